Background: an optimization exercise with open tools, aiming at small area. Do not read the settings as production practice.
Where RTL was checked, it was by simulation tests only, not by an equivalence proof against the original.
The runs stand in the order in which they began. Some may have run side by side, so a run need not build on the results above it, and the first need not be the original design.
Some runs may be left out. An edit can pass the tests and still lose a function that they never use.
The RTL of run 2 was laid out without a check of its function.
No activity file was given, so power comes from the tool's default toggle rates.

`flow/run.sh`:
```
#!/bin/bash
# synth_recipe.tcl (not shown) runs the flow's synth.tcl, then flattens the netlist and writes it again
# the make line also repeats each setting of config.mk as NAME=value (left out here)
make -C /OpenROAD-flow-scripts/flow DESIGN_CONFIG=/design/flow/config.mk WORK_HOME=/design/flow/orfs CLKGATE_MAP_FILE= SYNTH_SCRIPT=/design/flow/synth_recipe.tcl finish
```
`flow/config.mk`:
```
export PLATFORM = sky130hd
export DESIGN_NAME = mipsCore
export DESIGN_NICKNAME = mipsCore
export VERILOG_FILES = /design/flow/design.v
export SDC_FILE = /design/flow/constraint.sdc
export NUM_CORES = 4
export LEC_CHECK = 0
export CAP_MARGIN = 20
export CORE_MARGIN = 2
export CORE_UTILIZATION = 40
export SETUP_SLACK_MARGIN = 0.2
export SLEW_MARGIN = 20
```
`flow/constraint.sdc`:
```
create_clock -name core_clock -period 14.0 [get_ports {clk}]
set_input_delay 2.8000 -clock core_clock [delete_from_list [all_inputs] [get_ports {clk}]]
set_output_delay 2.8000 -clock core_clock [all_outputs]
set_load 0.01 [all_outputs]
```
`flow/design.v`:
```
`default_nettype none
package isaPkg;
    typedef enum logic [5:0] {
        opRtype = 6'b000000,
        opJal   = 6'b000011,
        opBeq   = 6'b000100,
        opOri   = 6'b001101,
        opLui   = 6'b001111,
        opLw    = 6'b100011,
        opSw    = 6'b101011
    } opcodeE;
    typedef enum logic [5:0] {
        functJr  = 6'b001000,
        functAdd = 6'b100000,
        functSub = 6'b100010
    } functE;
    localparam logic [4:0] regRa = 5'd31;  
    typedef struct packed {
        opcodeE     opcode;
        logic [4:0] rs;
        logic [4:0] rt;
        logic [4:0] rd;
        logic [4:0] shamt;
        functE      funct;
    } rTypeT;
    typedef struct packed {
        opcodeE      opcode;
        logic [4:0]  rs;
        logic [4:0]  rt;
        logic [15:0] imm16;
    } iTypeT;
    typedef struct packed {
        opcodeE      opcode;
        logic [25:0] index26;
    } jTypeT;
    typedef union packed {
        rTypeT rType;
        iTypeT iType;
        jTypeT jType;
    } instrU;
endpackage
`default_nettype wire
`default_nettype none
package ctrlPkg;
    typedef enum logic [3:0] {
        aluAdd = 4'd0,
        aluSub = 4'd1,
        aluOr  = 4'd2
    } aluOpE;
    typedef enum logic {
        srcRt  = 1'b0,
        srcImm = 1'b1
    } aluSrcE;
    typedef enum logic [1:0] {
        regSrcAlu  = 2'd0,
        regSrcMem  = 2'd1,
        regSrcLink = 2'd2
    } regSrcE;
    typedef enum logic [1:0] {
        regDstRd = 2'd0,
        regDstRt = 2'd1,
        regDstRa = 2'd2
    } regDstE;
    typedef enum logic [1:0] {
        extZero  = 2'd0,
        extSign  = 2'd1,
        extUpper = 2'd2
    } extOpE;
    typedef enum logic {
        brNone = 1'b0,
        brZero = 1'b1
    } branchE;
    typedef enum logic [1:0] {
        jumpNone  = 2'd0,
        jumpIndex = 2'd1,
        jumpReg   = 2'd2
    } jumpE;
    typedef struct packed {
        aluOpE  aluOp;
        aluSrcE aluSrc;
        regSrcE regSrc;
        regDstE regDst;
        extOpE  extOp;
        branchE branch;
        jumpE   jump;
        logic   regWrite;
        logic   memWrite;
    } ctrlT;
    localparam ctrlT ctrlNop = {
        aluAdd,     
        srcRt,      
        regSrcAlu,  
        regDstRd,   
        extZero,    
        brNone,     
        jumpNone,   
        1'b0,       
        1'b0        
    };
endpackage
`default_nettype wire
`timescale 1ns/1ps
`default_nettype none
module instrDecoder (
    input  isaPkg::instrU  instr,
    output ctrlPkg::ctrlT  ctrl,
    output logic [31:0]    extImm
);
    logic [15:0] imm;
    assign imm = instr.iType.imm16;
    always_comb begin
        ctrl = ctrlPkg::ctrlNop;
        case (instr.rType.opcode)
            isaPkg::opRtype: begin
                case (instr.rType.funct)
                    isaPkg::functAdd: begin
                        ctrl.aluOp    = ctrlPkg::aluAdd;
                        ctrl.regDst   = ctrlPkg::regDstRd;
                        ctrl.regWrite = 1'b1;
                    end
                    isaPkg::functSub: begin
                        ctrl.aluOp    = ctrlPkg::aluSub;
                        ctrl.regDst   = ctrlPkg::regDstRd;
                        ctrl.regWrite = 1'b1;
                    end
                    isaPkg::functJr: begin
                        ctrl.jump = ctrlPkg::jumpReg;
                    end
                    default: begin
                        ctrl = ctrlPkg::ctrlNop;  
                    end
                endcase
            end
            isaPkg::opOri: begin
                ctrl.aluOp    = ctrlPkg::aluOr;
                ctrl.aluSrc   = ctrlPkg::srcImm;
                ctrl.regDst   = ctrlPkg::regDstRt;
                ctrl.extOp    = ctrlPkg::extZero;
                ctrl.regWrite = 1'b1;
            end
            isaPkg::opLw: begin
                ctrl.aluSrc   = ctrlPkg::srcImm;
                ctrl.regSrc   = ctrlPkg::regSrcMem;
                ctrl.regDst   = ctrlPkg::regDstRt;
                ctrl.extOp    = ctrlPkg::extSign;
                ctrl.regWrite = 1'b1;
            end
            isaPkg::opSw: begin
                ctrl.aluSrc   = ctrlPkg::srcImm;
                ctrl.extOp    = ctrlPkg::extSign;
                ctrl.memWrite = 1'b1;
            end
            isaPkg::opBeq: begin
                ctrl.aluOp  = ctrlPkg::aluSub;  
                ctrl.extOp  = ctrlPkg::extSign;
                ctrl.branch = ctrlPkg::brZero;
            end
            isaPkg::opLui: begin
                ctrl.aluOp    = ctrlPkg::aluOr;
                ctrl.aluSrc   = ctrlPkg::srcImm;
                ctrl.regDst   = ctrlPkg::regDstRt;
                ctrl.extOp    = ctrlPkg::extUpper;
                ctrl.regWrite = 1'b1;
            end
            isaPkg::opJal: begin
                ctrl.regSrc   = ctrlPkg::regSrcLink;
                ctrl.regDst   = ctrlPkg::regDstRa;
                ctrl.jump     = ctrlPkg::jumpIndex;
                ctrl.regWrite = 1'b1;
            end
            default: begin
                ctrl = ctrlPkg::ctrlNop;
            end
        endcase
    end
    always_comb begin
        case (ctrl.extOp)
            ctrlPkg::extSign:  extImm = {{16{imm[15]}}, imm};
            ctrlPkg::extUpper: extImm = {imm, 16'h0000};
            default:           extImm = {16'h0000, imm};
        endcase
    end
endmodule
`default_nettype wire
`timescale 1ns/1ps
`default_nettype none
module aluUnit (
    input  ctrlPkg::ctrlT ctrl,
    input  logic [31:0]   rsData,
    input  logic [31:0]   rtData,
    input  logic [31:0]   extImm,
    output logic [31:0]   aluResult,
    output logic          takeBranch
);
    logic [31:0] opA;
    logic [31:0] opB;
    logic        isZero;
    assign opA = rsData;
    assign opB = (ctrl.aluSrc == ctrlPkg::srcImm) ? extImm : rtData;
    always_comb begin
        case (ctrl.aluOp)
            ctrlPkg::aluAdd: aluResult = opA + opB;
            ctrlPkg::aluSub: aluResult = opA - opB;
            ctrlPkg::aluOr:  aluResult = opA | opB;
            default:         aluResult = opA + opB;
        endcase
    end
    assign isZero = (aluResult == 32'd0);
    assign takeBranch = (ctrl.branch == ctrlPkg::brZero) && isZero;
endmodule
`default_nettype wire
`timescale 1ns/1ps
`default_nettype none
module regFile (
    input  logic        clk,
    input  logic        arstN,
    input  logic [4:0]  rsAddr,
    input  logic [4:0]  rtAddr,
    output logic [31:0] rsData,
    output logic [31:0] rtData,
    input  logic        we,
    input  logic [4:0]  waddr,
    input  logic [31:0] wdata
);
    logic [31:0] regs [32];
    always_ff @(posedge clk or negedge arstN) begin
        if (!arstN) begin
            for (int i = 0; i < 32; i++) begin
                regs[i] <= 32'd0;
            end
        end else if (we && (waddr != 5'd0)) begin
            regs[waddr] <= wdata;
        end
    end
    assign rsData = (rsAddr == 5'd0) ? 32'd0 : regs[rsAddr];
    assign rtData = (rtAddr == 5'd0) ? 32'd0 : regs[rtAddr];
endmodule
`default_nettype wire
`timescale 1ns/1ps
`default_nettype none
module pcUnit #(
    parameter logic [31:0] RESET_PC = 32'h0000_3000
) (
    input  logic          clk,
    input  logic          arstN,
    input  ctrlPkg::ctrlT ctrl,
    input  isaPkg::instrU instr,
    input  logic          takeBranch,
    input  logic [31:0]   rsData,
    output logic [31:0]   pc,
    output logic [31:0]   linkAddr
);
    logic [31:0] pcPlus4;
    logic [31:0] branchTarget;
    logic [31:0] jumpTarget;
    logic [31:0] nextPc;
    logic [15:0] offset;
    assign offset       = instr.iType.imm16;
    assign pcPlus4      = pc + 32'd4;
    assign branchTarget = pcPlus4 + {{14{offset[15]}}, offset, 2'b00};
    assign jumpTarget   = {pcPlus4[31:28], instr.jType.index26, 2'b00};
    assign linkAddr     = pcPlus4;
    always_comb begin
        if (ctrl.jump == ctrlPkg::jumpReg) begin
            nextPc = rsData;
        end else if (ctrl.jump == ctrlPkg::jumpIndex) begin
            nextPc = jumpTarget;
        end else if (takeBranch) begin
            nextPc = branchTarget;
        end else begin
            nextPc = pcPlus4;
        end
    end
    always_ff @(posedge clk or negedge arstN) begin
        if (!arstN) begin
            pc <= RESET_PC;
        end else begin
            pc <= nextPc;
        end
    end
endmodule
`default_nettype wire
`timescale 1ns/1ps
`default_nettype none
module resultSelect (
    input  ctrlPkg::ctrlT ctrl,
    input  isaPkg::instrU instr,
    input  logic [31:0]   aluResult,
    input  logic [31:0]   memRdata,
    input  logic [31:0]   linkAddr,
    output logic [31:0]   wdata,
    output logic [4:0]    waddr,
    output logic          we
);
    always_comb begin
        case (ctrl.regSrc)
            ctrlPkg::regSrcMem:  wdata = memRdata;
            ctrlPkg::regSrcLink: wdata = linkAddr;  
            default:             wdata = aluResult;
        endcase
    end
    always_comb begin
        case (ctrl.regDst)
            ctrlPkg::regDstRt: waddr = instr.rType.rt;
            ctrlPkg::regDstRa: waddr = isaPkg::regRa;
            default:           waddr = instr.rType.rd;
        endcase
    end
    assign we = ctrl.regWrite && (waddr != 5'd0);
endmodule
`default_nettype wire
`timescale 1ns/1ps
`default_nettype none
module mipsCore #(
    parameter logic [31:0] RESET_PC = 32'h0000_3000
) (
    input  logic          clk,
    input  logic          arstN,
    output logic [31:0]   pc,
    input  logic [31:0]   instr,
    output logic [31:0]   memAddr,
    output logic [31:0]   memWdata,
    output logic          memWe,
    input  logic [31:0]   memRdata,
    output logic          regWe,
    output logic [4:0]    regWaddr,
    output logic [31:0]   regWdata
);
    isaPkg::instrU instrW;
    ctrlPkg::ctrlT ctrl;
    logic [31:0]   extImm;
    logic [31:0]   rsData;
    logic [31:0]   rtData;
    logic [31:0]   aluResult;
    logic          takeBranch;
    logic [31:0]   linkAddr;
    logic          wbWe;
    assign instrW = instr;
    assign regWe    = wbWe && arstN;
    assign memWe    = ctrl.memWrite && arstN;
    assign memAddr  = aluResult;
    assign memWdata = rtData;
    instrDecoder uDecoder (
        .instr  (instrW),
        .ctrl   (ctrl),
        .extImm (extImm)
    );
    regFile uRegFile (
        .clk    (clk),
        .arstN  (arstN),
        .rsAddr (instrW.rType.rs),
        .rtAddr (instrW.rType.rt),
        .rsData (rsData),
        .rtData (rtData),
        .we     (regWe),
        .waddr  (regWaddr),
        .wdata  (regWdata)
    );
    aluUnit uAlu (
        .ctrl       (ctrl),
        .rsData     (rsData),
        .rtData     (rtData),
        .extImm     (extImm),
        .aluResult  (aluResult),
        .takeBranch (takeBranch)
    );
    resultSelect uResult (
        .ctrl      (ctrl),
        .instr     (instrW),
        .aluResult (aluResult),
        .memRdata  (memRdata),
        .linkAddr  (linkAddr),
        .wdata     (regWdata),
        .waddr     (regWaddr),
        .we        (wbWe)
    );
    pcUnit #(
        .RESET_PC (RESET_PC)
    ) uPc (
        .clk        (clk),
        .arstN      (arstN),
        .ctrl       (ctrl),
        .instr      (instrW),
        .takeBranch (takeBranch),
        .rsData     (rsData),
        .pc         (pc),
        .linkAddr   (linkAddr)
    );
endmodule
`default_nettype wire
```
==> results of run 1 <==
-- synth_stat cells (all sizes together) (8+ instances only) --
master   instances
nor4            44
and3b            9
a21oi          227
a31oi           51
buf            113
or2             11
o21ai         1037
dfrtp         1022
xnor2           53
nor3            83
a2bb2oi         14
or4              8
nor2           219
nand3          273
a211o            8
ha              72
nand4b          10
clkbuf         534
a2111oi        156
or3             18
mux2i           31
a32oi           14
mux2            47
or3b            10
and2            34
and3           534
a21o            30
nand2b          35
xor2            51
nor2b           17
o211ai           8
nand2         1201
nor3b           17
o21a            13
nand4          147
and4            31
a221oi          45
o31a            13
a22o            51
inv             82
a22oi          370
nand3b          20
o31ai           14
a211oi          40
-- per-layer routing --
layer  up-vias  GRT usage [%]  part of all wire [%]
met2      6215          70.38                    39
met4        36          38.56                   9.3
met1     32220          64.33                    37
met3      2012          25.03                    15
li1      25710              -                     -
met5         -              0                 0.094
-- registers in the layout, indices dropped and copies added (netlist names) --
signal and flops:
uPc.pc 32, uRegFile.regs 992
-- through the flow --
step	util [%]	area [um2]	setup slack [ns]
2_1_floorplan	-	58510	1.990
3_3_place_gp	44.76	65070	0.4237
3_5_place_dp	44.77	65090	0.3570
4_1_cts	47.54	69120	0.3188
5_1_grt	47.62	69240	0.2049
6_report	47.73	69390	0.2086
-- cell families after synthesis --
group	synth area share, %
compound gates	23.39
xor+xnor	1.595
fa+ha+maj	1.608
buf+inv	5.085
flops	43.80
mux	1.480
simple gates	23.04
-- what timing repair did --
| action | in CTS | in global routing |
|---|---|---|
| hold buffers | 0 | 0 |
| endpoints found under the setup margin | 0 | 3 |
| setup buffers | 0 | 0 |
| gates resized for setup | 0 | 7 |
| hold endpoints to repair | 0 | 0 |
-- power groups by stage --
stage                     logic [mW]  registers (mW)  clock network, mW
final                           2.03            3.25               3.29
after global placement          1.94            3.29                  0
after detailed placement        1.94            3.29                  0
after global routing            2.11            3.25               3.41
after floorplan                0.896            3.23                  0
after CTS                       1.94            3.24               3.29
-- worst min-delay path, cell delays in order (launching register included) --
cell	delay (ns)
dfrtp_1	0.35
nand2_1	0.05
o21ai_0	0.06
-- worst paths after layout --
| path | endpoint | slack [ns] |
|---|---|---|
| max | regWdata[31] | 0.21 |
| min | uRegFile.regs[16][7] | 0.49 |
| max reg2reg | uPc.pc[14] | 5.97 |
| min reg2reg | uRegFile.regs[16][7] | 0.49 |
| max in group asynchronous | uPc.pc[7] | 8.91 |
| min in group asynchronous | uPc.pc[21] | 2.21 |
-- area by class of cell --
class                   instances  area (um2)
fillers                     14230       76000
multi-input cells            5164       30790
flip-flops and latches       1024       25630
repair buffers                703        6073
clock buffers                 166        3393
well taps                    1917        2399
clock inverters                49       640.6
inverters                      83       311.5
diodes                         64       160.2
==> flow_summary.json, run 1 <==
{
  "path_delay_family": "compound AO/OA/AOI/OAI gates",
  "status": "complete, no violations",
  "crit_path_max_fanout": 22,
  "post-dp-hpwl_mm": 275.7,
  "holdWs_ns": 0.4894,
  "start_kind": "input pin",
  "cts.sinks": 1024,
  "path_buf_inv": 7,
  "worst_path_most_repeated_cell": "buf_4",
  "synth_top_area_share_pct": 43.71,
  "antenna_found_initial": 59,
  "drv_cap": 0,
  "fin_crit_sh_pct": 98.51,
  "drive_above_1_share_pct": 13.44,
  "cpPeakStageDelay_ns": 0.88,
  "power_leakage_nw": 31.57,
  "hp-class": "flop to flop",
  "io_pins": 201,
  "cts_buffers": 117,
  "syn-cell-area_mm2": 0.05851,
  "slowest_stage": "nor2_4",
  "routed_via_density": 7.219,
  "rsz0062_at_grt": "no",
  "ys_seq_area_share_pct": 43.80,
  "place_inst": 8889,
  "core.rowCount": 140,
  "sw_frac_of_total_pct": 34.76,
  "grt_pass1_wl_mm": 537.4,
  "hp-start": "uRegFile.regs[16][7]",
  "seqPwrFrac_pct": 37.9,
  "ys_ff_latch": 1024,
  "firstDrtPassIters": 11,
  "worstSetupStartpoint": "instr[16]",
  "globalRouteOverflowTotal": 0,
  "finalSetupTns_ns": 0,
  "postSynthAreaPerCell_um2": 8.460,
  "grt_pass1_vias": 60450,
  "tritoncts": "built",
  "yosysTopAreaCell": "dfrtp_1",
  "synth-edff-count": 0,
  "synthArstFlopShare_pct": 100.0,
  "r2r_cells": 31,
  "finalNonFillerCells": 9170,
  "area_growth_pct": 18.59,
  "r2r-start": "uRegFile.regs[27][2]",
  "criticalPathCategory": "input pin to output port",
  "h-tree-depth": 3,
  "grt_usage_pct": 52.29,
  "tightest_slew_ns": 1.367,
  "die_y_um": 386.5,
  "clockBufferDepth": 3,
  "gp_congestion": 1.065,
  "power_switching_mw": 2.981,
  "syn_nets": 7057,
  "final_cell_mix": "1,169 x nand2_1, 1,028 x o21ai_0, 1,022 x dfrtp_1",
  "postRouteAntennaNets": 0,
  "num-nets-final": 7233,
  "cp-end-kind": "output port",
  "min_period_ns": 13.79,
  "ys_types": 105,
  "final_common_cell": "nand2_1",
  "fin_skew_ns": 0.06647,
  "cts-root-buf": "clkbuf_16",
  "grt_start_max_net_pins": 162,
  "die_x_um": 386.5,
  "die-area_mm2": 0.1494,
  "ys.flop_type": "dfrtp_1",
  "vias": 66200,
  "clock_latency_ns": 0.81,
  "yosys_warnings": 6,
  "initial_core_util_pct": 40.25,
  "arrival_ns": 10.99,
  "portBuffers": 200,
  "drt-total-wl_mm": 401.9,
  "drcViolationCount": 0,
  "clk_pin_slew_ns": 0.06,
  "yosys-top-cells-area": "dfrtp_1 44%, o21ai_0 8.8%, nand2_1 7.7%",
  "p_int_mw": 5.596,
  "ir_worst_vdd_mv": 0.1148,
  "worstHoldPathCells": 2,
  "path_depth": 31,
  "hold_viol_final": 0,
  "fmax_mhz": 72.51,
  "slew_viol_final": 0,
  "core_area_mm2": 0.1454,
  "clockPowerShare_pct": 38.4,
  "wl_per_cell_um": 43.83,
  "finalSetupViolations": 0,
  "power.density_mw_per_mm2": 123.6,
  "critPathRequiredTime_ns": 11.20,
  "synth_cells": 6917,
  "combPwrFrac_pct": 23.7,
  "drt-initial-drc-count": 11740,
  "slew_headroom_pct": 8.540,
  "finalPower_mw": 8.577
}
==> run 2: changes to the inputs <==
==> flow/design.v (replaced) <==
`default_nettype none
package isaPkg;
    typedef enum logic [5:0] {
        opRtype = 6'b000000,
        opJal   = 6'b000011,
        opBeq   = 6'b000100,
        opOri   = 6'b001101,
        opLui   = 6'b001111,
        opLw    = 6'b100011,
        opSw    = 6'b101011
    } opcodeE;
    typedef enum logic [5:0] {
        functJr  = 6'b001000,
        functAdd = 6'b100000,
        functSub = 6'b100010
    } functE;
    localparam logic [4:0] regRa = 5'd31;  
    typedef struct packed {
        opcodeE     opcode;
        logic [4:0] rs;
        logic [4:0] rt;
        logic [4:0] rd;
        logic [4:0] shamt;
        functE      funct;
    } rTypeT;
    typedef struct packed {
        opcodeE      opcode;
        logic [4:0]  rs;
        logic [4:0]  rt;
        logic [15:0] imm16;
    } iTypeT;
    typedef struct packed {
        opcodeE      opcode;
        logic [25:0] index26;
    } jTypeT;
    typedef union packed {
        rTypeT rType;
        iTypeT iType;
        jTypeT jType;
    } instrU;
endpackage
`default_nettype wire
`default_nettype none
package ctrlPkg;
    localparam int wbSum  = 0;
    localparam int wbOr   = 1;
    localparam int wbMem  = 2;
    localparam int wbLink = 3;
endpackage
`default_nettype wire
`timescale 1ns/1ps
`default_nettype none
module instrDecoder (
    input  logic [31:0] instr,
    output logic        isR,
    output logic        isJr,
    output logic        isBeq,
    output logic        isSw,
    output logic        isJal,
    output logic        regWrite,
    output logic        useImm,    
    output logic        invB,      
    output logic        cin,       
    output logic        isLui,     
    output logic [3:0]  wbSel      
);
    logic [5:0] op;
    logic [5:0] funct;
    logic       isAdd, isSub, isOri, isLw;
    assign op    = instr[31:26];
    assign funct = instr[5:0];
    assign isR   = (op == 6'b000000);
    assign isAdd = isR && (funct == 6'b100000);
    assign isSub = isR && (funct == 6'b100010);
    assign isJr  = isR && (funct == 6'b001000);
    assign isOri = (op == 6'b001101);
    assign isLw  = (op == 6'b100011);
    assign isSw  = (op == 6'b101011);
    assign isBeq = (op == 6'b000100);
    assign isJal = (op == 6'b000011);
    assign regWrite = isAdd || isSub || isOri || isLui || isLw || isJal;
    assign isLui  = (op == 6'b001111);
    assign useImm = op[5];
    assign invB   = op[2] || funct[1];
    assign cin    = invB && !useImm;
    assign wbSel[ctrlPkg::wbSum]  = !op[5] && !op[3] && !op[0];
    assign wbSel[ctrlPkg::wbOr]   = !op[5] && op[3];
    assign wbSel[ctrlPkg::wbMem]  = op[5];
    assign wbSel[ctrlPkg::wbLink] = !op[5] && !op[3] && op[0];
endmodule
`default_nettype wire
`timescale 1ns/1ps
`default_nettype none
module aluUnit (
    input  logic [31:0] rsData,
    input  logic [31:0] rtData,
    input  logic [15:0] imm,
    input  logic        useImm,
    input  logic        invB,
    input  logic        cin,
    output logic [31:0] sum,
    output logic        zero
);
    logic [31:0] opB;
    assign opB  = useImm ? {{16{imm[15]}}, imm} : (rtData ^ {32{invB}});
    assign sum  = rsData + opB + {31'd0, cin};
    assign zero = ~|sum;
endmodule
`default_nettype wire
`timescale 1ns/1ps
`default_nettype none
module rfBitMux (
    input  logic s,
    input  logic sN,
    input  logic w,
    input  logic q,
    output logic d
);
    assign d = (s & w) | (sN & q);
endmodule
module rfRow (
    input  logic        clk,
    input  logic        s,
    input  logic        sN,
    input  logic [31:0] w,
    output logic [31:0] q
);
    logic [31:0] d;
    for (genvar b = 0; b < 32; b++) begin : gBit
        rfBitMux uMux (.s(s), .sN(sN), .w(w[b]), .q(q[b]), .d(d[b]));
    end
    always_ff @(posedge clk) begin
        q <= d;
    end
endmodule
module rfSel3 (
    input  logic [2:0] s,
    input  logic [2:0] d,
    output logic       yN
);
    assign yN = ~|(s & d);
endmodule
module rfReadBit (
    input  logic [31:1] sel,
    input  logic [31:1] d,
    output logic        y
);
    logic [10:0] partN;
    for (genvar g = 0; g < 10; g++) begin : gSel
        rfSel3 uSel (.s(sel[3*g+3:3*g+1]), .d(d[3*g+3:3*g+1]), .yN(partN[g]));
    end
    assign partN[10] = ~(sel[31] & d[31]);
    assign y = ~&partN;
endmodule
module regFile (
    input  logic        clk,
    input  logic        arstN,
    input  logic [4:0]  rsAddr,
    input  logic [4:0]  rtAddr,
    output logic [31:0] rsData,
    output logic [31:0] rtData,
    input  logic        we,
    input  logic [4:0]  waddr,
    input  logic [31:0] wdata
);
    logic [31:1] valid;
    logic [31:1] wsel;
    logic [31:1] rsSel;
    logic [31:1] rtSel;
    logic [31:0] regs [1:31];
    for (genvar i = 1; i < 32; i++) begin : gRow
        assign wsel[i]  = we && (waddr == i);
        assign rsSel[i] = valid[i] && (rsAddr == i);
        assign rtSel[i] = valid[i] && (rtAddr == i);
        always_ff @(posedge clk or negedge arstN) begin
            if (!arstN)       valid[i] <= 1'b0;
            else if (wsel[i]) valid[i] <= 1'b1;
        end
        rfRow uRow (.clk(clk), .s(wsel[i]), .sN(~wsel[i]), .w(wdata), .q(regs[i]));
    end
    for (genvar b = 0; b < 32; b++) begin : gBit
        logic [31:1] col;
        for (genvar i = 1; i < 32; i++) begin : gCol
            assign col[i] = regs[i][b];
        end
        rfReadBit uRs (.sel(rsSel), .d(col), .y(rsData[b]));
        rfReadBit uRt (.sel(rtSel), .d(col), .y(rtData[b]));
    end
endmodule
`default_nettype wire
`timescale 1ns/1ps
`default_nettype none
module pcUnit #(
    parameter logic [31:0] RESET_PC = 32'h0000_3000
) (
    input  logic        clk,
    input  logic        arstN,
    input  logic [31:0] instr,
    input  logic        isJr,
    input  logic        isJal,
    input  logic        takeBr,
    input  logic [31:0] rsData,
    output logic [31:0] pc,
    output logic [31:0] linkAddr
);
    logic [31:0] pcPlus4;
    logic [31:0] branchTarget;
    logic [31:0] jumpTarget;
    logic [31:0] nextPc;
    logic        selSeq;
    assign pcPlus4      = {pc[31:2] + 30'd1, pc[1:0]};
    assign branchTarget = {pc[31:2] + {{14{instr[15]}}, instr[15:0]} + 30'd1, pc[1:0]};
    assign jumpTarget   = {pcPlus4[31:28], instr[25:0], 2'b00};
    assign linkAddr     = pcPlus4;
    assign selSeq = !(isJr || isJal || takeBr);
    assign nextPc = ({32{isJr}}   & rsData)
                  | ({32{isJal}}  & jumpTarget)
                  | ({32{takeBr}} & branchTarget)
                  | ({32{selSeq}} & pcPlus4);
    always_ff @(posedge clk or negedge arstN) begin
        if (!arstN) pc <= RESET_PC;
        else        pc <= nextPc;
    end
endmodule
`default_nettype wire
`timescale 1ns/1ps
`default_nettype none
module resultSelect (
    input  logic [3:0]  wbSel,
    input  logic        isLui,
    input  logic [15:0] imm,
    input  logic [31:0] sum,
    input  logic [31:0] rsData,
    input  logic [31:0] memRdata,
    input  logic [31:0] linkAddr,
    output logic [31:0] wdata
);
    logic [31:0] orRes;
    assign orRes = rsData | (isLui ? {imm, 16'h0000} : {16'h0000, imm});
    assign wdata = ({32{wbSel[ctrlPkg::wbSum]}}  & sum)
                 | ({32{wbSel[ctrlPkg::wbOr]}}   & orRes)
                 | ({32{wbSel[ctrlPkg::wbMem]}}  & memRdata)
                 | ({32{wbSel[ctrlPkg::wbLink]}} & linkAddr);  
endmodule
`default_nettype wire
`timescale 1ns/1ps
`default_nettype none
module mipsCore #(
    parameter logic [31:0] RESET_PC = 32'h0000_3000
) (
    input  logic          clk,
    input  logic          arstN,
    output logic [31:0]   pc,
    input  logic [31:0]   instr,
    output logic [31:0]   memAddr,
    output logic [31:0]   memWdata,
    output logic          memWe,
    input  logic [31:0]   memRdata,
    output logic          regWe,
    output logic [4:0]    regWaddr,
    output logic [31:0]   regWdata
);
    logic [31:0] rsData;
    logic [31:0] rtData;
    logic [31:0] sum;
    logic        zero;
    logic        isR, isJr, isBeq, isSw, isJal, isLui;
    logic        regWrite;
    logic        useImm, invB, cin;
    logic [3:0]  wbSel;
    logic [31:0] linkAddr;
    instrDecoder uDecoder (
        .instr    (instr),
        .isR      (isR),
        .isJr     (isJr),
        .isBeq    (isBeq),
        .isSw     (isSw),
        .isJal    (isJal),
        .regWrite (regWrite),
        .useImm   (useImm),
        .invB     (invB),
        .cin      (cin),
        .isLui    (isLui),
        .wbSel    (wbSel)
    );
    assign regWaddr = isJal ? 5'd31 : (isR ? instr[15:11] : instr[20:16]);
    assign regWe    = regWrite && (regWaddr != 5'd0) && arstN;
    assign memWe    = isSw && arstN;
    assign memAddr  = sum;
    assign memWdata = rtData;
    regFile uRegFile (
        .clk    (clk),
        .arstN  (arstN),
        .rsAddr (instr[25:21]),
        .rtAddr (instr[20:16]),
        .rsData (rsData),
        .rtData (rtData),
        .we     (regWe),
        .waddr  (regWaddr),
        .wdata  (regWdata)
    );
    aluUnit uAlu (
        .rsData (rsData),
        .rtData (rtData),
        .imm    (instr[15:0]),
        .useImm (useImm),
        .invB   (invB),
        .cin    (cin),
        .sum    (sum),
        .zero   (zero)
    );
    resultSelect uResult (
        .wbSel    (wbSel),
        .isLui    (isLui),
        .imm      (instr[15:0]),
        .sum      (sum),
        .rsData   (rsData),
        .memRdata (memRdata),
        .linkAddr (linkAddr),
        .wdata    (regWdata)
    );
    pcUnit #(
        .RESET_PC (RESET_PC)
    ) uPc (
        .clk      (clk),
        .arstN    (arstN),
        .instr    (instr),
        .isJr     (isJr),
        .isJal    (isJal),
        .takeBr   (isBeq && zero),
        .rsData   (rsData),
        .pc       (pc),
        .linkAddr (linkAddr)
    );
endmodule
`default_nettype wire
==> flow/flow/run.sh (new file) <==
#!/bin/bash
# The standard layout (standard.sh, standard synthesis unchanged) with two
# ORFS settings added to its config.mk:
#  - every port still gets its own buffer, but the smallest one (buf_1)
#  - clock tree synthesis inserts no dummy loads
# All tool output goes to standard_run.log (ORFS's per-step logs stay under orfs/logs).
set -u
cat >> "$FLOW_CONFIG" <<EOC
export BUFFER_PORTS_ARGS = -buffer_cell sky130_fd_sc_hd__buf_1
export CTS_ARGS = -sink_clustering_enable -repair_clock_nets -dont_use_dummy_load -buf_list {sky130_fd_sc_hd__clkbuf_4 sky130_fd_sc_hd__clkbuf_8} -sink_clustering_size 14 -sink_clustering_max_diameter 50
EOC
bash standard.sh > standard_run.log 2>&1
==> flow/standard.sh (new file) <==
#!/bin/bash
# synth_recipe.tcl (not shown) runs the flow's synth.tcl, then flattens the netlist and writes it again
# the make line also repeats each setting of config.mk as NAME=value (left out here)
make -C /OpenROAD-flow-scripts/flow DESIGN_CONFIG=/design/flow/config.mk WORK_HOME=/design/flow/orfs CLKGATE_MAP_FILE= SYNTH_SCRIPT=/design/flow/synth_recipe.tcl "${@:-finish}"
--- a/flow/config.mk
+++ b/flow/config.mk
@@ -7,6 +7,13 @@
 export LEC_CHECK = 0
-export CAP_MARGIN = 20
+export CAP_MARGIN = 10
 export CORE_MARGIN = 2
-export CORE_UTILIZATION = 40
-export SETUP_SLACK_MARGIN = 0.2
-export SLEW_MARGIN = 20
+export CORE_UTILIZATION = 55
+export CTS_BUF_LIST = sky130_fd_sc_hd__clkbuf_4 sky130_fd_sc_hd__clkbuf_8
+export CTS_CLUSTER_DIAMETER = 50
+export CTS_CLUSTER_SIZE = 14
+export PLACE_DENSITY_LB_ADDON = 0.1
+export SETUP_SLACK_MARGIN = 0.1
+export SLEW_MARGIN = 10
+export SYNTH_HIERARCHICAL = 1
+export BUFFER_PORTS_ARGS = -buffer_cell sky130_fd_sc_hd__buf_1
+export CTS_ARGS = -sink_clustering_enable -repair_clock_nets -dont_use_dummy_load -buf_list {sky130_fd_sc_hd__clkbuf_4 sky130_fd_sc_hd__clkbuf_8} -sink_clustering_size 14 -sink_clustering_max_diameter 50
removed: flow/run.sh
==> run 2 against run 1 <==
  * Critical path depth shrank 9
  * Synthesized cell count down 41%
  * Critical path type unchanged
  * Die area down 42%
  * Worst setup slack gained 1.0 ns
  * Still clean on timing, DRC and antenna
  * Largest cell class unchanged
  * Non-clock buffer count fell by 329
  * Cell count shrank 39%
==> flow_summary.json, run 2 <==
{
  "post_cts_resized": 0,
  "cpPeakStageDelay_ns": 0.98,
  "place_inst": 5481,
  "hp-class": "flop to flop",
  "hold_viol_final": 0,
  "grt_pass1_wl_mm": 320.7,
  "slew_headroom_pct": 7.579,
  "fmax_mhz": 78.25,
  "drive_above_1_share_pct": 8.960,
  "min_period_ns": 12.78,
  "ys_seq_area_share_pct": 46.59,
  "clockBufferDepth": 3,
  "area_growth_pct": 10.77,
  "core.rowCount": 106,
  "drcViolationCount": 0,
  "synthSimpleGateAreaFrac_pct": 7.831,
  "path_cells": "buf_1, nor3b_1, and3_1, buf_4, a222oi_1, nand4_1, a2111o_1, xnor2_1, o21ai_0, ha_1, and4_2, and2_0, a22oi_1, a21oi_1, o21a_1, a2111oi_0, o21bai_1, xor2_1, a222oi_1, o21ai_4, buf_4, buf_1",
  "firstDrtPassIters": 17,
  "die-area_mm2": 0.08600,
  "synthMostInstantiatedCell": "a22o_1",
  "synth_compound_area_share_pct": 40.57,
  "ys.flop_type": "dfxtp_1",
  "grt_start_max_net_pins": 65,
  "fin_skew_ns": 0.1473,
  "postRouteAntennaNets": 0,
  "tightest_slew_ns": 1.386,
  "synth_cells": 4112,
  "synth_comb_area_leader": "compound AO/OA/AOI/OAI gates",
  "globalRouteOverflowTotal": 0,
  "rsz0062_at_grt": "no",
  "post-dp-hpwl_mm": 141.7,
  "drt-initial-drc-count": 13200,
  "synth-edff-count": 0,
  "critPathRequiredTime_ns": 11.20,
  "holdWs_ns": 0.4685,
  "syn_nets": 4241,
  "yosysTopAreaCell": "dfxtp_1",
  "vias": 48130,
  "clock_latency_ns": 0.82,
  "core_area_mm2": 0.08329,
  "design_area_mm2": 0.05097,
  "synth_top_area_share_pct": 43.16,
  "status": "complete, no violations",
  "post_cts_buffers": 0,
  "io_pins": 201,
  "ys_ff_latch": 1055,
  "syn-cell-area_mm2": 0.04602,
  "start_kind": "input pin",
  "drt-total-wl_mm": 228.6,
  "crit_path_max_fanout": 32,
  "slowest_stage": "and3_1",
  "h-tree-depth": 3,
  "wl_per_cell_um": 40.89,
  "cts_buffers": 108,
  "ys_types": 92,
  "yosys-top-cells-area": "dfxtp_1 43%, a22o_1 19%, a222oi_1 15%",
  "worst-r2r-setup-slack_ns": 5.18,
  "die_y_um": 293.3,
  "n_fill_cell": 7138,
  "top_regs": "uRegFile.gRow.uRow.q (992), uPc.pc (32), uRegFile.valid (31)",
  "largest_register": "uRegFile.gRow.uRow.q",
  "gp_congestion": 1.059,
  "power.density_mw_per_mm2": 111.4,
  "slew_viol_final": 0,
  "die_x_um": 293.3,
  "dpl_cell_area_mm2": 0.04949,
  "final_common_cell": "a22o_1",
  "synthArstFlopShare_pct": 5.972,
  "power_leakage_nw": 19.67,
  "synthAdderAreaFrac_pct": 1.762,
  "synthMuxAreaShare_pct": 0.06797,
  "tritoncts": "built",
  "routed_via_density": 8.611,
  "clk_pin_slew_ns": 0.04,
  "finalNonFillerCells": 5590,
  "initial_core_util_pct": 55.25,
  "grt_pass1_vias": 44930,
  "num-nets-final": 4640,
  "cts_hold_buf": 0,
  "final_cell_mix": "996 x a22o_1, 992 x dfxtp_1, 698 x a222oi_1",
  "multiInputGateArea_mm2": 0.02456,
  "fin_crit_sh_pct": 91.29,
  "arrival_ns": 9.98,
  "antenna_found_initial": 7,
  "postSynthAreaPerCell_um2": 11.19,
  "finalSetupViolations": 0,
  "seq_area_mm2": 0.02144,
  "cp-end-kind": "output port",
  "largest_register_ffs": 992,
  "finalPower_mw": 5.678,
  "finalSetupTns_ns": 0,
  "cts.sinks": 1055,
  "synth_common_cells": "996 x a22o_1, 992 x dfxtp_1, 698 x a222oi_1",
  "ir_worst_vdd_mv": 0.08636,
  "portBuffers": 200,
  "yosys_warnings": 10,
  "cts-root-buf": "clkbuf_8",
  "criticalPathCategory": "input pin to output port",
  "grt_usage_pct": 50.67,
  "synth-xor-area-share_pct": 2.036,
  "drv_cap": 0
}
run 2: cell count changes after synthesis, moves of 453 or more:
cell      before  now
dfxtp_1        0  992
clkbuf_1     534   43
o21ai_0     1034   60
and3_1       534   81
dfrtp_1     1022   61
nand2_1     1201  179
a222oi_1       5  698
a22o_1        51  996
run 2: area by class of cell:
| type | instances | area share, % |
|---|---|---|
| Multi-Input combinational cell | 2951 | 48.18 |
| Sequential cell | 1055 | 42.06 |
| Timing Repair Buffer | 374 | 4.040 |
| Clock buffer | 108 | 2.916 |
| Tap cell | 1080 | 2.651 |
| Inverter | 21 | 0.1546 |
| Antenna cell | 1 | 0.004909 |
run 2: where the power goes:
group	total [mW]	internal [mW]	leakage (nW)	switching, mW
combinational	0.749	0.253	10.0	0.496
clock	1.72	0.680	0.777	1.04
sequential	3.21	3.10	8.84	0.109
total	5.68	4.03	19.7	1.64
run 2: path summary, 6_finish.rpt:
path	from	to	depth (start not counted)
max in group asynchronous	arstN	uPc.pc[28]	2
min in group asynchronous	arstN	uRegFile.valid[15]	2
worst min-delay path	uRegFile.valid[8]	uRegFile.valid[8]	1
worst min register to register	uRegFile.valid[8]	uRegFile.valid[8]	1
worst max-delay path	instr[18]	regWdata[28]	22
worst max register to register	uRegFile.valid[25]	uPc.pc[19]	23
run 2: per-module statistics from Yosys, one instance, submodules excluded, a selection:
| module | area [um2] | cells inside | flops+latches |
|---|---|---|---|
| aluUnit | 2608 | 394 | 0 |
| instrDecoder | 168.9 | 25 | 0 |
| mipsCore | 131.4 | 18 | 0 |
| rfBitMux | 8.758 | 1 | 0 |
| rfReadBit | 27.53 | 4 | 0 |
| rfSel3 | 10.01 | 1 | 0 |
run 2: logic make-up after synthesis:
family / count (synthesis)
DFF: 1055
adders and majority gates: 63
xor gates and xnor gates: 107
buffers and inverters: 106
muxes: 3
and+or+nand+nor: 667
AOI/OAI and AO/OA: 2111
run 2: per-layer routing:
| metal | vias to the layer above | GRT usage, % | routed length, um |
|---|---|---|---|
| met5 | - | 2.326 | 356 |
| met4 | 10 | 38.64 | 21400 |
| met3 | 1177 | 22.00 | 39520 |
| met2 | 4895 | 69.70 | 89170 |
| met1 | 22920 | 61.88 | 78120 |
| li1 | 19130 | - | - |
run 2: critical path: cells and delay by family:
| kind | cells | cell delay, ns |
|---|---|---|
| AND/OR/NAND/NOR | 5 | 2.36 |
| buffers and inverters | 4 | 1.50 |
| adder cells (fa/ha/maj) | 1 | 0.44 |
| AO/OA/AOI/OAI | 10 | 2.43 |
| XOR/XNOR | 2 | 0.39 |
run 2: through the flow:
stage | utilization (%) | setup WS (ns)
global route | 61.20 | 1.053
detailed placement | 59.41 | 1.716
CTS | 61.20 | 1.677
finish | 61.20 | 1.220
floorplan | - | 3.193
global placement | 59.41 | 1.774
==> run 3: changes to the inputs <==
--- a/flow/design.v
+++ b/flow/design.v
@@ -93,2 +93,43 @@
 `default_nettype none
+module addBK #(
+    parameter int W = 32,
+    parameter int L = 5     
+) (
+    input  logic [W-1:0] a,
+    input  logic [W-1:0] b,
+    input  logic         cin,
+    output logic [W-1:0] s
+);
+    logic [W-1:0] g, p;
+    logic [W-1:0] gl [0:2*L-1];
+    logic [W-1:0] pl [0:2*L-1];
+    assign g = a & b;
+    assign p = a ^ b;
+    always_comb begin
+        gl[0] = g;
+        gl[0][0] = g[0] | (p[0] & cin);
+        pl[0] = p;
+        for (int l = 1; l <= L; l++) begin
+            gl[l] = gl[l-1];
+            pl[l] = pl[l-1];
+            for (int i = 0; i < W; i++) begin
+                if (((i + 1) % (1 << l)) == 0) begin
+                    gl[l][i] = gl[l-1][i] | (pl[l-1][i] & gl[l-1][i - (1 << (l-1))]);
+                    pl[l][i] = pl[l-1][i] & pl[l-1][i - (1 << (l-1))];
+                end
+            end
+        end
+        for (int l = L - 1; l >= 1; l--) begin
+            gl[2*L-l] = gl[2*L-l-1];
+            pl[2*L-l] = pl[2*L-l-1];
+            for (int i = 0; i < W; i++) begin
+                if (((i + 1) % (1 << l)) == (1 << (l-1)) && i >= (1 << l)) begin
+                    gl[2*L-l][i] = gl[2*L-l-1][i] | (pl[2*L-l-1][i] & gl[2*L-l-1][i - (1 << (l-1))]);
+                    pl[2*L-l][i] = pl[2*L-l-1][i] & pl[2*L-l-1][i - (1 << (l-1))];
+                end
+            end
+        end
+    end
+    assign s = p ^ {gl[2*L-1][W-2:0], cin};
+endmodule
 module aluUnit (
@@ -105,3 +146,3 @@
     assign opB  = useImm ? {{16{imm[15]}}, imm} : (rtData ^ {32{invB}});
-    assign sum  = rsData + opB + {31'd0, cin};
+    addBK #(.W(32)) uAdd (.a(rsData), .b(opB), .cin(cin), .s(sum));
     assign zero = ~|sum;
@@ -211,3 +252,9 @@
     assign pcPlus4      = {pc[31:2] + 30'd1, pc[1:0]};
-    assign branchTarget = {pc[31:2] + {{14{instr[15]}}, instr[15:0]} + 30'd1, pc[1:0]};
+    addBK #(.W(30)) uBrAdd (
+        .a   (pc[31:2]),
+        .b   ({{14{instr[15]}}, instr[15:0]}),
+        .cin (1'b1),
+        .s   (branchTarget[31:2])
+    );
+    assign branchTarget[1:0] = pc[1:0];
     assign jumpTarget   = {pcPlus4[31:28], instr[25:0], 2'b00};
--- a/flow/flow/run.sh
+++ b/flow/flow/run.sh
@@ -9,3 +9,3 @@
 export BUFFER_PORTS_ARGS = -buffer_cell sky130_fd_sc_hd__buf_1
-export CTS_ARGS = -sink_clustering_enable -repair_clock_nets -dont_use_dummy_load -buf_list {sky130_fd_sc_hd__clkbuf_4 sky130_fd_sc_hd__clkbuf_8} -sink_clustering_size 14 -sink_clustering_max_diameter 50
+export CTS_ARGS = -sink_clustering_enable -repair_clock_nets -dont_use_dummy_load -buf_list {sky130_fd_sc_hd__clkbuf_4 sky130_fd_sc_hd__clkbuf_8}
 EOC
==> flow/config.mk (replaced) <==
export PLATFORM = sky130hd
export DESIGN_NAME = mipsCore
export DESIGN_NICKNAME = mipsCore
export VERILOG_FILES = /design/flow/design.v
export SDC_FILE = /design/flow/constraint.sdc
export NUM_CORES = 4
export LEC_CHECK = 0
export CAP_MARGIN = 20
export CORE_MARGIN = 2
export CORE_UTILIZATION = 40
export CTS_BUF_LIST = sky130_fd_sc_hd__clkbuf_4 sky130_fd_sc_hd__clkbuf_8
export SETUP_SLACK_MARGIN = 0.2
export SLEW_MARGIN = 20
export SYNTH_HIERARCHICAL = 1
export BUFFER_PORTS_ARGS = -buffer_cell sky130_fd_sc_hd__buf_1
export CTS_ARGS = -sink_clustering_enable -repair_clock_nets -dont_use_dummy_load -buf_list {sky130_fd_sc_hd__clkbuf_4 sky130_fd_sc_hd__clkbuf_8}
==> run 3 against run 2 <==
  * Sequential share of layout area shrank 0.73 points
  * Design area grew 1.8%
  * Synthesized cell count shrank 4.7%
  * Worst setup slack gained 0.031 ns
  * Worst hold slack lost 0.0038 ns
  * Register-to-register slack gained 1.2 ns
  * Clock power grew 33%
  * Critical path depth grew 3
  * Non-clock buffer count shrank 18
  * Global-route usage shrank 13 points
  * Combinational power shrank 8.5%
  * Critical path type unchanged
  * Highest routed layer unchanged
==> flow_summary.json, run 3 <==
{
  "hp-start": "uRegFile.valid[10]",
  "cp-end-kind": "output port",
  "drcViolationCount": 0,
  "grt.busiest_layer": "met2",
  "vias": 45670,
  "syn-cell-area_mm2": 0.04529,
  "die-area_mm2": 0.1159,
  "drt-initial-drc-count": 11640,
  "synthMostInstantiatedCell": "a22o_1",
  "core.rowCount": 123,
  "post_cts_buffers": 0,
  "gp_congestion": 0.9967,
  "ys_seq_area_share_pct": 47.33,
  "die_y_um": 340.5,
  "yosys-top-cells-area": "dfxtp_1 44%, a22o_1 20%, a222oi_1 15%",
  "r2r-start": "uRegFile.valid[16]",
  "final_common_cell": "a22o_1",
  "post_cts_resized": 0,
  "drv_cap": 0,
  "largest_register_ffs": 992,
  "power.density_mw_per_mm2": 119.6,
  "h-tree-depth": 4,
  "finalPower_mw": 6.202,
  "fin_ws_ns": 1.250,
  "tritoncts": "built",
  "routed_via_density": 7.760,
  "clk_pin_slew_ns": 0.04,
  "ir_worst_vdd_mv": 0.09149,
  "finalSetupViolations": 0,
  "finalSetupTns_ns": 0,
  "synth_common_cells": "1,011 x a22o_1, 992 x dfxtp_1, 681 x a222oi_1",
  "io_pins": 201,
  "tightest_slew_ns": 1.252,
  "criticalPathCategory": "input pin to output port",
  "pre_cts_slack_ns": 1.558,
  "start_kind": "input pin",
  "status": "complete, no violations",
  "postSynthAreaPerCell_um2": 11.56,
  "die_x_um": 340.5,
  "synthArstFlopShare_pct": 5.972,
  "use_met1_pct": 47.94,
  "synth_top_area_share_pct": 43.85,
  "initial_core_util_pct": 40.31,
  "fin_skew_ns": 0.1018,
  "min_period_ns": 12.75,
  "wl_per_cell_um": 38.68,
  "fmax_mhz": 78.43,
  "critPathRequiredTime_ns": 11.20,
  "fin_crit_sh_pct": 91.07,
  "grt_usage_pct": 37.24,
  "firstDrtPassIters": 15,
  "worstSetupStartpoint": "instr[17]",
  "antenna_found_initial": 13,
  "core_area_mm2": 0.1123,
  "cts_hold_buf": 0,
  "synth_cells": 3917,
  "postRouteAntennaNets": 0,
  "cts.sinks": 1055,
  "slew_viol_final": 0,
  "grt_start_max_net_pins": 66,
  "top_regs": "uRegFile.gRow.uRow.q (992), uPc.pc (32), uRegFile.valid (31)",
  "place_inst": 5700,
  "grt_pass1_wl_mm": 317.4,
  "hold_viol_final": 0,
  "syn_nets": 4071,
  "grt_pass1_vias": 42610,
  "globalRouteOverflowTotal": 0,
  "r2r_end": "uPc.pc[31]",
  "clockBufferDepth": 3,
  "largest_register": "uRegFile.gRow.uRow.q",
  "synth-edff-count": 0,
  "ys_ff_latch": 1055,
  "hp-class": "flop to flop",
  "yosys_warnings": 16,
  "drive_above_1_share_pct": 10.77,
  "clock_latency_ns": 0.90,
  "worst-r2r-setup-slack_ns": 6.40,
  "rsz0062_at_grt": "no",
  "gr-usage-met2_pct": 52.72,
  "drt-total-wl_mm": 227.6,
  "crit_path_end": "regWdata[27]",
  "r2r_cells": 28,
  "crit_path_max_fanout": 32,
  "cts_buffers": 176,
  "final_cell_mix": "1,011 x a22o_1, 992 x dfxtp_1, 681 x a222oi_1",
  "finalNonFillerCells": 5885,
  "met3_usage_pct": 13.92,
  "area_growth_pct": 14.52,
  "arrival_ns": 9.95,
  "power_leakage_nw": 20.10,
  "post-dp-hpwl_mm": 141.7,
  "yosysTopAreaCell": "dfxtp_1",
  "ys_types": 87,
  "portBuffers": 200,
  "num-nets-final": 4538,
  "slew_headroom_pct": 16.35,
  "ys.flop_type": "dfxtp_1",
  "cts-root-buf": "clkbuf_8"
}
[run 3: through the flow]
step | utilization, % | hold WS, ns | area (um2)
global route | 46.17 | 0.4794 | 51870
CTS | 46.03 | 0.4658 | 51710
global placement | 43.83 | 0.4502 | 49240
detailed placement | 43.87 | 0.4540 | 49290
finish | 46.17 | 0.4646 | 51870
floorplan | - | 0.4332 | 45290
[run 3: kinds of logic (layout without fill, tap and decap cells)]
kind of cell | count (synthesis) | in the layout | synth area share (%)
and+or+nand+nor | 573 | 573 | 6.920
DFF | 1055 | 1055 | 47.33
other | 1 | 4 | 0.008280
AOI/OAI and AO/OA | 1982 | 1982 | 39.51
xor gates and xnor gates | 91 | 91 | 1.776
buffers and inverters | 127 | 592 | 1.472
adders and majority gates | 88 | 88 | 2.978
[run 3: modules after synthesis (local to each module, per instance), excerpt]
module,area [um2],cells inside,flops+latches,times used
rfSel3,10.01,1,0,640
resultSelect,759.5,113,0,1
rfRow,640.6,32,32,31
regFile,2153,259,31,1
instrDecoder,168.9,25,0,1
aluUnit,719.4,119,0,1
rfBitMux,8.758,1,0,992
rfReadBit,27.53,4,0,64
[run 3: area by class of cell]
class | count | area, um2
Fill cell | 10520 | 60480
Multi-Input combinational cell | 2735 | 23830
Sequential cell | 1055 | 21440
Clock buffer | 176 | 2422
Timing Repair Buffer | 356 | 2066
Tap cell | 1500 | 1877
Inverter | 60 | 225.2
Antenna cell | 3 | 7.507
[run 3: routing by layer]
layer	share of wire, %	vias to the layer above	wire length (um)
met2	40	4056	92060
met1	37	22410	84870
met4	7.0	16	15870
li1	-	18450	-
met5	0.044	-	100
met3	15	739	34710
[run 3: worst min-delay path by stage]
stage | end | slack [ns] | cells after the start
floorplan | uRegFile.valid[10] | 0.43 | 1
global placement | uRegFile.valid[24] | 0.45 | 1
detailed placement | uRegFile.valid[24] | 0.45 | 1
CTS | uRegFile.valid[24] | 0.47 | 1
global route | uRegFile.valid[20] | 0.48 | 1
finish | uRegFile.valid[10] | 0.46 | 1
[run 3: report_power, final]
group,internal [mW],leakage [nW],switching (mW)
clock,1.10,1.27,1.19
combinational,0.230,9.99,0.455
sequential,3.11,8.84,0.120
[run 3: worst max-delay path: stages]
cell and delay [ns]:
buf_1 0.53, nor3b_1 0.24, and3_1 0.43, buf_4 0.36, a222oi_1 0.39, nand4_1 0.45
a2111o_1 0.50, xnor2_1 0.24, o21ai_1 0.10, inv_1 0.10, fa_1 0.17, inv_1 0.05
fa_1 0.40, a211o_1 0.31, a211oi_2 0.33, o32a_2 0.26, a21oi_2 0.10, a21o_1 0.19
a21o_1 0.19, fa_1 0.38, xor2_1 0.20, a222oi_1 0.60, o21ai_4 0.10, buf_4 0.30
buf_1 0.19
==> run 4: changes to the inputs <==
--- a/flow/flow/run.sh
+++ b/flow/flow/run.sh
@@ -9,3 +9,3 @@
 export BUFFER_PORTS_ARGS = -buffer_cell sky130_fd_sc_hd__buf_1
-export CTS_ARGS = -sink_clustering_enable -repair_clock_nets -dont_use_dummy_load -buf_list {sky130_fd_sc_hd__clkbuf_4 sky130_fd_sc_hd__clkbuf_8}
+export CTS_ARGS = -sink_clustering_enable -repair_clock_nets -dont_use_dummy_load -buf_list {sky130_fd_sc_hd__clkbuf_4 sky130_fd_sc_hd__clkbuf_8} -sink_clustering_size 14 -sink_clustering_max_diameter 50
 EOC
==> flow/config.mk (replaced) <==
export PLATFORM = sky130hd
export DESIGN_NAME = mipsCore
export DESIGN_NICKNAME = mipsCore
export VERILOG_FILES = /design/flow/design.v
export SDC_FILE = /design/flow/constraint.sdc
export NUM_CORES = 4
export LEC_CHECK = 0
export CAP_MARGIN = 10
export CORE_MARGIN = 2
export CORE_UTILIZATION = 55
export CTS_BUF_LIST = sky130_fd_sc_hd__clkbuf_4 sky130_fd_sc_hd__clkbuf_8
export CTS_CLUSTER_DIAMETER = 50
export CTS_CLUSTER_SIZE = 14
export PLACE_DENSITY_LB_ADDON = 0.1
export SETUP_SLACK_MARGIN = 0.1
export SLEW_MARGIN = 10
export SYNTH_HIERARCHICAL = 1
export BUFFER_PORTS_ARGS = -buffer_cell sky130_fd_sc_hd__buf_1
export CTS_ARGS = -sink_clustering_enable -repair_clock_nets -dont_use_dummy_load -buf_list {sky130_fd_sc_hd__clkbuf_4 sky130_fd_sc_hd__clkbuf_8} -sink_clustering_size 14 -sink_clustering_max_diameter 50
==> run 4 against run 3 <==
  * Cell count fell by 8.1%
  * Global-route usage increased by 11 points
  * Power shrank 9.5%
  * Largest cell class unchanged
  * Critical endpoint is now regWdata[18]
  * Non-clock buffer count rose by 19
  * Count of clock-buffer cells in the layout shrank 66
  * Critical path type unchanged
  * Worst hold slack improved by 0.0065 ns
  * Clock skew increased by 0.024 ns
  * Sequential power is essentially flat
==> flow_summary.json, run 4 <==
{
  "die_y_um": 291.0,
  "finalNonFillerCells": 5409,
  "yosys_warnings": 16,
  "core_area_mm2": 0.08185,
  "grt_usage_pct": 48.00,
  "grt_pass1_wl_mm": 302.2,
  "criticalPathCategory": "input pin to output port",
  "globalRouteOverflowTotal": 0,
  "path_cells": "buf_1, nor3b_1, and3_1, a222oi_1, nand4_1, a2111o_1, xnor2_1, o21ai_1, inv_1, fa_1, inv_1, fa_1, a211o_1, a211oi_2, o32a_2, nand3b_2, a21o_1, a21o_1, fa_1, a222oi_1, o21ai_4, buf_4, buf_1",
  "post-dp-hpwl_mm": 133.3,
  "die_x_um": 291.0,
  "synthArstFlopShare_pct": 5.972,
  "grt_start_max_net_pins": 62,
  "r2r_end": "uPc.pc[30]",
  "hp-class": "flop to flop",
  "finalSetupViolations": 0,
  "rsz0062_at_grt": "no",
  "synth_top_area_share_pct": 43.85,
  "path_buf_inv": 5,
  "tritoncts": "built",
  "ys_types": 87,
  "ys_seq_area_share_pct": 47.33,
  "clk_pin_slew_ns": 0.06,
  "critPathRequiredTime_ns": 11.20,
  "portBuffers": 200,
  "slew_headroom_pct": 6.025,
  "hp-start": "uRegFile.valid[14]",
  "fin_crit_sh_pct": 89.88,
  "drive_above_1_share_pct": 9.389,
  "worstHoldPathCells": 1,
  "final_common_cell": "a22o_1",
  "core.rowCount": 105,
  "cts-root-buf": "clkbuf_8",
  "tightest_slew_ns": 1.410,
  "drt-initial-drc-count": 13900,
  "hold_viol_final": 0,
  "finalSetupTns_ns": 0,
  "syn-cell-area_mm2": 0.04529,
  "syn_nets": 4071,
  "gp_congestion": 1.039,
  "status": "complete, no violations",
  "r2r-start": "uRegFile.valid[13]",
  "cp-end-kind": "output port",
  "clock_latency_ns": 0.81,
  "h-tree-depth": 3,
  "final_cell_mix": "1,011 x a22o_1, 992 x dfxtp_1, 681 x a222oi_1",
  "worst_path_most_repeated_cell": "fa_1",
  "area_growth_pct": 10.99,
  "clockBufferDepth": 3,
  "path_delay_family": "compound AO/OA/AOI/OAI gates",
  "worst-r2r-setup-slack_ns": 5.86,
  "post_cts_buffers": 0,
  "initial_core_util_pct": 55.34,
  "r2r_cells": 26,
  "die-area_mm2": 0.08466,
  "min_to": "uRegFile.valid[14]",
  "synth_cells": 3917,
  "yosysTopAreaCell": "dfxtp_1",
  "postRouteAntennaNets": 0,
  "grt_pass1_vias": 42300,
  "synth_common_cells": "1,011 x a22o_1, 992 x dfxtp_1, 681 x a222oi_1",
  "synth-edff-count": 0,
  "power.density_mw_per_mm2": 111.6,
  "ir_worst_vdd_mv": 0.09006,
  "min_period_ns": 12.58,
  "synthMostInstantiatedCell": "a22o_1",
  "slew_viol_final": 0,
  "firstDrtPassIters": 17,
  "post_cts_resized": 0,
  "slowest_stage": "and3_1",
  "largest_register_ffs": 992,
  "largest_register": "uRegFile.gRow.uRow.q",
  "pre_cts_slack_ns": 1.795,
  "cts_buffers": 110,
  "drv_cap": 0,
  "arrival_ns": 9.78,
  "vias": 46410,
  "num-nets-final": 4491,
  "place_inst": 5295,
  "antenna_found_initial": 10,
  "cpPeakStageDelay_ns": 1.08,
  "io_pins": 201,
  "power_leakage_nw": 19.67,
  "cts.sinks": 1055,
  "drcViolationCount": 0,
  "postSynthAreaPerCell_um2": 11.56,
  "fin_ws_ns": 1.416,
  "ys.flop_type": "dfxtp_1",
  "yosys-top-cells-area": "dfxtp_1 44%, a22o_1 20%, a222oi_1 15%",
  "start_kind": "input pin",
  "cts_hold_buf": 0,
  "wl_per_cell_um": 39.85,
  "top_regs": "uRegFile.gRow.uRow.q (992), uPc.pc (32), uRegFile.valid (31)",
  "ys_ff_latch": 1055,
  "fmax_mhz": 79.47,
  "n_fill_cell": 6754,
  "fin_skew_ns": 0.1263,
  "crit_path_max_fanout": 32,
  "drt-total-wl_mm": 215.6,
  "routed_via_density": 8.580
}
run 4: power breakdown:
part           switching [mW]  internal, mW  leakage (nW)
registers               0.119          3.10          8.84
logic                   0.425         0.224          10.0
clock network            1.05         0.693         0.791
total                    1.59          4.02          19.7
run 4: worst max path at each step:
stage | start | end | slack, ns | cells past startpoint
3_3_place_gp | instr[20] | regWdata[18] | 1.84 | 23
3_5_place_dp | instr[20] | regWdata[18] | 1.79 | 23
5_1_grt | instr[20] | regWdata[18] | 1.35 | 23
6_report | instr[20] | regWdata[18] | 1.42 | 23
4_1_cts | instr[20] | regWdata[18] | 1.77 | 23
2_1_floorplan | instr[18] | regWdata[19] | 3.08 | 21
run 4: final cells by class:
| class | count | area (um2) | share of cell area (%) |
|---|---|---|---|
| well taps | 1070 | 1339 | 2.663 |
| clock buffers | 110 | 1514 | 3.012 |
| flip-flops and latches | 1055 | 21440 | 42.65 |
| inverters | 60 | 225.2 | 0.4480 |
| multi-input cells | 2735 | 23670 | 47.09 |
| repair buffers | 375 | 2069 | 4.117 |
| diodes | 4 | 10.01 | 0.01991 |
run 4: metrics by stage:
step / instance area (um2) / util (%) / hold slack [ns] / power (mW)
after floorplan: 45290 / - / 0.4332 / 3.643
after detailed placement: 48740 / 59.56 / 0.4558 / 3.907
final: 50270 / 61.42 / 0.4711 / 5.612
after CTS: 50260 / 61.40 / 0.4677 / 5.566
after global placement: 48740 / 59.56 / 0.4543 / 3.898
after global routing: 50260 / 61.41 / 0.4795 / 5.757
run 4: per-module statistics from Yosys (local to each module, per instance), excerpt:
module | times used | flops+latches
aluUnit | 1 | 0
resultSelect | 1 | 0
mipsCore | 1 | 0
instrDecoder | 1 | 0
rfBitMux | 992 | 0
rfRow | 31 | 32
rfSel3 | 640 | 0
regFile | 1 | 31
rfReadBit | 64 | 0
run 4: logic make-up (layout without fill, tap and decap cells):
group                      after synthesis  after routing  synth area share, %
xor gates and xnor gates                91             91                1.776
AOI/OAI and AO/OA                     1982           1982                39.51
DFF                                   1055           1055                47.33
and+or+nand+nor                        573            573                6.920
adders and majority gates               88             88                2.978
other                                    1              5             0.008280
buffers and inverters                  127            545                1.472
run 4: routing by layer:
layer | routed length, um | global-route usage (%)
met5 | 106 | 0
met4 | 15820 | 27.06
met3 | 40350 | 21.78
met2 | 83580 | 66.38
met1 | 75690 | 61.64
==> run 5: changes to the inputs <==
--- a/flow/design.v
+++ b/flow/design.v
@@ -44,6 +44,5 @@
 package ctrlPkg;
-    localparam int wbSum  = 0;
-    localparam int wbOr   = 1;
-    localparam int wbMem  = 2;
-    localparam int wbLink = 3;
+    localparam int wbAlu  = 0;
+    localparam int wbMem  = 1;
+    localparam int wbLink = 2;
 endpackage
@@ -54,3 +53,2 @@
     input  logic [31:0] instr,
-    output logic        isR,
     output logic        isJr,
@@ -61,6 +59,7 @@
     output logic        useImm,    
-    output logic        invB,      
-    output logic        cin,       
+    output logic        subOp,     
+    output logic        orOp,      
     output logic        isLui,     
-    output logic [3:0]  wbSel      
+    output logic        dstRt,     
+    output logic [2:0]  wbSel      
 );
@@ -68,3 +67,3 @@
     logic [5:0] funct;
-    logic       isAdd, isSub, isOri, isLw;
+    logic       isR, isAdd, isSub, isOri, isLw;
     assign op    = instr[31:26];
@@ -76,2 +75,3 @@
     assign isOri = (op == 6'b001101);
+    assign isLui = (op == 6'b001111);
     assign isLw  = (op == 6'b100011);
@@ -81,10 +81,9 @@
     assign regWrite = isAdd || isSub || isOri || isLui || isLw || isJal;
-    assign isLui  = (op == 6'b001111);
-    assign useImm = op[5];
-    assign invB   = op[2] || funct[1];
-    assign cin    = invB && !useImm;
-    assign wbSel[ctrlPkg::wbSum]  = !op[5] && !op[3] && !op[0];
-    assign wbSel[ctrlPkg::wbOr]   = !op[5] && op[3];
-    assign wbSel[ctrlPkg::wbMem]  = op[5];
-    assign wbSel[ctrlPkg::wbLink] = !op[5] && !op[3] && op[0];
+    assign useImm = isLw || isSw;
+    assign subOp  = isSub || isBeq;
+    assign orOp   = isOri || isLui;
+    assign dstRt  = isOri || isLui || isLw;
+    assign wbSel[ctrlPkg::wbAlu]  = !isLw && !isJal;
+    assign wbSel[ctrlPkg::wbMem]  = isLw;
+    assign wbSel[ctrlPkg::wbLink] = isJal;
 endmodule
@@ -139,5 +138,6 @@
     input  logic        useImm,
-    input  logic        invB,
-    input  logic        cin,
-    output logic [31:0] sum,
+    input  logic        subOp,
+    input  logic        orOp,
+    input  logic        isLui,
+    output logic [31:0] result,
     output logic        zero
@@ -145,4 +145,8 @@
     logic [31:0] opB;
-    assign opB  = useImm ? {{16{imm[15]}}, imm} : (rtData ^ {32{invB}});
-    addBK #(.W(32)) uAdd (.a(rsData), .b(opB), .cin(cin), .s(sum));
+    logic [31:0] sum;
+    logic [31:0] orRes;
+    assign opB = useImm ? {{16{imm[15]}}, imm} : (rtData ^ {32{subOp}});
+    addBK #(.W(32)) uAdd (.a(rsData), .b(opB), .cin(subOp), .s(sum));
+    assign orRes  = rsData | (isLui ? {imm, 16'h0000} : {16'h0000, imm});
+    assign result = orOp ? orRes : sum;
     assign zero = ~|sum;
@@ -275,7 +279,4 @@
 module resultSelect (
-    input  logic [3:0]  wbSel,
-    input  logic        isLui,
-    input  logic [15:0] imm,
-    input  logic [31:0] sum,
-    input  logic [31:0] rsData,
+    input  logic [2:0]  wbSel,
+    input  logic [31:0] aluResult,
     input  logic [31:0] memRdata,
@@ -284,6 +285,3 @@
 );
-    logic [31:0] orRes;
-    assign orRes = rsData | (isLui ? {imm, 16'h0000} : {16'h0000, imm});
-    assign wdata = ({32{wbSel[ctrlPkg::wbSum]}}  & sum)
-                 | ({32{wbSel[ctrlPkg::wbOr]}}   & orRes)
+    assign wdata = ({32{wbSel[ctrlPkg::wbAlu]}}  & aluResult)
                  | ({32{wbSel[ctrlPkg::wbMem]}}  & memRdata)
@@ -311,8 +309,8 @@
     logic [31:0] rtData;
-    logic [31:0] sum;
+    logic [31:0] aluResult;
     logic        zero;
-    logic        isR, isJr, isBeq, isSw, isJal, isLui;
+    logic        isJr, isBeq, isSw, isJal, isLui;
     logic        regWrite;
-    logic        useImm, invB, cin;
-    logic [3:0]  wbSel;
+    logic        useImm, subOp, orOp, dstRt;
+    logic [2:0]  wbSel;
     logic [31:0] linkAddr;
@@ -320,3 +318,2 @@
         .instr    (instr),
-        .isR      (isR),
         .isJr     (isJr),
@@ -327,11 +324,12 @@
         .useImm   (useImm),
-        .invB     (invB),
-        .cin      (cin),
+        .subOp    (subOp),
+        .orOp     (orOp),
         .isLui    (isLui),
+        .dstRt    (dstRt),
         .wbSel    (wbSel)
     );
-    assign regWaddr = isJal ? 5'd31 : (isR ? instr[15:11] : instr[20:16]);
+    assign regWaddr = isJal ? 5'd31 : (dstRt ? instr[20:16] : instr[15:11]);
     assign regWe    = regWrite && (regWaddr != 5'd0) && arstN;
     assign memWe    = isSw && arstN;
-    assign memAddr  = sum;
+    assign memAddr  = aluResult;
     assign memWdata = rtData;
@@ -353,5 +351,6 @@
         .useImm (useImm),
-        .invB   (invB),
-        .cin    (cin),
-        .sum    (sum),
+        .subOp  (subOp),
+        .orOp   (orOp),
+        .isLui  (isLui),
+        .result (aluResult),
         .zero   (zero)
@@ -359,10 +358,7 @@
     resultSelect uResult (
-        .wbSel    (wbSel),
-        .isLui    (isLui),
-        .imm      (instr[15:0]),
-        .sum      (sum),
-        .rsData   (rsData),
-        .memRdata (memRdata),
-        .linkAddr (linkAddr),
-        .wdata    (regWdata)
+        .wbSel     (wbSel),
+        .aluResult (aluResult),
+        .memRdata  (memRdata),
+        .linkAddr  (linkAddr),
+        .wdata     (regWdata)
     );
==> run 5 against run 4 <==
  * Synthesized area increased by 0.52%
  * Die area increased by 0.52%
  * Maximum frequency decreased by 6.6%
  * First-iteration DRC count increased by 8.0%
  * Via count increased by 1.6%
  * Count of clock-buffer cells in the layout decreased by 4
  * Worst hold slack improved by 0.010 ns
  * Critical path depth unchanged
  * Sequential share of layout area increased by 0.062 points
==> flow_summary.json, run 5 <==
{
  "status": "complete, no violations",
  "area_growth_pct": 10.25,
  "routed_via_density": 8.629,
  "cts_buffers": 106,
  "fin_crit_sh_pct": 96.24,
  "synth_comb_area_leader": "compound AO/OA/AOI/OAI gates",
  "synth-xor-area-share_pct": 1.751,
  "fin_skew_ns": 0.1290,
  "core.rowCount": 105,
  "top_regs": "uRegFile.gRow.uRow.q (992), uPc.pc (32), uRegFile.valid (31)",
  "drcViolationCount": 0,
  "syn-cell-area_mm2": 0.04553,
  "post_cts_resized": 0,
  "largest_register_ffs": 992,
  "ys.flop_type": "dfxtp_1",
  "drt-initial-drc-count": 15010,
  "die_y_um": 291.7,
  "slowest_stage": "a222oi_1",
  "clk_pin_slew_ns": 0.08,
  "synth_compound_area_share_pct": 39.33,
  "post-dp-hpwl_mm": 145.4,
  "gp_congestion": 1.042,
  "criticalPathCategory": "input pin to output port",
  "initial_core_util_pct": 55.54,
  "postSynthAreaPerCell_um2": 11.41,
  "ys_ff_latch": 1055,
  "grt_pass1_wl_mm": 318.1,
  "synthMostInstantiatedCell": "a22o_1",
  "grt_pass1_vias": 42570,
  "critPathRequiredTime_ns": 11.20,
  "synthAdderAreaFrac_pct": 2.963,
  "synth_common_cells": "1,011 x a22o_1, 992 x dfxtp_1, 681 x a222oi_1",
  "clockBufferDepth": 3,
  "clock_latency_ns": 0.80,
  "tightest_slew_ns": 1.419,
  "grt_usage_pct": 51.23,
  "fmax_mhz": 74.22,
  "arrival_ns": 10.67,
  "num-nets-final": 4547,
  "drv_cap": 0,
  "yosysTopAreaCell": "dfxtp_1",
  "final_cell_mix": "1,011 x a22o_1, 992 x dfxtp_1, 681 x a222oi_1",
  "cts_hold_buf": 0,
  "slew_headroom_pct": 5.369,
  "fin_util_pct": 61.23,
  "portBuffers": 200,
  "yosys_warnings": 16,
  "cts-root-buf": "clkbuf_8",
  "cts.sinks": 1055,
  "grt_start_max_net_pins": 67,
  "fin_ws_ns": 0.5271,
  "finalSetupViolations": 0,
  "ys_seq_area_share_pct": 47.09,
  "ir_worst_vdd_mv": 0.08866,
  "die-area_mm2": 0.08509,
  "synth-edff-count": 0,
  "tritoncts": "built",
  "cpPeakStageDelay_ns": 1.23,
  "syn_nets": 4143,
  "crit_path_max_fanout": 20,
  "rsz0062_at_grt": "no",
  "post_cts_buffers": 0,
  "final_common_cell": "a22o_1",
  "path_cells": "buf_1, nor2_1, and3_1, buf_4, a222oi_1, nand4_1, a2111o_1, xnor2_1, o21ai_1, fa_1, a211o_1, a211oi_2, o32a_2, nand3b_2, a21oi_1, nand2_1, fa_1, xor2_1, nor2_1, a21oi_1, a222oi_1, inv_1, buf_1",
  "hp-class": "flop to flop",
  "largest_register": "uRegFile.gRow.uRow.q",
  "n_fill_cell": 6935,
  "hold_viol_final": 0,
  "synth_top_area_share_pct": 43.62,
  "power_leakage_nw": 19.91,
  "synth_cells": 3989,
  "yosys-top-cells-area": "dfxtp_1 44%, a22o_1 19%, a222oi_1 15%",
  "seq_area_mm2": 0.02144,
  "drive_above_1_share_pct": 8.039,
  "h-tree-depth": 3,
  "die_x_um": 291.7,
  "min_period_ns": 13.47,
  "vias": 47160,
  "pre_cts_slack_ns": 1.370,
  "design_area_mm2": 0.05020,
  "power.density_mw_per_mm2": 108.5,
  "drt-total-wl_mm": 230.4,
  "core_area_mm2": 0.08198,
  "finalSetupTns_ns": 0,
  "ys_types": 83,
  "globalRouteOverflowTotal": 0,
  "antenna_found_initial": 8,
  "firstDrtPassIters": 15,
  "synthArstFlopShare_pct": 5.972,
  "synthSimpleGateAreaFrac_pct": 7.123,
  "cp-end-kind": "output port",
  "postRouteAntennaNets": 0,
  "wl_per_cell_um": 42.15,
  "synthMuxAreaShare_pct": 0,
  "multiInputGateArea_mm2": 0.02357,
  "io_pins": 201,
  "start_kind": "input pin",
  "dpl_cell_area_mm2": 0.04872,
  "slew_viol_final": 0
}
-- run 5: cells by family after synthesis --
group                    after synthesis
adder cells (fa/ha/maj)               88
AND/OR/NAND/NOR                      608
flip-flops                          1055
buffers and inverters                163
XOR/XNOR                              91
AO/OA/AOI/OAI                       1983
other                                  1
-- run 5: modules after synthesis, one instance, submodules excluded, a selection --
module	area (um2)	cells	flip-flops and latches
regFile	2176	263	31
aluUnit	1222	226	0
instrDecoder	161.4	24	0
rfReadBit	27.53	4	0
rfSel3	10.01	1	0
rfBitMux	8.758	1	0
-- run 5: worst max-delay path, delay by kind of cell --
family | cells | cell delay [ns]
simple gates | 6 | 1.76
fa+ha+maj | 2 | 0.87
compound gates | 9 | 3.52
buf+inv | 4 | 1.35
xor+xnor | 2 | 0.34
-- run 5: worst paths after layout --
kind,start,endpoint,slack (ns),cells after the start
worst max-delay path,instr[17],regWdata[23],0.53,23
worst min-delay path,uRegFile.valid[31],uRegFile.valid[31],0.48,1
worst max register to register,uRegFile.valid[25],uPc.pc[31],5.95,24
worst min register to register,uRegFile.valid[31],uRegFile.valid[31],0.48,1
max in group asynchronous,arstN,uPc.pc[13],10.87,2
min in group asynchronous,arstN,uPc.pc[21],2.09,1
-- run 5: cell type report --
type                       count  share of cell area, %
antenna                        4                0.01994
timing repair buffer         367                  4.053
tap                         1070                  2.667
clock buffer                 106                  2.906
inverter                      92                 0.6880
sequential                  1055                  42.71
multi-input combinational   2771                  46.96
-- run 5: per-stage QoR --
| step | std cells | total power [mW] | hold WS [ns] |
|---|---|---|---|
| 5_1_grt | 5462 | 5.566 | 0.5061 |
| 3_5_place_dp | 5354 | 3.758 | 0.4604 |
| 6_report | 5465 | 5.445 | 0.4814 |
| 2_1_floorplan | 3989 | 3.519 | 0.4332 |
| 4_1_cts | 5460 | 5.389 | 0.4787 |
| 3_3_place_gp | 5354 | 3.748 | 0.4666 |
-- run 5: metal layers --
| layer | GRT usage, % | part of all wire [%] | up-vias |
|---|---|---|---|
| li1 | - | - | 18500 |
| met4 | 34.33 | 8.5 | 9 |
| met1 | 65.01 | 35 | 22600 |
| met2 | 67.42 | 38 | 5006 |
| met5 | 2.042 | 0.10 | - |
| met3 | 25.32 | 19 | 1047 |
-- run 5: power by group --
part | total, mW | internal (mW) | switching (mW)
sequential | 3.16 | 3.06 | 0.0980
combinational | 0.568 | 0.189 | 0.380
clock | 1.72 | 0.669 | 1.05
total | 5.45 | 3.92 | 1.53
==> run 6: changes to the inputs <==
--- a/flow/flow/run.sh
+++ b/flow/flow/run.sh
@@ -9,3 +9,3 @@
 export BUFFER_PORTS_ARGS = -buffer_cell sky130_fd_sc_hd__buf_1
-export CTS_ARGS = -sink_clustering_enable -repair_clock_nets -dont_use_dummy_load -buf_list {sky130_fd_sc_hd__clkbuf_4 sky130_fd_sc_hd__clkbuf_8} -sink_clustering_size 14 -sink_clustering_max_diameter 50
+export CTS_ARGS = -sink_clustering_enable -repair_clock_nets -dont_use_dummy_load -buf_list {sky130_fd_sc_hd__clkbuf_8} -sink_clustering_size 16 -sink_clustering_max_diameter 50
 EOC
==> flow/config.mk (replaced) <==
export PLATFORM = sky130hd
export DESIGN_NAME = mipsCore
export DESIGN_NICKNAME = mipsCore
export VERILOG_FILES = /design/flow/design.v
export SDC_FILE = /design/flow/constraint.sdc
export NUM_CORES = 4
export LEC_CHECK = 0
export CAP_MARGIN = 5
export CORE_MARGIN = 2
export CORE_UTILIZATION = 55
export CTS_BUF_LIST = sky130_fd_sc_hd__clkbuf_8
export CTS_CLUSTER_DIAMETER = 50
export CTS_CLUSTER_SIZE = 16
export PLACE_DENSITY_LB_ADDON = 0.1
export SETUP_SLACK_MARGIN = 0.1
export SLEW_MARGIN = 5
export SYNTH_HIERARCHICAL = 1
export BUFFER_PORTS_ARGS = -buffer_cell sky130_fd_sc_hd__buf_1
export CTS_ARGS = -sink_clustering_enable -repair_clock_nets -dont_use_dummy_load -buf_list {sky130_fd_sc_hd__clkbuf_8} -sink_clustering_size 16 -sink_clustering_max_diameter 50
==> run 6 against run 5 <==
  * Still clean
  * Synthesized area unchanged
  * Maximum frequency rose by 1.3%
  * Core utilization fell by 0.054 points
  * Critical path depth unchanged
  * Synthesized cell count did not move
  * Register-to-register slack improved by 0.14 ns
  * Global-route usage about the same
  * Worst setup slack improved by 0.17 ns
  * Clock skew is 0.026 ns higher
  * Die area is the same
  * Design area hardly changed
  * Largest cell class unchanged
==> flow_summary.json, run 6 <==
{
  "status": "complete, no violations",
  "cts.sinks": 1055,
  "finalSetupViolations": 0,
  "grt_pass1_wl_mm": 317.9,
  "power_leakage_nw": 19.88,
  "clk_pin_slew_ns": 0.07,
  "power.density_mw_per_mm2": 108.1,
  "gp_congestion": 1.042,
  "hp-start": "uRegFile.valid[31]",
  "fin_util_pct": 61.18,
  "synthSimpleGateAreaFrac_pct": 7.123,
  "postRouteAntennaNets": 0,
  "slew_viol_final": 0,
  "hp-class": "flop to flop",
  "drt-initial-drc-count": 15100,
  "clock_latency_ns": 0.81,
  "synthArstFlopShare_pct": 5.972,
  "grt_start_max_net_pins": 67,
  "fin_skew_ns": 0.1552,
  "drt-total-wl_mm": 230.3,
  "fmax_mhz": 75.19,
  "final_cell_mix": "1,011 x a22o_1, 992 x dfxtp_1, 681 x a222oi_1",
  "grt_pass1_vias": 42360,
  "r2r-start": "uRegFile.valid[25]",
  "multiInputGateArea_mm2": 0.02357,
  "r2r_cells": 24,
  "initial_core_util_pct": 55.54,
  "synthAdderAreaFrac_pct": 2.963,
  "cts_buffers": 103,
  "synth-edff-count": 0,
  "clockBufferDepth": 3,
  "slew_headroom_pct": 2.202,
  "area_growth_pct": 10.16,
  "final_common_cell": "a22o_1",
  "worstHoldPathCells": 1,
  "synth_comb_area_leader": "compound AO/OA/AOI/OAI gates",
  "wl_per_cell_um": 42.16,
  "synth_common_cells": "1,011 x a22o_1, 992 x dfxtp_1, 681 x a222oi_1",
  "critPathRequiredTime_ns": 11.20,
  "rsz0062_at_grt": "no",
  "globalRouteOverflowTotal": 0,
  "post_cts_buffers": 0,
  "cts-root-buf": "clkbuf_8",
  "hold_viol_final": 0,
  "postSynthAreaPerCell_um2": 11.41,
  "largest_register_ffs": 992,
  "seq_area_mm2": 0.02144,
  "arrival_ns": 10.50,
  "syn_nets": 4143,
  "routed_via_density": 8.639,
  "worst-r2r-setup-slack_ns": 6.09,
  "synthMostInstantiatedCell": "a22o_1",
  "place_inst": 5354,
  "worstSetupStartpoint": "instr[17]",
  "core.rowCount": 105,
  "io_pins": 201,
  "synth_top_area_share_pct": 43.62,
  "finalPower_mw": 5.420,
  "ys.flop_type": "dfxtp_1",
  "yosys_warnings": 16,
  "die-area_mm2": 0.08509,
  "criticalPathCategory": "input pin to output port",
  "min_period_ns": 13.30,
  "cts_hold_buf": 0,
  "cp-end-kind": "output port",
  "antenna_found_initial": 8,
  "post-dp-hpwl_mm": 145.4,
  "tightest_slew_ns": 1.467,
  "post_cts_resized": 0,
  "finalSetupTns_ns": 0,
  "start_kind": "input pin",
  "synth_cells": 3989,
  "syn-cell-area_mm2": 0.04553,
  "synthMuxAreaShare_pct": 0,
  "yosysTopAreaCell": "dfxtp_1",
  "crit_path_max_fanout": 20,
  "synth-xor-area-share_pct": 1.751,
  "ys_types": 83,
  "die_y_um": 291.7,
  "tritoncts": "built",
  "drive_above_1_share_pct": 7.955,
  "largest_register": "uRegFile.gRow.uRow.q",
  "grt_usage_pct": 51.19,
  "portBuffers": 200,
  "drcViolationCount": 0,
  "core_area_mm2": 0.08198,
  "top_regs": "uRegFile.gRow.uRow.q (992), uPc.pc (32), uRegFile.valid (31)",
  "finalNonFillerCells": 5463,
  "ys_ff_latch": 1055,
  "min_to": "uRegFile.valid[31]",
  "n_fill_cell": 6931,
  "firstDrtPassIters": 19,
  "die_x_um": 291.7,
  "ir_worst_vdd_mv": 0.08868,
  "r2r_end": "uPc.pc[14]",
  "h-tree-depth": 3,
  "vias": 47190,
  "fin_crit_sh_pct": 95.00,
  "yosys-top-cells-area": "dfxtp_1 44%, a22o_1 19%, a222oi_1 15%",
  "num-nets-final": 4543,
  "drv_cap": 0,
  "synth_compound_area_share_pct": 39.33,
  "ys_seq_area_share_pct": 47.09
}
==> run 6: cell count changes in the layout (fill, tap and decap cells not counted), sizes merged <==
cell and delta:
clkbuf -4, diode +2
==> run 6: Yosys stat by module, one instance, submodules excluded, a selection <==
| module | cell area [um2] | cells | flops+latches | copies in the design |
|---|---|---|---|---|
| regFile | 2176 | 263 | 31 | 1 |
| aluUnit | 1222 | 226 | 0 | 1 |
| rfRow | 640.6 | 32 | 32 | 31 |
| resultSelect | 504.2 | 73 | 0 | 1 |
| instrDecoder | 161.4 | 24 | 0 | 1 |
| mipsCore | 131.4 | 18 | 0 | 1 |
| rfReadBit | 27.53 | 4 | 0 | 64 |
| rfSel3 | 10.01 | 1 | 0 | 640 |
==> run 6: routing by layer <==
metal	track usage [%]	wire (um)	up-vias
met5	1.248	208	-
met4	33.40	19530	10
met3	24.19	42760	1108
met2	67.96	86780	5043
li1	-	-	18480
met1	65.61	81010	22560
==> run 6: cell families after synthesis <==
| logic type | count (synthesis) |
|---|---|
| buffers and inverters | 163 |
| AO/OA/AOI/OAI | 1983 |
| flip-flops | 1055 |
| adder cells (fa/ha/maj) | 88 |
| XOR/XNOR | 91 |
| AND/OR/NAND/NOR | 608 |
| other | 1 |
==> run 6: where the power goes <==
part           switching, mW  internal (mW)  leakage, nW
combinational          0.381          0.188         10.3
clock                   1.04          0.651        0.741
sequential            0.0971           3.06         8.82
total                   1.52           3.90         19.9
==> run 6: metrics by stage <==
stage / setup slack (ns) / hold slack [ns] / instance area (um2)
floorplan: 3.228 / 0.4332 / 45530
global placement: 1.436 / 0.4666 / 48720
detailed placement: 1.370 / 0.4604 / 48720
CTS: 1.355 / 0.4786 / 50140
global route: 0.8301 / 0.5061 / 50140
finish: 0.7000 / 0.4853 / 50150
==> run 6: cell type report <==
cell class / count / share of cell area, %
multi-input cells: 2771 / 47.00
diodes: 6 / 0.02994
repair buffers: 366 / 4.042
inverters: 92 / 0.6886
flip-flops and latches: 1055 / 42.75
clock buffers: 103 / 2.827
well taps: 1070 / 2.669
==> run 6: how the worst max path moves through the flow <==
stage	endpoint	slack, ns	cells after the start
after floorplan	regWdata[19]	3.23	23
after global placement	regWdata[26]	1.44	25
after detailed placement	regWdata[26]	1.37	25
after CTS	regWdata[26]	1.36	25
after global routing	regWdata[23]	0.83	23
final	regWdata[23]	0.70	23
==> run 6: worst max-delay path, stage by stage <==
cell and delay [ns]:
buf_1 0.50, nor2_1 0.21, and3_1 0.51, buf_4 0.40
a222oi_1 0.40, nand4_1 0.55, a2111o_1 0.61, xnor2_1 0.15
o21ai_1 0.11, fa_1 0.48, a211o_1 0.31, a211oi_2 0.32
o32a_2 0.25, nand3b_2 0.14, a21oi_1 0.17, nand2_1 0.11
fa_1 0.39, xor2_1 0.19, nor2_1 0.10, a21oi_1 0.06
a222oi_1 1.26, inv_1 0.24, buf_1 0.21
==> run 7: changes to the inputs <==
--- a/flow/flow/run.sh
+++ b/flow/flow/run.sh
@@ -9,3 +9,3 @@
 export BUFFER_PORTS_ARGS = -buffer_cell sky130_fd_sc_hd__buf_1
-export CTS_ARGS = -sink_clustering_enable -repair_clock_nets -dont_use_dummy_load -buf_list {sky130_fd_sc_hd__clkbuf_8} -sink_clustering_size 16 -sink_clustering_max_diameter 50
+export CTS_ARGS = -sink_clustering_enable -repair_clock_nets -dont_use_dummy_load -buf_list {sky130_fd_sc_hd__clkbuf_4 sky130_fd_sc_hd__clkbuf_8} -sink_clustering_size 14 -sink_clustering_max_diameter 50
 EOC
--- a/flow/config.mk
+++ b/flow/config.mk
@@ -10,5 +10,5 @@
 export CORE_UTILIZATION = 55
-export CTS_BUF_LIST = sky130_fd_sc_hd__clkbuf_8
+export CTS_BUF_LIST = sky130_fd_sc_hd__clkbuf_4 sky130_fd_sc_hd__clkbuf_8
 export CTS_CLUSTER_DIAMETER = 50
-export CTS_CLUSTER_SIZE = 16
+export CTS_CLUSTER_SIZE = 14
 export PLACE_DENSITY_LB_ADDON = 0.1
@@ -18,2 +18,2 @@
 export BUFFER_PORTS_ARGS = -buffer_cell sky130_fd_sc_hd__buf_1
-export CTS_ARGS = -sink_clustering_enable -repair_clock_nets -dont_use_dummy_load -buf_list {sky130_fd_sc_hd__clkbuf_8} -sink_clustering_size 16 -sink_clustering_max_diameter 50
+export CTS_ARGS = -sink_clustering_enable -repair_clock_nets -dont_use_dummy_load -buf_list {sky130_fd_sc_hd__clkbuf_4 sky130_fd_sc_hd__clkbuf_8} -sink_clustering_size 14 -sink_clustering_max_diameter 50
==> run 7 against run 6 <==
  * First-iteration DRC count down 2.1%
  * Synthesized area did not move
  * Largest cell class unchanged
  * Synthesized cell count did not move
  * Count of clock-buffer cells in the layout rose by 3
  * Non-clock buffer count is the same
  * Combinational power is 0.7% lower
  * Register-to-register slack worse by 0.15 ns
  * Design area about the same
  * Critical path depth is 1 lower
  * Highest routed layer unchanged
  * Sequential share of layout area hardly changed
  * Cell count about the same
  * Clock skew decreased by 0.023 ns
  * Critical path type unchanged
  * Still clean on timing, DRC and antenna
==> flow_summary.json, run 7 <==
{
  "status": "complete, no violations",
  "r2r_cells": 24,
  "ys_types": 83,
  "grt_pass1_vias": 42570,
  "firstDrtPassIters": 15,
  "crit_path_max_fanout": 20,
  "hold_viol_final": 0,
  "grt_usage_pct": 51.23,
  "initial_core_util_pct": 55.54,
  "largest_register_ffs": 992,
  "gp_congestion": 1.042,
  "power_leakage_nw": 19.91,
  "synth_top_area_share_pct": 43.62,
  "cp-end-kind": "output port",
  "fmax_mhz": 74.39,
  "postSynthAreaPerCell_um2": 11.41,
  "cts_hold_buf": 0,
  "fin_crit_sh_pct": 96.02,
  "io_pins": 201,
  "criticalPathCategory": "input pin to output port",
  "slew_viol_final": 0,
  "yosys-top-cells-area": "dfxtp_1 44%, a22o_1 19%, a222oi_1 15%",
  "slowest_stage": "a222oi_1",
  "routed_via_density": 8.648,
  "postRouteAntennaNets": 0,
  "slew_headroom_pct": 5.370,
  "clockBufferDepth": 3,
  "grt_pass1_wl_mm": 318.1,
  "path_cells": "buf_1, nor2_1, and3_1, buf_4, a222oi_1, nand4_1, a2111o_1, xnor2_1, o21ai_1, fa_1, a211o_1, a211oi_2, o32a_2, a21oi_2, a21o_1, a21o_1, fa_1, nor2_1, a21oi_1, a222oi_1, inv_1, buf_1",
  "portBuffers": 200,
  "cpPeakStageDelay_ns": 1.08,
  "min_to": "uRegFile.valid[11]",
  "drt-total-wl_mm": 230.4,
  "synth_cells": 3989,
  "syn_nets": 4143,
  "start_kind": "input pin",
  "clock_latency_ns": 0.81,
  "final_common_cell": "a22o_1",
  "hp-class": "flop to flop",
  "globalRouteOverflowTotal": 0,
  "yosysTopAreaCell": "dfxtp_1",
  "clk_pin_slew_ns": 0.06,
  "cts.sinks": 1055,
  "h-tree-depth": 3,
  "finalSetupViolations": 0,
  "dpl_cell_area_mm2": 0.04872,
  "cts_buffers": 106,
  "power.density_mw_per_mm2": 108.5,
  "ys_ff_latch": 1055,
  "drt-initial-drc-count": 14790,
  "design_area_mm2": 0.05019,
  "final_cell_mix": "1,011 x a22o_1, 992 x dfxtp_1, 681 x a222oi_1",
  "post_cts_buffers": 0,
  "antenna_found_initial": 8,
  "die-area_mm2": 0.08509,
  "post_cts_resized": 0,
  "drive_above_1_share_pct": 8.018,
  "worst-r2r-setup-slack_ns": 5.94,
  "ir_worst_vdd_mv": 0.08874,
  "rsz0062_at_grt": "no",
  "tightest_slew_ns": 1.419,
  "num-nets-final": 4546,
  "post-dp-hpwl_mm": 145.4,
  "tritoncts": "built",
  "worstHoldPathCells": 1,
  "top_regs": "uRegFile.gRow.uRow.q (992), uPc.pc (32), uRegFile.valid (31)",
  "area_growth_pct": 10.24,
  "synthMostInstantiatedCell": "a22o_1",
  "die_y_um": 291.7,
  "largest_register": "uRegFile.gRow.uRow.q",
  "hp-start": "uRegFile.valid[11]",
  "fin_skew_ns": 0.1327,
  "yosys_warnings": 16,
  "grt_start_max_net_pins": 67,
  "finalSetupTns_ns": 0,
  "critPathRequiredTime_ns": 11.20,
  "r2r-start": "uRegFile.valid[25]",
  "min_period_ns": 13.44,
  "r2r_end": "uPc.pc[31]",
  "drv_cap": 0,
  "die_x_um": 291.7,
  "ys_seq_area_share_pct": 47.09,
  "core_area_mm2": 0.08198,
  "synth_common_cells": "1,011 x a22o_1, 992 x dfxtp_1, 681 x a222oi_1",
  "core.rowCount": 105,
  "ys.flop_type": "dfxtp_1",
  "synth-edff-count": 0,
  "drcViolationCount": 0,
  "vias": 47250,
  "syn-cell-area_mm2": 0.04553,
  "synthArstFlopShare_pct": 5.972,
  "cts-root-buf": "clkbuf_8",
  "arrival_ns": 10.64,
  "wl_per_cell_um": 42.16
}
-- run 7: cell count changes in the layout (fill, tap and decap cells not counted), sizes merged --
cell / before / now
clkbuf: 105 / 108
diode: 6 / 4
-- run 7: how the worst max path moves through the flow --
stage / from / end / cells after the start / slack, ns
2_1_floorplan: instr[20] / regWdata[19] / 23 / 3.23
3_3_place_gp: instr[16] / regWdata[26] / 25 / 1.44
3_5_place_dp: instr[16] / regWdata[26] / 25 / 1.37
4_1_cts: instr[16] / regWdata[26] / 25 / 1.35
5_1_grt: instr[17] / regWdata[23] / 23 / 0.63
6_report: instr[18] / regWdata[26] / 22 / 0.56
-- run 7: logic make-up after synthesis --
group           count (synthesis)  share of synthesized area [%]
compound gates               1983                          39.33
xor+xnor                       91                          1.751
fa+ha+maj                      88                          2.963
buf+inv                       163                          1.734
flops                        1055                          47.09
other cells                     1                       0.008237
simple gates                  608                          7.123
-- run 7: report_power, final --
group	switching, mW	internal [mW]
logic	0.378	0.188
clock network	1.05	0.669
registers	0.0977	3.06
-- run 7: per-stage QoR --
step | cells | setup WS, ns | util (%) | power, mW | hold slack, ns
6_report | 5464 | 0.5572 | 61.22 | 5.443 | 0.4816
5_1_grt | 5461 | 0.6285 | 61.21 | 5.566 | 0.5061
4_1_cts | 5460 | 1.353 | 61.21 | 5.389 | 0.4787
3_5_place_dp | 5354 | 1.370 | 59.43 | 3.758 | 0.4604
3_3_place_gp | 5354 | 1.436 | 59.43 | 3.748 | 0.4666
2_1_floorplan | 3989 | 3.228 | - | 3.519 | 0.4332
-- run 7: layer usage --
metal  track usage, %  up-vias  wire [um]
li1                 -    18490          -
met1            65.01    22480      80300
met4            34.33       15      20030
met2            67.42     5146      86430
met5            2.042        -        444
met3            25.32     1130      43150
-- run 7: Yosys stat by module, one instance, submodules excluded, excerpt --
| module | area, um2 | copies in the design |
|---|---|---|
| aluUnit | 1222 | 1 |
| regFile | 2176 | 1 |
| instrDecoder | 161.4 | 1 |
| mipsCore | 131.4 | 1 |
| rfReadBit | 27.53 | 64 |
| rfRow | 640.6 | 31 |
| rfBitMux | 8.758 | 992 |
| resultSelect | 504.2 | 1 |
| rfSel3 | 10.01 | 640 |
-- run 7: cell type report --
cell class / count / area (um2)
multi-input combinational: 2771 / 23570
timing repair buffer: 366 / 2027
inverter: 92 / 345.3
clock buffer: 106 / 1459
fill: 6936 / 31790
sequential: 1055 / 21440
antenna: 4 / 10.01
tap: 1070 / 1339
-- run 7: worst max-delay path: cells and delay by family --
family                     cells  cell delay (ns)
AOI/OAI and AO/OA             11             3.68
and+or+nand+nor                4             1.53
buffers and inverters          4             1.50
adders and majority gates      2             0.93
xor gates and xnor gates       1             0.18

==> static timing again, ports no longer ideal <==
No port has a modelled driver above. Below, the same layouts with a new extraction and two added sets of constraints. Step 1 sets driving cells, clkbuf_16 on the clock port and buf_2 on the other inputs (assumed; they add their load-dependent delay and slew). Step 2 moves the port delays by t, midway between the first and last clock arrival at a register: inputs arrive t later, outputs are due t later. That takes back most of the time a late clock gives input paths. a / b / c = no drivers / after step 1 / after step 2; a / b = the first two.
run	t, ns	setup slack, ns	hold WS [ns]	clock arrival spread, ns	cell pins on the clock port's net
run 1	0.861	0.209 / 0.168 / 0.168	0.489 / 0.489 / 0.489	0.067 / 0.066	1
run 2	0.820	1.220 / 1.194 / 1.194	0.468 / 0.468 / 0.468	0.147 / 0.148	1
run 3	0.926	1.250 / 1.216 / 1.216	0.465 / 0.465 / 0.465	0.102 / 0.101	1
run 4	0.829	1.416 / 1.353 / 1.353	0.471 / 0.471 / 0.471	0.126 / 0.127	1
run 5	0.808	0.527 / 0.499 / 0.499	0.481 / 0.481 / 0.481	0.129 / 0.129	1
run 6	0.804	0.700 / 0.674 / 0.674	0.485 / 0.485 / 0.485	0.156 / 0.156	1
run 7	0.812	0.557 / 0.527 / 0.527	0.482 / 0.482 / 0.482	0.133 / 0.133	1
After both steps setup and hold are still met in every run listed. For run 4, which loses most, drivers alone change the setup slack by -0.063 ns; drivers and shift together by -0.063 ns.
